Background: an optimization exercise with open tools, aiming at small area. Do not read the settings as production practice. Only simulation tests tie the RTL to the original design; equivalence was not proved. The runs stand in the order in which they began. Some may have run side by side, so a run need not build on the results above it, and the first need not be the original design. Not every run is shown, and edits may drop behaviour that the tests do not exercise.

==> design/flow/design.v <==
`timescale 1ns/1ps
package cache_pkg;
    localparam int DATA_WIDTH = 8;
    localparam int RAM_DEPTH = 256;
    localparam int ADDR_WIDTH = $clog2(RAM_DEPTH);
    localparam int DEF_WAYS = 4;
    localparam int DEF_SETS = 4;
    localparam int HIT_LATENCY = 2;
    localparam int MISS_LATENCY = 3;
    typedef enum logic {
        OP_READ  = 1'b0,
        OP_WRITE = 1'b1
    } cache_op_e;
    typedef struct packed {
        cache_op_e               op;
        logic [ADDR_WIDTH-1:0]   addr;
        logic [DATA_WIDTH-1:0]   wdata;
    } cache_req_t;
    typedef struct packed {
        logic [DATA_WIDTH-1:0] data;
    } cache_rsp_t;
endpackage
`timescale 1ns/1ps
module ram_aoi3 (
    input  logic [2:0] d,
    input  logic [2:0] s,
    output logic       y
);
    assign y = ~|(d & s);
endmodule
module ram_nand_tree (
    input  logic [85:0] n,
    output logic        y
);
    assign y = ~&n;
endmodule
module ram_read_bit (
    input  logic [255:0] d,
    input  logic [255:0] s,
    output logic         y
);
    logic [85:0] n;
    for (genvar i = 0; i < 85; i++) begin : g_aoi
        ram_aoi3 u_aoi (.d(d[i*3 +: 3]), .s(s[i*3 +: 3]), .y(n[i]));
    end
    assign n[85] = ~(d[255] & s[255]);
    ram_nand_tree u_tree (.n(n), .y(y));
endmodule
module ram_read (
    input  logic [2047:0] mem,
    input  logic [255:0]  row,
    output logic [7:0]    rd
);
    for (genvar b = 0; b < 8; b++) begin : g_bit
        logic [255:0] d;
        for (genvar r = 0; r < 256; r++) begin : g_row
            assign d[r] = mem[r*8 + b];
        end
        ram_read_bit u_bit (.d(d), .s(row), .y(rd[b]));
    end
endmodule
`timescale 1ns/1ps
`timescale 1ns/1ps
`timescale 1ns/1ps
`timescale 1ns/1ps
module cache_top (
    input  logic       clk,
    input  logic       rst,
    input  logic       req_valid,
    input  logic       req_op,
    input  logic [7:0] req_addr,
    input  logic [7:0] req_wdata,
    output logic       req_ready,
    output logic       done,
    output logic [7:0] rsp_data
);
    localparam logic [1:0] S_IDLE = 2'd0, S_LOOKUP = 2'd1, S_MEM = 2'd2, S_DONE = 2'd3;
    logic [1:0] state_q;
    logic       idle, lookup, mem_st;
    assign idle   = (state_q == S_IDLE);
    assign lookup = (state_q == S_LOOKUP);
    assign mem_st = (state_q == S_MEM);
    assign done   = (state_q == S_DONE);
    assign req_ready = idle;
    logic       op_q;
    logic [7:0] addr_q;
    logic [7:0] wd_q;
    always_ff @(posedge clk) begin
        if (idle) begin
            op_q   <= req_op;
            addr_q <= req_addr;
            wd_q   <= req_wdata;
        end
    end
    logic [1:0] set_i;
    logic [5:0] tag_i;
    assign set_i = addr_q[1:0];
    assign tag_i = addr_q[7:2];
    logic [5:0] slot_q [4][4];
    logic [3:0] vld_q  [4];
    logic [3:0] m;
    always_comb begin
        for (int j = 0; j < 4; j++) begin
            m[j] = vld_q[set_i][j] && (slot_q[set_i][j] == tag_i);
        end
    end
    logic hit;
    assign hit = |m;
    logic [3:0] sh;
    assign sh[0] = 1'b1;
    assign sh[1] = ~m[0];
    assign sh[2] = ~(m[0] | m[1]);
    assign sh[3] = ~(m[0] | m[1] | m[2]);
    always_ff @(posedge clk) begin
        for (int s = 0; s < 4; s++) begin
            if (done && set_i == 2'(s)) begin
                slot_q[s][0] <= tag_i;
                for (int j = 1; j < 4; j++) begin
                    if (sh[j]) slot_q[s][j] <= slot_q[s][j-1];
                end
            end
        end
    end
    always_ff @(posedge clk or posedge rst) begin
        if (rst) begin
            for (int s = 0; s < 4; s++) vld_q[s] <= '0;
        end else begin
            for (int s = 0; s < 4; s++) begin
                if (done && !hit && set_i == 2'(s)) vld_q[s] <= {vld_q[s][2:0], 1'b1};
            end
        end
    end
    logic       gv_q;
    logic       clr, wr;
    assign clr = lookup && op_q && !gv_q;
    assign wr  = done && op_q;
    always_ff @(posedge clk or posedge rst) begin
        if (rst) begin
            gv_q <= 1'b0;
        end else if (lookup && op_q) begin
            gv_q <= 1'b1;
        end
    end
    logic [15:0] hsel, lsel;
    always_comb begin
        for (int i = 0; i < 16; i++) begin
            hsel[i] = (addr_q[7:4] == 4'(i)) || clr;
            lsel[i] = (addr_q[3:0] == 4'(i)) || clr;
        end
    end
    logic [255:0] row;
    always_comb begin
        for (int g = 0; g < 16; g++) begin
            for (int b = 0; b < 16; b++) begin
                row[g*16+b] = hsel[g] && lsel[b];
            end
        end
    end
    logic [7:0]   mem_q [256];
    logic [2047:0] mem_flat;
    logic [7:0]   rd_raw;
    always_comb begin
        for (int r = 0; r < 256; r++) mem_flat[r*8 +: 8] = mem_q[r];
    end
    ram_read u_read (.mem(mem_flat), .row(row), .rd(rd_raw));
    logic [7:0] wbus;
    assign wbus = wr ? wd_q : (clr ? 8'h00 : rd_raw);
    always_ff @(posedge clk) begin
        for (int r = 0; r < 256; r++) begin
            if (row[r]) mem_q[r] <= wbus;
        end
    end
    logic [7:0] rd;
    assign rd = gv_q ? rd_raw : 8'h00;
    logic [7:0] rsp_q;
    always_ff @(posedge clk or posedge rst) begin
        if (rst) begin
            rsp_q <= '0;
        end else if ((lookup && hit) || mem_st) begin
            rsp_q <= op_q ? 8'h00 : rd;
        end
    end
    assign rsp_data = rsp_q;
    always_ff @(posedge clk or posedge rst) begin
        if (rst) begin
            state_q <= S_IDLE;
        end else begin
            case (state_q)
                S_IDLE:   if (req_valid) state_q <= S_LOOKUP;
                S_LOOKUP: state_q <= hit ? S_DONE : S_MEM;
                S_MEM:    state_q <= S_DONE;
                default:  state_q <= S_IDLE;
            endcase
        end
    end
endmodule
==> design/flow/run.sh <==
#!/bin/bash
# synth_recipe.tcl (not shown) runs the flow's synth.tcl, then flattens the netlist and writes it again
# the make line also repeats each setting of config.mk as NAME=value (left out here)
make -C /OpenROAD-flow-scripts/flow DESIGN_CONFIG=/design/flow/config.mk WORK_HOME=/design/flow/orfs CLKGATE_MAP_FILE= SYNTH_SCRIPT=/design/flow/synth_recipe.tcl finish
==> design/flow/config.mk <==
export PLATFORM = sky130hd
export DESIGN_NAME = cache_top
export DESIGN_NICKNAME = cache_top
export VERILOG_FILES = /design/flow/design.v
export SDC_FILE = /design/flow/constraint.sdc
export NUM_CORES = 4
export LEC_CHECK = 0
export CAP_MARGIN = 20
export CORE_MARGIN = 2
export CORE_UTILIZATION = 40
export CTS_BUF_LIST = sky130_fd_sc_hd__clkbuf_4
export SLEW_MARGIN = 20
export SYNTH_HIERARCHICAL = 1
==> design/flow/constraint.sdc <==
create_clock -name core_clock -period 10.0 [get_ports {clk}]
set_input_delay 2.0000 -clock core_clock [delete_from_list [all_inputs] [get_ports {clk}]]
set_output_delay 2.0000 -clock core_clock [all_outputs]
set_load 0.01 [all_outputs]
==> flow_summary.ini, run 1 <==
[run_status]
outcome = finished clean

[synthesis]
yosys.area_share.adder = 0.0008126
synth-warning-count = 10
ys.flop_type = edfxtp_1
synth_mux_area_frac = 0.009979
syn_avg_cell_area_um2 = 21.11
synthTopCellsByArea = edfxtp_1, a222oi_1, nand4_1
synth_compound_area_frac = 0.09332
netlist.area_leader.share = 0.8429
synth_edf_count = 2161
synth_seq_cells = 2188
ys_seq_area_frac = 0.8517
ys_types = 41
synthSimpleGateAreaFrac = 0.03722
async_reset_ff_frac = 0.01234
netlist_area_mm2 = 0.07699
synth_top_area_cell = edfxtp_1
synth_comb_area_leader = compound AO/OA/AOI/OAI gates
synth_xor_area_frac = 0.003185
syn-num-nets = 3672
synth_cells = 3647

[cts]
insertion_delay_ns = 1.32
cts_buffers = 565
cts_tree = done
cts_resized = 0
clock_path_buffers = 4
post_cts_buffers = 0
clk_pin_slew_worst_paths_ns = 0.07
cts.htree.levels = 6
holdBufCountCts = 0
cts_root_buf = clkbuf_4
clkSinkCount = 2188

[cells_and_area]
finish.utilization = 0.4668
seq_area_mm2 = 0.06557
nNetsFinal = 4536
drive_above_1_share = 0.2562
final_common_cell = edfxtp_1
multiInputGateArea_mm2 = 0.01156
nFillCells = 16105
final_cell_mix = edfxtp_1, clkbuf_4, a222oi_1, buf_4, nor2_1
syn2layout_area_growth_pct = 16.41

[setup_path]
crit_path_max_incr_delay_ns = 0.87
path_common_cell = buf_4
critical_path_arrival_ns = 7.88
crit_slowest_cell = nor4_1
critical_path_class = flop to flop
cp_max_fo = 69
critPathLaunchType = flop
crit_chain = inv_1 > ha_1 > nand2_1 > nor2_4 > buf_4 > a31oi_2 > buf_4 > nor2_1 > buf_4 > a222oi_1 > nand4_1 > nor4_1 > nand4_1 > or4_1 > nand2_1 > o21ai_4 > buf_16 > buf_4 > buf_4
cp.required_ns = 10.85
end_kind = flop

[sta]
clock.fmax_mhz = 142.1
finClkSkew_ns = 0.1266
min_period_ns = 7.036
rsz0062_at_grt = no
hold_viol_final = 0
tns_ns = 0
fin_crit_sh = 0.7036
tightest_slew_ns = 1.131
maxSlewViolCount = 0
slew_headroom = 0.2388
setup_viol = 0

[floorplanning]
ios = 30
rows = 161
die_h_um = 442.7
die_width_um = 442.7
start_util = 0.4010
coreArea_mm2 = 0.1920
dieArea_mm2 = 0.1960

[place]
globalplace.congestion = 0.8306
port_buffers = 29
hpwl_um = 110000

[grt]
grt_start_max_net_pins = 257
grt_overflow = 0
met3_usage = 0.04550
antenna_found_initial = 9
grt_use_met2 = 0.2918
top_usage_layer = met2
grt_pass1_vias = 42466
grt_first_pass_wirelength_um = 276700
grt.total_usage = 0.1875
globalRouteMet1Util = 0.2559

[route]
viasPerCell = 5.892
vias = 43390
drt-total-wl_um = 188600
first_iter_violations = 6654
ant_nets = 0
drtPass1Iterations = 14
drc_errors = 0
wire_per_inst_um = 25.61

[worst_hold_path]
holdCritPathClass = flop to flop

[run]
maxCapViolCount = 0
## synthesized netlist by cell type (15+ instances only)
cell type  instances
a21oi_1           19
a222oi_1         680
clkbuf_1          43
dfrtp_1           27
edfxtp_1        2161
mux2_2            15
mux4_2            15
nand2_1           46
nand4_1          177
nor2_1           274
nor4_1            32
or4_1             16
xnor2_1           18
## modules after synthesis, one instance, submodules excluded, a selection
module / cells inside / flops+latches / cell area, um^2 / copies in the design
ram_nand_tree: 29 / 0 / 181.4 / 8
ram_aoi3: 1 / 0 / 10.01 / 680
cache_top: 2727 / 2188 / 68700 / 1
ram_read_bit: 1 / 0 / 3.754 / 8
## area by class of cell
class | count | area share
Sequential cell | 2188 | 0.7316
Multi-Input combinational cell | 1395 | 0.1290
Clock buffer | 792 | 0.06635
Tap cell | 2526 | 0.03527
Timing Repair Buffer | 352 | 0.03132
Clock inverter | 92 | 0.005766
Inverter | 9 | 0.0003770
Antenna cell | 10 | 0.0002792
## routing by layer
| metal | vias up | wire length (um) |
|---|---|---|
| met1 | 22329 | 77250 |
| met3 | 288 | 16460 |
| li1 | 18753 | - |
| met2 | 2018 | 89850 |
| met4 | 2 | 5003 |
| met5 | - | 13 |
## worst max-delay path: cells and delay by family, from the launching register on
| kind | cells | cell delay [ns] |
|---|---|---|
| buffers and inverters | 7 | 1.99 |
| AOI/OAI and AO/OA | 3 | 1.31 |
| adders and majority gates | 1 | 0.24 |
| and+or+nand+nor | 8 | 2.52 |
| DFF | 1 | 0.41 |
## registers in the layout (all words and copies together) (netlist names)
| signal | flops |
|---|---|
| slot_q | 96 |
| rsp_q | 8 |
| addr_q | 8 |
| gv_q | 1 |
| mem_q | 2048 |
| vld_q | 16 |
| op_q | 1 |
| wd_q | 8 |
| state_q | 2 |
## metrics by stage
stage,instance area (um^2),std cells,worst slack [ns],hold slack [ns]
floorplan,77020,3647,2.275,0.4172
global placement,82950,6463,2.720,0.4257
detailed placement,83000,6466,2.803,0.4296
CTS,89460,7350,2.729,0.4058
global route,89610,7363,2.788,0.4249
finish,89620,7364,2.964,0.4157
## kinds of logic after synthesis
kind of cell / count (synthesis)
buffers and inverters: 64
AOI/OAI and AO/OA: 738
xor gates and xnor gates: 28
DFF: 2188
and+or+nand+nor: 576
adders and majority gates: 5
muxes: 48
## path summary, 6_finish.rpt
kind	start	endpoint	slack (ns)	cells after the start
max	state_q[1]	mem_q[45][5]	2.96	19
min	slot_q[4][0]	slot_q[5][0]	0.42	0
min reg2reg	slot_q[4][0]	slot_q[5][0]	0.42	0
max in group asynchronous	rst	vld_q[2][2]	8.56	3
min in group asynchronous	rst	rsp_q[2]	1.10	3
max reg2reg	state_q[1]	mem_q[45][5]	2.96	19
Power of run 1 is not shown: the default activity estimate is doubtful for this run.
==> run 2: changes to the inputs <==
--- a/design/flow/config.mk
+++ b/design/flow/config.mk
@@ -7,7 +7,8 @@
 export LEC_CHECK = 0
 export CAP_MARGIN = 20
 export CORE_MARGIN = 2
-export CORE_UTILIZATION = 40
-export CTS_BUF_LIST = sky130_fd_sc_hd__clkbuf_4
+export CORE_UTILIZATION = 65
+export CTS_BUF_LIST = sky130_fd_sc_hd__clkbuf_8
+export CTS_CLUSTER_SIZE = 30
 export SLEW_MARGIN = 20
 export SYNTH_HIERARCHICAL = 1
==> flow_summary.ini, run 2 <==
[synthesis]
synth_top_area_cell = edfxtp_1
ys_types = 41
syn_avg_cell_area_um2 = 21.11
async_reset_ff_frac = 0.01234
ys.flop_type = edfxtp_1
netlist.area_leader.share = 0.8429
synth_edf_count = 2161
synth-warning-count = 10
synth_xor_area_frac = 0.003185
synth_seq_cells = 2188
synth_commonest_cells = edfxtp_1, a222oi_1, nor2_1, nand4_1, nand2_1
syn-num-nets = 3672
yosys.area_share.adder = 0.0008126
synth_cells = 3647
synth_mux_area_frac = 0.009979
synthTopCellsByArea = edfxtp_1, a222oi_1, nand4_1
yosysMostFrequentCell = edfxtp_1
ys_seq_area_frac = 0.8517
synth_compound_area_frac = 0.09332
netlist_area_mm2 = 0.07699
synthSimpleGateAreaFrac = 0.03722
synth_comb_area_leader = compound AO/OA/AOI/OAI gates

[cells_and_area]
syn2layout_area_growth_pct = 13.89
drive_above_1_share = 0.1753
seq_area_mm2 = 0.06557
fin_cells = 6052
top_regs = mem_q x2048, slot_q x96, vld_q x16
final_cell_mix = edfxtp_1, a222oi_1, clkbuf_8, buf_4, nor2_1
regMostFlops = mem_q
final_common_cell = edfxtp_1
nFillCells = 6694
stdcell_area_mm2 = 0.08768
nNetsFinal = 4285
multiInputGateArea_mm2 = 0.01154
largest_register_ffs = 2048

[floorplanning]
die_width_um = 348.2
dieArea_mm2 = 0.1212
ios = 30
coreArea_mm2 = 0.1178
rows = 126
start_util = 0.6537
die_h_um = 348.2

[grt]
globalRouteMet1Util = 0.4414
grt_first_pass_wirelength_um = 260200
antenna_found_initial = 7
grt_use_met2 = 0.4250
met3_usage = 0.05559
grt.total_usage = 0.2896
top_usage_layer = met1
grt_pass1_vias = 40829
grt_overflow = 0
grt_start_max_net_pins = 257

[worst_hold_path]
min_from = slot_q[8][4]
holdCritPathClass = flop to flop

[sta]
tns_ns = 0
clock.fmax_mhz = 135.8
fin_crit_sh = 0.7362
layout_setup_ws_ns = 2.638
tightest_slew_ns = 1.111
slew_headroom = 0.2526
maxSlewViolCount = 0
finClkSkew_ns = 0.03948
setup_viol = 0
rsz0062_at_grt = no
hold_viol_final = 0
min_period_ns = 7.362

[cts]
insertion_delay_ns = 0.99
clk_pin_slew_worst_paths_ns = 0.06
cts.htree.levels = 5
cts_buffers = 344
cts_root_buf = clkbuf_8
clock_path_buffers = 4
clkSinkCount = 2188
cts_tree = done
post_cts_buffers = 0
cts_resized = 0
holdBufCountCts = 0

[place]
place_area_mm2 = 0.08149
post-place-ws_ns = 2.791
port_buffers = 29
globalplace.congestion = 0.8428
dp_cells = 5447
hpwl_um = 104100

[setup_path]
critical_path_arrival_ns = 7.92
crit_start = state_q[1]
rr_startpoint = state_q[1]
end_kind = flop
cp_max_fo = 88
cp.required_ns = 10.56
critPathLaunchType = flop
critical_path_class = flop to flop

[route]
first_iter_violations = 7457
drt-total-wl_um = 175700
drtPass1Iterations = 15
wire_per_inst_um = 29.04
ant_nets = 0
drc_errors = 0
vias = 42257
viasPerCell = 6.982

[run_status]
outcome = finished clean

[run]
maxCapViolCount = 0
run 2: logic make-up after synthesis:
group	Yosys count
fa+ha+maj	5
mux	48
simple gates	576
compound gates	738
flops	2188
buf+inv	64
xor+xnor	28
run 2: cell type report:
| cell class | instances | area share |
|---|---|---|
| Sequential cell | 2188 | 0.7478 |
| Multi-Input combinational cell | 1395 | 0.1317 |
| Clock buffer | 356 | 0.05588 |
| Timing Repair Buffer | 322 | 0.02960 |
| Tap cell | 1536 | 0.02192 |
| Clock inverter | 241 | 0.01261 |
| Inverter | 9 | 0.0003853 |
| Antenna cell | 5 | 0.0001427 |
run 2: metal layers:
metal  part of all wire  vias to the layer above
met4              0.034                        2
met3              0.096                      356
met5           0.000085                        -
li1                   -                    17971
met1               0.41                    21579
met2               0.46                     2349
run 2: modules after synthesis (local to each module, per instance), excerpt:
module	flip-flops and latches	cells
cache_top	2188	2727
ram_nand_tree	0	29
ram_aoi3	0	1
ram_read_bit	0	1
run 2: critical path, stage by stage, from the launching register on:
cell	delay, ns
dfrtp_1	0.41
inv_1	0.10
ha_1	0.25
nand2_1	0.15
nor2_4	0.04
buf_4	0.35
a21oi_4	0.88
nor2_1	0.16
buf_4	0.25
a222oi_1	0.71
nand4_1	0.25
nor4_1	0.79
nand4_1	0.57
or4_1	0.70
nand2_1	0.13
o21ai_4	0.06
buf_4	0.36
buf_4	0.52
run 2: worst paths after layout:
check | endpoint | slack (ns) | cells after the start
max in group asynchronous | vld_q[1][3] | 8.18 | 2
min reg2reg | slot_q[9][4] | 0.45 | 0
max | mem_q[218][5] | 2.64 | 17
min | slot_q[9][4] | 0.45 | 0
max reg2reg | mem_q[218][5] | 2.64 | 17
min in group asynchronous | rsp_q[3] | 1.41 | 2
run 2: metrics by stage:
stage                     hold slack, ns    util
after floorplan                   0.4172       -
after global placement            0.4273  0.6918
after detailed placement          0.4321  0.6920
after CTS                         0.4476  0.7430
after global routing              0.4580  0.7445
final                             0.4466  0.7445
Power of run 2 is not shown: the default activity estimate is doubtful for this run.
==> run 3: changes to the inputs <==
==> design/flow/config.mk (replaced) <==
export PLATFORM = sky130hd
export DESIGN_NAME = cache_top
export DESIGN_NICKNAME = cache_top
export VERILOG_FILES = /design/flow/design.v
export SDC_FILE = /design/flow/constraint.sdc
export NUM_CORES = 4
export LEC_CHECK = 0
export CAP_MARGIN = 10
export CORE_MARGIN = 2
export CORE_UTILIZATION = 65
export CTS_BUF_LIST = sky130_fd_sc_hd__clkbuf_8
export CTS_CLUSTER_DIAMETER = 80
export CTS_CLUSTER_SIZE = 15
export GPL_TIMING_DRIVEN = 0
export SLEW_MARGIN = 10
export SYNTH_HIERARCHICAL = 1
==> flow_summary.ini, run 3 <==
[synthesis]
ys.flop_type = edfxtp_1
ys_types = 41
syn-num-nets = 3672
synth-warning-count = 10
netlist.area_leader.share = 0.8429
netlist_area_mm2 = 0.07699
synth_top_area_cell = edfxtp_1
yosysMostFrequentCell = edfxtp_1
synth_cells = 3647
async_reset_ff_frac = 0.01234
synthTopCellsByArea = edfxtp_1, a222oi_1, nand4_1
syn_avg_cell_area_um2 = 21.11
synth_commonest_cells = edfxtp_1, a222oi_1, nor2_1, nand4_1, nand2_1
synth_edf_count = 2161
synth_seq_cells = 2188
ys_seq_area_frac = 0.8517

[cells_and_area]
seq_area_mm2 = 0.06557
nFillCells = 6941
stdcell_area_mm2 = 0.08381
fin_cells = 5511
regMostFlops = mem_q
syn2layout_area_growth_pct = 8.859
multiInputGateArea_mm2 = 0.01154
final_cell_mix = edfxtp_1, a222oi_1, nor2_1, nand4_1, clkbuf_8
largest_register_ffs = 2048
nNetsFinal = 3965
top_regs = mem_q x2048, slot_q x96, vld_q x16
drive_above_1_share = 0.1138
final_common_cell = edfxtp_1

[cts]
insertion_delay_ns = 0.88
cts_tree = done
cts_root_buf = clkbuf_8
post_cts_buffers = 0
holdBufCountCts = 0
cts_resized = 0
clkSinkCount = 2188
cts_buffers = 163
clk_pin_slew_worst_paths_ns = 0.09
cts.htree.levels = 4
clock_path_buffers = 3

[sta]
maxSlewViolCount = 0
rsz0062_at_grt = no
setup_viol = 0
finClkSkew_ns = 0.03703
tightest_slew_ns = 1.328
clock.fmax_mhz = 117.4
min_period_ns = 8.520
tns_ns = 0
layout_setup_ws_ns = 1.480
hold_viol_final = 0
fin_crit_sh = 0.8520
slew_headroom = 0.1143

[floorplanning]
rows = 126
start_util = 0.6537
die_width_um = 348.2
die_h_um = 348.2
ios = 30
coreArea_mm2 = 0.1178
dieArea_mm2 = 0.1212

[grt]
grt_pass1_vias = 38718
grt.total_usage = 0.2824
grt_overflow = 0
grt_start_max_net_pins = 46
antenna_found_initial = 3
grt_first_pass_wirelength_um = 251600

[route]
viasPerCell = 7.317
vias = 40322
drc_errors = 0
ant_nets = 0
drtPass1Iterations = 14
first_iter_violations = 7847
wire_per_inst_um = 31.21
drt-total-wl_um = 172000

[place]
globalplace.congestion = 0.8210
port_buffers = 29
hpwl_um = 111400
dp_cells = 5284
place_area_mm2 = 0.08094
post-place-ws_ns = 1.834

[setup_path]
end_kind = flop
critical_path_arrival_ns = 9.11
cp_max_fo = 37
critical_path_class = flop to flop
critPathLaunchType = flop
cp.required_ns = 10.59

[worst_hold_path]
holdCritPathClass = flop to flop

[run_status]
outcome = finished clean

[run]
maxCapViolCount = 0
## run 3: critical path, stage by stage, from the launching register on
cell	delay [ns]
edfxtp_1	0.43
buf_2	0.24
buf_1	0.55
nor2b_1	0.24
a21oi_1	0.97
clkbuf_1	0.93
nor2_1	0.58
a222oi_1	0.60
nand4_1	0.29
nor4_1	1.05
nand4_1	0.53
or4_1	0.74
nand2_1	0.17
o21ai_4	0.22
buf_12	0.26
buf_12	0.19
buf_16	0.18
## run 3: worst paths after layout
path	from	end	slack (ns)	cells after the start
min in group asynchronous	rst	rsp_q[1]	1.67	2
worst max register to register	addr_q[7]	mem_q[84][0]	1.48	16
worst min-delay path	slot_q[6][3]	slot_q[7][3]	0.45	0
max in group asynchronous	rst	vld_q[3][2]	7.71	2
worst min register to register	slot_q[6][3]	slot_q[7][3]	0.45	0
worst max-delay path	addr_q[7]	mem_q[84][0]	1.48	16
## run 3: modules after synthesis, one instance, submodules excluded, a selection
module / cells / cell area [um^2] / times used / flops+latches
cache_top: 2727 / 68700 / 1 / 2188
ram_nand_tree: 29 / 181.4 / 8 / 0
ram_aoi3: 1 / 10.01 / 680 / 0
ram_read_bit: 1 / 3.754 / 8 / 0
## run 3: kinds of logic (layout without fill, tap and decap cells)
kind of cell    count (synthesis)  count (layout)  share of synthesized area
xor+xnor                       28              28                   0.003185
flops                        2188            2188                     0.8517
compound gates                738             738                    0.09332
simple gates                  576             576                    0.03722
other cells                     0               3                          0
mux                            48              48                   0.009979
buf+inv                        64             389                   0.003787
fa+ha+maj                       5               5                  0.0008126
## run 3: through the flow
stage,utilization,hold WS (ns)
after floorplan,-,0.4172
after global placement,0.6728,0.4289
after detailed placement,0.6873,0.4299
after CTS,0.7081,0.4512
after global routing,0.7116,0.4554
final,0.7116,0.4460
## run 3: routing by layer
layer,part of all wire,global-route usage,vias up
met5,0,0,-
met4,0.025,0.08358,0
met3,0.097,0.04311,232
met2,0.47,0.4274,2247
met1,0.41,0.4366,20725
li1,-,-,17118
## run 3: final cells by class
type / instances / share of cell area
Buffer: 55 / 0.003314
Clock inverter: 31 / 0.001971
Sequential cell: 2188 / 0.7824
Tap cell: 1536 / 0.02293
Multi-Input combinational cell: 1395 / 0.1377
Timing Repair Buffer: 128 / 0.02399
Antenna cell: 3 / 0.00008958
Clock buffer: 166 / 0.02726
Inverter: 9 / 0.0004031
Power of run 3 is not shown: the default activity estimate is doubtful for this run.
==> run 4: changes to the inputs <==
--- a/design/flow/design.v
+++ b/design/flow/design.v
@@ -59,6 +59,14 @@
         ram_read_bit u_bit (.d(d), .s(row), .y(rd[b]));
     end
 endmodule
+module ram_wsel (
+    input  logic wr,
+    input  logic wd,
+    input  logic rd,
+    output logic y
+);
+    assign y = wr ? wd : rd;
+endmodule
 `timescale 1ns/1ps
 `timescale 1ns/1ps
 `timescale 1ns/1ps
@@ -163,11 +171,17 @@
         for (int r = 0; r < 256; r++) mem_flat[r*8 +: 8] = mem_q[r];
     end
     ram_read u_read (.mem(mem_flat), .row(row), .rd(rd_raw));
-    logic [7:0] wbus;
-    assign wbus = wr ? wd_q : (clr ? 8'h00 : rd_raw);
+    logic [7:0] rd_keep;
+    assign rd_keep = clr ? 8'h00 : rd_raw;
+    logic [7:0] wbus [4];
+    for (genvar k = 0; k < 4; k++) begin : g_wbus
+        for (genvar b = 0; b < 8; b++) begin : g_bit
+            ram_wsel u_wsel (.wr(wr), .wd(wd_q[b]), .rd(rd_keep[b]), .y(wbus[k][b]));
+        end
+    end
     always_ff @(posedge clk) begin
         for (int r = 0; r < 256; r++) begin
-            if (row[r]) mem_q[r] <= wbus;
+            if (row[r]) mem_q[r] <= wbus[r / 64];
         end
     end
     logic [7:0] rd;
==> flow_summary.ini, run 4 <==
[sta]
rsz0062_at_grt = no
finClkSkew_ns = 0.04330
setup_viol = 0
tns_ns = 0
hold_viol_final = 0
clock.fmax_mhz = 120.9
slew_headroom = 0.08917
tightest_slew_ns = 1.366
fin_crit_sh = 0.8273
maxSlewViolCount = 0
min_period_ns = 8.273

[cts]
clkSinkCount = 2188
cts_buffers = 163
cts_root_buf = clkbuf_8
cts.htree.levels = 4
holdBufCountCts = 0
cts_tree = done
cts_resized = 0
clk_pin_slew_worst_paths_ns = 0.09
clock_path_buffers = 3
insertion_delay_ns = 0.93
post_cts_buffers = 0

[synthesis]
ys.flop_type = edfxtp_1
synth_comb_area_leader = compound AO/OA/AOI/OAI gates
ys_types = 42
async_reset_ff_frac = 0.01234
synth_edf_count = 2161
synthSimpleGateAreaFrac = 0.03621
synthTopCellsByArea = edfxtp_1, a222oi_1, nand4_1
synth_compound_area_frac = 0.09249
synth_top_area_cell = edfxtp_1
synth_commonest_cells = edfxtp_1, a222oi_1, nor2_1, nand4_1, clkbuf_1
netlist_area_mm2 = 0.07733
yosysMostFrequentCell = edfxtp_1
synth_seq_cells = 2188
yosys.area_share.adder = 0.0008090
synth_cells = 3653
ys_seq_area_frac = 0.8479
synth-warning-count = 14
syn-num-nets = 3678
synth_xor_area_frac = 0.003171
syn_avg_cell_area_um2 = 21.17
netlist.area_leader.share = 0.8392
synth_mux_area_frac = 0.01597

[place]
port_buffers = 29
hpwl_um = 109600
globalplace.congestion = 0.8400

[cells_and_area]
drive_above_1_share = 0.1081
multiInputGateArea_mm2 = 0.01183
top_regs = mem_q x2048, slot_q x96, vld_q x16
seq_area_mm2 = 0.06557
syn2layout_area_growth_pct = 7.147
nFillCells = 7137
final_cell_mix = edfxtp_1, a222oi_1, nor2_1, nand4_1, clkbuf_8
nNetsFinal = 3915
final_common_cell = edfxtp_1
largest_register_ffs = 2048
regMostFlops = mem_q

[setup_path]
critical_path_arrival_ns = 8.79
r2r-end = mem_q[103][1]
cp_max_fo = 64
r2r_cells = 15
crit_slowest_cell = nor4_1
cp_top_family = simple AND/OR/NAND/NOR gates
crit_path_max_incr_delay_ns = 0.95
rr_startpoint = addr_q[1]
reg2reg_slack_ns = 1.73
path_buf_inv = 5
crit_chain = buf_4 > buf_2 > buf_2 > clkbuf_1 > nor2b_1 > a21oi_2 > clkbuf_2 > nor2_1 > a222oi_1 > nand4_1 > nor4_1 > nand4_1 > or4_1 > nor2b_1 > mux2_4
critical_path_class = flop to flop
end_kind = flop
cp.depth = 15
critPathLaunchType = flop
cp.required_ns = 10.52

[route]
drc_errors = 0
drtPass1Iterations = 14
vias = 40162
ant_nets = 0
drt-total-wl_um = 177300
viasPerCell = 7.354
first_iter_violations = 7869
wire_per_inst_um = 32.46

[grt]
antenna_found_initial = 8
grt_start_max_net_pins = 65
grt.total_usage = 0.2904
grt_first_pass_wirelength_um = 255500
grt_overflow = 0
grt_pass1_vias = 38391

[run_status]
outcome = finished clean

[floorplanning]
ios = 30
rows = 126
die_width_um = 348.9
start_util = 0.6549
die_h_um = 348.9
coreArea_mm2 = 0.1181
dieArea_mm2 = 0.1217

[worst_hold_path]
worstHoldPathCells = 0
min_from = slot_q[8][4]
holdCritPathClass = flop to flop
hold-path-endpoint = slot_q[9][4]

[run]
maxCapViolCount = 0
run 4: changes by cell type after synthesis, moves of 4 or more:
| cell | previous run | this run |
|---|---|---|
| nor2_2 | 0 | 4 |
| nand2b_1 | 10 | 2 |
| mux2_1 | 0 | 9 |
| nand2_1 | 46 | 24 |
| mux2_2 | 15 | 6 |
| a22o_1 | 0 | 8 |
| mux2_4 | 0 | 33 |
| buf_2 | 7 | 3 |
| mux4_1 | 5 | 0 |
| or2_2 | 0 | 5 |
| o21ai_0 | 10 | 2 |
| nor2b_1 | 9 | 16 |
| mux4_2 | 15 | 20 |
| a32o_1 | 8 | 0 |
run 4: worst max path at each step:
stage              start            end  slack [ns]
2_1_floorplan  addr_q[1]    mem_q[0][0]        5.33
5_1_grt        addr_q[1]  mem_q[103][1]        1.67
6_report       addr_q[1]  mem_q[103][1]        1.73
3_5_place_dp   addr_q[1]   mem_q[98][1]        1.79
3_3_place_gp   addr_q[1]   mem_q[21][1]        0.57
4_1_cts        addr_q[1]  mem_q[103][1]        1.77
run 4: Yosys stat by module (local to each module, per instance), excerpt:
module | cells | times used | flops+latches
ram_nand_tree | 29 | 8 | 0
ram_aoi3 | 1 | 680 | 0
ram_read_bit | 1 | 8 | 0
cache_top | 2701 | 1 | 2188
ram_wsel | 1 | 32 | 0
run 4: layout make-up:
class                   count  area share
inverters                   9   0.0004077
clock inverters            26    0.001314
plain buffers              51    0.002990
clock buffers             171     0.02841
flip-flops and latches   2188      0.7914
diodes                      3  0.00009061
well taps                1536     0.02320
multi-input cells        1405      0.1428
repair buffers             72    0.009408
run 4: kinds of logic after synthesis:
family                     count (synthesis)
xor gates and xnor gates                  28
adders and majority gates                  5
muxes                                     80
and+or+nand+nor                          562
AOI/OAI and AO/OA                        730
buffers and inverters                     60
DFF                                     2188
run 4: per-layer routing:
layer / global-route usage / up-vias / routed length, um
li1: - / 17028 / -
met1: 0.4282 / 20567 / 70040
met3: 0.06084 / 277 / 18270
met4: 0.1014 / 2 / 5740
met2: 0.4411 / 2288 / 83220
met5: 0 / - / 7
run 4: metrics by stage:
stage | hold WS (ns) | setup WS (ns) | instances | utilization | area (um^2)
floorplan | 0.4207 | 5.330 | 3653 | - | 77330
global route | 0.4768 | 1.667 | 5460 | 0.7016 | 82850
detailed placement | 0.4296 | 1.795 | 5240 | 0.6774 | 79990
finish | 0.4543 | 1.727 | 5461 | 0.7017 | 82850
global placement | 0.4375 | 0.5652 | 5218 | 0.6736 | 79540
CTS | 0.4572 | 1.773 | 5437 | 0.6982 | 82450
Power of run 4 is not shown: the default activity estimate is doubtful for this run.
==> run 5: changes to the inputs <==
--- a/design/flow/design.v
+++ b/design/flow/design.v
@@ -28,44 +28,52 @@
 );
     assign y = ~|(d & s);
 endmodule
+module ram_aoi2 (
+    input  logic [1:0] d,
+    input  logic [1:0] s,
+    output logic       y
+);
+    assign y = ~|(d & s);
+endmodule
 module ram_nand_tree (
-    input  logic [85:0] n,
+    input  logic [42:0] n,
     output logic        y
 );
     assign y = ~&n;
 endmodule
 module ram_read_bit (
-    input  logic [255:0] d,
-    input  logic [255:0] s,
+    input  logic [127:0] d,
+    input  logic [127:0] s,
     output logic         y
 );
-    logic [85:0] n;
-    for (genvar i = 0; i < 85; i++) begin : g_aoi
+    logic [42:0] n;
+    for (genvar i = 0; i < 42; i++) begin : g_aoi
         ram_aoi3 u_aoi (.d(d[i*3 +: 3]), .s(s[i*3 +: 3]), .y(n[i]));
     end
-    assign n[85] = ~(d[255] & s[255]);
+    ram_aoi2 u_last (.d(d[127:126]), .s(s[127:126]), .y(n[42]));
     ram_nand_tree u_tree (.n(n), .y(y));
 endmodule
 module ram_read (
-    input  logic [2047:0] mem,
-    input  logic [255:0]  row,
+    input  logic [1023:0] mem,
+    input  logic [127:0]  row,
     output logic [7:0]    rd
 );
     for (genvar b = 0; b < 8; b++) begin : g_bit
-        logic [255:0] d;
-        for (genvar r = 0; r < 256; r++) begin : g_row
+        logic [127:0] d;
+        for (genvar r = 0; r < 128; r++) begin : g_row
             assign d[r] = mem[r*8 + b];
         end
         ram_read_bit u_bit (.d(d), .s(row), .y(rd[b]));
     end
 endmodule
-module ram_wsel (
-    input  logic wr,
+module ram_port (
+    input  logic wsel,
     input  logic wd,
-    input  logic rd,
-    output logic y
-);
-    assign y = wr ? wd : rd;
+    input  logic keep,
+    input  logic q,
+    output logic d
+);
+    assign d = (wsel & wd) | (keep & q);
 endmodule
 `timescale 1ns/1ps
 `timescale 1ns/1ps
@@ -90,14 +98,22 @@
     assign mem_st = (state_q == S_MEM);
     assign done   = (state_q == S_DONE);
     assign req_ready = idle;
+    logic       accept;
     logic       op_q;
     logic [7:0] addr_q;
     logic [7:0] wd_q;
-    always_ff @(posedge clk) begin
-        if (idle) begin
-            op_q   <= req_op;
+    assign accept = idle && req_valid;
+    always_ff @(posedge clk) begin
+        if (accept) begin
             addr_q <= req_addr;
             wd_q   <= req_wdata;
+        end
+    end
+    always_ff @(posedge clk or posedge rst) begin
+        if (rst) begin
+            op_q <= 1'b0;
+        end else if (accept) begin
+            op_q <= req_op;
         end
     end
     logic [1:0] set_i;
@@ -138,54 +154,88 @@
             end
         end
     end
-    logic       gv_q;
-    logic       clr, wr;
-    assign clr = lookup && op_q && !gv_q;
-    assign wr  = done && op_q;
-    always_ff @(posedge clk or posedge rst) begin
-        if (rst) begin
-            gv_q <= 1'b0;
-        end else if (lookup && op_q) begin
-            gv_q <= 1'b1;
-        end
-    end
-    logic [15:0] hsel, lsel;
-    always_comb begin
-        for (int i = 0; i < 16; i++) begin
-            hsel[i] = (addr_q[7:4] == 4'(i)) || clr;
-            lsel[i] = (addr_q[3:0] == 4'(i)) || clr;
-        end
-    end
-    logic [255:0] row;
-    always_comb begin
-        for (int g = 0; g < 16; g++) begin
-            for (int b = 0; b < 16; b++) begin
-                row[g*16+b] = hsel[g] && lsel[b];
-            end
-        end
-    end
-    logic [7:0]   mem_q [256];
-    logic [2047:0] mem_flat;
-    logic [7:0]   rd_raw;
-    always_comb begin
-        for (int r = 0; r < 256; r++) mem_flat[r*8 +: 8] = mem_q[r];
-    end
-    ram_read u_read (.mem(mem_flat), .row(row), .rd(rd_raw));
-    logic [7:0] rd_keep;
-    assign rd_keep = clr ? 8'h00 : rd_raw;
-    logic [7:0] wbus [4];
-    for (genvar k = 0; k < 4; k++) begin : g_wbus
-        for (genvar b = 0; b < 8; b++) begin : g_bit
-            ram_wsel u_wsel (.wr(wr), .wd(wd_q[b]), .rd(rd_keep[b]), .y(wbus[k][b]));
-        end
-    end
-    always_ff @(posedge clk) begin
-        for (int r = 0; r < 256; r++) begin
-            if (row[r]) mem_q[r] <= wbus[r / 64];
-        end
+    localparam int RL = 32;
+    localparam int NR = 8;
+    logic [4:0] pos_q;
+    logic [1:0] zc_q;
+    logic       zero, ram_ok;
+    always_ff @(posedge clk or posedge rst) begin
+        if (rst) begin
+            pos_q <= '0;
+            zc_q  <= '0;
+        end else begin
+            pos_q <= pos_q + 5'd1;
+            if (zc_q != 2'd3) zc_q <= zc_q + 2'd1;
+        end
+    end
+    assign zero   = (zc_q != 2'd3);
+    assign ram_ok = !zero;
+    localparam logic [RL-1:0] PORT = 32'h4924_9249;
+    logic [4:0]  wslot;
+    logic [7:0]  wring;
+    logic [31:0] wss;
+    assign wslot = addr_q[4:0] + pos_q;
+    always_comb begin
+        for (int i = 0; i < RL; i++) wss[i] = (wslot == 5'(i));
+        for (int k = 0; k < NR; k++) wring[k] = op_q && (addr_q[7:5] == 3'(k));
+    end
+    logic [7:0] ring_q [NR][RL];
+    logic [7:0] ring_d [NR][RL];
+    for (genvar k = 0; k < NR; k++) begin : g_ring
+        for (genvar i = 0; i < RL; i++) begin : g_slot
+            if (PORT[i]) begin : g_port
+                logic wsel, keep;
+                assign wsel = wring[k] && wss[(i+RL-1)%RL];
+                assign keep = !wsel && !zero;
+                for (genvar b = 0; b < 8; b++) begin : g_bit
+                    ram_port u_port (.wsel(wsel), .wd(wd_q[b]), .keep(keep),
+                                     .q(ring_q[k][(i+RL-1)%RL][b]), .d(ring_d[k][i][b]));
+                end
+            end else begin : g_shift
+                assign ring_d[k][i] = ring_q[k][(i+RL-1)%RL];
+            end
+        end
+    end
+    always_ff @(posedge clk) begin
+        for (int k = 0; k < NR; k++) begin
+            for (int i = 0; i < RL; i++) ring_q[k][i] <= ring_d[k][i];
+        end
+    end
+    logic [7:0]  ra;
+    logic [4:0]  rslot;
+    logic        at_tap;
+    logic [15:0] rss;
+    logic [7:0]  rring;
+    assign ra     = idle ? req_addr : addr_q;
+    assign rslot  = ra[4:0] + pos_q;
+    assign at_tap = !rslot[0];
+    always_comb begin
+        for (int i = 0; i < RL/2; i++) rss[i] = (rslot[4:1] == 4'(i));
+        for (int k = 0; k < NR; k++) rring[k] = (ra[7:5] == 3'(k));
+    end
+    logic [127:0]  row;
+    logic [1023:0] tap_flat;
+    always_comb begin
+        for (int k = 0; k < NR; k++) begin
+            for (int i = 0; i < RL/2; i++) begin
+                row[k*(RL/2)+i] = rring[k] && rss[i];
+                tap_flat[(k*(RL/2)+i)*8 +: 8] = ring_q[k][2*i];
+            end
+        end
+    end
+    logic [7:0] tap_raw, tap_rd;
+    ram_read u_read (.mem(tap_flat), .row(row), .rd(tap_raw));
+    assign tap_rd = ram_ok ? tap_raw : 8'h00;
+    logic       fwd;
+    logic [7:0] rd_q;
+    logic       tap_q;
+    assign fwd = op_q && (addr_q == ra);
+    always_ff @(posedge clk) begin
+        rd_q  <= fwd ? wd_q : tap_rd;
+        tap_q <= at_tap;
     end
     logic [7:0] rd;
-    assign rd = gv_q ? rd_raw : 8'h00;
+    assign rd = tap_q ? rd_q : tap_rd;
     logic [7:0] rsp_q;
     always_ff @(posedge clk or posedge rst) begin
         if (rst) begin
==> flow_summary.ini, run 5 <==
[cts]
clock_path_buffers = 3
cts_resized = 0
holdBufCountCts = 0
post_cts_buffers = 0
cts_tree = done
cts.htree.levels = 4
clk_pin_slew_worst_paths_ns = 0.12
cts_root_buf = clkbuf_8
insertion_delay_ns = 0.92
cts_buffers = 164
clkSinkCount = 2203

[grt]
antenna_found_initial = 9
grt_pass1_vias = 35041
grt_start_max_net_pins = 35
grt_first_pass_wirelength_um = 236400
grt.total_usage = 0.3426
grt_overflow = 0

[cells_and_area]
nNetsFinal = 4328
drive_above_1_share = 0.07409
top_regs = ring_q x2048, slot_q x96, vld_q x16
syn2layout_area_growth_pct = 9.256
regMostFlops = ring_q
largest_register_ffs = 2048
final_cell_mix = dfxtp_1, a22o_1, a222oi_1, nor2_1, clkbuf_8
final_common_cell = dfxtp_1
nFillCells = 6229

[route]
vias = 36557
first_iter_violations = 5412
viasPerCell = 6.635
drtPass1Iterations = 13
ant_nets = 0
drc_errors = 0
drt-total-wl_um = 163400
wire_per_inst_um = 29.65

[sta]
hold_viol_final = 0
finClkSkew_ns = 0.05178
tns_ns = 0
maxSlewViolCount = 0
hold_ws_ns = 0.3039
clock.fmax_mhz = 120.6
setup_viol = 0
tightest_slew_ns = 1.408
min_period_ns = 8.295
rsz0062_at_grt = no
fin_crit_sh = 0.8295
slew_headroom = 0.05896

[floorplanning]
die_h_um = 308.0
die_width_um = 308.0
dieArea_mm2 = 0.09484
start_util = 0.6552
ios = 30
rows = 111
coreArea_mm2 = 0.09166

[synthesis]
synth_seq_cells = 2203
ys.flop_type = dfxtp_1
async_reset_ff_frac = 0.01543
synthTopCellsByArea = dfxtp_1, a22o_1, a222oi_1
netlist_area_mm2 = 0.06006
netlist.area_leader.share = 0.6857
synth_top_area_cell = dfxtp_1
syn-num-nets = 4077
yosysMostFrequentCell = dfxtp_1
synth-warning-count = 15
ys_types = 47
syn_avg_cell_area_um2 = 14.87
synth_commonest_cells = dfxtp_1, a22o_1, a222oi_1, nor2_1, edfxtp_1
ys_seq_area_frac = 0.7558
synth_edf_count = 112
synth_cells = 4040

[setup_path]
cp_max_fo = 10
crit_path_max_incr_delay_ns = 0.92
end_kind = flop
crit_slowest_cell = nand2_1
path_common_cell = inv_1
cp_top_family = simple AND/OR/NAND/NOR gates
critPathLaunchType = flop
path_buf_inv = 5
critical_path_class = flop to flop
cp.required_ns = 10.77
crit_chain = inv_1 > ha_1 > clkbuf_1 > buf_1 > mux2_2 > ha_1 > inv_1 > fa_1 > inv_1 > a21o_1 > a21oi_1 > xnor2_1 > nor2b_1 > nand2_1 > nor2_1 > a222oi_1 > nand4_1 > nor4_1 > nand3_1 > and2_1 > mux2i_1 > nor2_1 > mux2_4
critical_path_arrival_ns = 9.06

[place]
hpwl_um = 113800
port_buffers = 29
globalplace.congestion = 0.9655

[run_status]
outcome = finished clean

[worst_hold_path]
holdCritPathClass = flop to flop

[run]
maxCapViolCount = 0
-- run 5: changes by cell type after synthesis, sizes merged, moves of 17 or more --
cell / before / now
a222oi: 680 / 336
edfxtp: 2161 / 112
dfxtp: 0 / 2057
nor2: 280 / 249
xnor2: 15 / 38
nor2b: 16 / 92
nor4: 34 / 17
a22o: 8 / 704
nand3: 1 / 28
nand4: 178 / 89
-- run 5: worst register-to-register path: cells and delay by family, from the launching register on --
kind / cells / cell delay, ns
flops: 1 / 0.46
xor+xnor: 1 / 0.14
simple gates: 8 / 3.79
compound gates: 3 / 1.08
buf+inv: 5 / 1.13
fa+ha+maj: 3 / 0.75
mux: 3 / 0.84
-- run 5: through the flow --
step	util	setup WS (ns)	cells	instance area, um^2
finish	0.7158	1.705	5510	65620
global route	0.7158	1.647	5509	65610
CTS	0.7157	1.856	5505	65600
detailed placement	0.6885	1.224	5311	63110
global placement	0.6746	1.174	5255	61830
floorplan	-	4.805	4040	60060
-- run 5: path summary, 6_finish.rpt --
kind,start,to,slack (ns),cells past startpoint
max in group asynchronous,rst,rsp_q[0],8.02,2
max,state_q[0],rsp_q[3],1.70,23
min reg2reg,ring_q[193][4],ring_q[194][4],0.30,0
max reg2reg,state_q[0],rsp_q[3],1.70,23
min in group asynchronous,rst,zc_q[1],1.52,2
min,ring_q[193][4],ring_q[194][4],0.30,0
-- run 5: metal layers --
layer  part of all wire  up-vias  wire, um  GRT usage
li1                   -    16043         -          -
met1               0.42    18167     68740     0.4801
met2               0.44     1954     72500     0.5265
met3              0.093      393     15220    0.06631
met4              0.042        0      6924     0.1390
met5                  0        -         0          0
-- run 5: cell type report --
type	count	area, um^2	share of cell area
timing repair buffer	85	1553	0.02366
clock inverter	22	126.4	0.001926
inverter	19	71.32	0.001087
multi-input combinational	1771	14380	0.2191
buffer	47	234.0	0.003566
sequential	2203	45390	0.6918
clock buffer	172	2367	0.03608
tap	1186	1484	0.02261
antenna	5	12.51	0.0001907
-- run 5: cells by family (layout without fill, tap and decap cells) --
group           Yosys count  in the layout  share of synthesized area
fa+ha+maj                17             17                   0.003792
mux                      81             81                    0.01948
compound gates         1070           1070                     0.1630
xor+xnor                 51             51                   0.007438
other cells               0              5                          0
simple gates            552            552                    0.04535
buf+inv                  66            345                   0.005062
flops                  2203           2203                     0.7558
-- run 5: modules after synthesis, one instance, submodules excluded, a selection --
module	area, um^2	copies in the design	cells inside	flip-flops and latches
ram_port	8.758	704	1	0
ram_aoi3	10.01	336	1	0
cache_top	49710	1	2872	2203
ram_aoi2	12.51	8	1	0
ram_nand_tree	90.09	8	15	0
Power of run 5 is not shown: the default activity estimate is doubtful for this run.
==> run 6: changes to the inputs <==
--- a/design/flow/design.v
+++ b/design/flow/design.v
@@ -28,39 +28,39 @@
 );
     assign y = ~|(d & s);
 endmodule
-module ram_aoi2 (
-    input  logic [1:0] d,
-    input  logic [1:0] s,
-    output logic       y
-);
-    assign y = ~|(d & s);
+module ram_aoi1 (
+    input  logic d,
+    input  logic s,
+    output logic y
+);
+    assign y = ~(d & s);
 endmodule
 module ram_nand_tree (
-    input  logic [42:0] n,
+    input  logic [29:0] n,
     output logic        y
 );
     assign y = ~&n;
 endmodule
 module ram_read_bit (
-    input  logic [127:0] d,
-    input  logic [127:0] s,
-    output logic         y
-);
-    logic [42:0] n;
-    for (genvar i = 0; i < 42; i++) begin : g_aoi
+    input  logic [87:0] d,
+    input  logic [87:0] s,
+    output logic        y
+);
+    logic [29:0] n;
+    for (genvar i = 0; i < 29; i++) begin : g_aoi
         ram_aoi3 u_aoi (.d(d[i*3 +: 3]), .s(s[i*3 +: 3]), .y(n[i]));
     end
-    ram_aoi2 u_last (.d(d[127:126]), .s(s[127:126]), .y(n[42]));
+    ram_aoi1 u_last (.d(d[87]), .s(s[87]), .y(n[29]));
     ram_nand_tree u_tree (.n(n), .y(y));
 endmodule
 module ram_read (
-    input  logic [1023:0] mem,
-    input  logic [127:0]  row,
-    output logic [7:0]    rd
+    input  logic [703:0] mem,
+    input  logic [87:0]  row,
+    output logic [7:0]   rd
 );
     for (genvar b = 0; b < 8; b++) begin : g_bit
-        logic [127:0] d;
-        for (genvar r = 0; r < 128; r++) begin : g_row
+        logic [87:0] d;
+        for (genvar r = 0; r < 88; r++) begin : g_row
             assign d[r] = mem[r*8 + b];
         end
         ram_read_bit u_bit (.d(d), .s(row), .y(rd[b]));
@@ -116,16 +116,29 @@
             op_q <= req_op;
         end
     end
+    logic [4:0] pos_q;
+    logic [1:0] zc_q;
+    always_ff @(posedge clk or posedge rst) begin
+        if (rst) begin
+            pos_q <= '0;
+            zc_q  <= '0;
+        end else begin
+            pos_q <= pos_q + 5'd1;
+            if (zc_q != 2'd3) zc_q <= zc_q + 2'd1;
+        end
+    end
     logic [1:0] set_i;
     logic [5:0] tag_i;
-    assign set_i = addr_q[1:0];
-    assign tag_i = addr_q[7:2];
-    logic [5:0] slot_q [4][4];
-    logic [3:0] vld_q  [4];
+    logic [1:0] setpos;
+    assign set_i  = addr_q[1:0];
+    assign tag_i  = addr_q[7:2];
+    assign setpos = set_i + pos_q[1:0];
+    logic [3:0][5:0] tslot_q [4];
+    logic [3:0] tvld_q  [4];
     logic [3:0] m;
     always_comb begin
         for (int j = 0; j < 4; j++) begin
-            m[j] = vld_q[set_i][j] && (slot_q[set_i][j] == tag_i);
+            m[j] = tvld_q[setpos][j] && (tslot_q[setpos][j] == tag_i);
         end
     end
     logic hit;
@@ -135,39 +148,42 @@
     assign sh[1] = ~m[0];
     assign sh[2] = ~(m[0] | m[1]);
     assign sh[3] = ~(m[0] | m[1] | m[2]);
-    always_ff @(posedge clk) begin
-        for (int s = 0; s < 4; s++) begin
-            if (done && set_i == 2'(s)) begin
-                slot_q[s][0] <= tag_i;
+    logic miss_q;
+    always_ff @(posedge clk) begin
+        miss_q <= mem_st;
+    end
+    logic upd;
+    assign upd = setpos[0] && (lookup || mem_st || (done && !miss_q));
+    logic [3:0][5:0] tslot_d [4];
+    logic [3:0] tvld_d  [4];
+    always_comb begin
+        for (int p = 0; p < 4; p++) begin
+            tslot_d[p] = tslot_q[(p+3)%4];
+            tvld_d[p]  = tvld_q[(p+3)%4];
+        end
+        for (int p = 0; p < 4; p += 2) begin
+            if (upd && setpos == 2'((p+3)%4)) begin
+                tslot_d[p][0] = tag_i;
                 for (int j = 1; j < 4; j++) begin
-                    if (sh[j]) slot_q[s][j] <= slot_q[s][j-1];
+                    if (sh[j]) tslot_d[p][j] = tslot_q[(p+3)%4][j-1];
                 end
+                if (!hit) tvld_d[p] = {tvld_q[(p+3)%4][2:0], 1'b1};
             end
         end
     end
-    always_ff @(posedge clk or posedge rst) begin
-        if (rst) begin
-            for (int s = 0; s < 4; s++) vld_q[s] <= '0;
+    always_ff @(posedge clk) begin
+        for (int p = 0; p < 4; p++) tslot_q[p] <= tslot_d[p];
+    end
+    always_ff @(posedge clk or posedge rst) begin
+        if (rst) begin
+            for (int p = 0; p < 4; p++) tvld_q[p] <= '0;
         end else begin
-            for (int s = 0; s < 4; s++) begin
-                if (done && !hit && set_i == 2'(s)) vld_q[s] <= {vld_q[s][2:0], 1'b1};
-            end
+            for (int p = 0; p < 4; p++) tvld_q[p] <= tvld_d[p];
         end
     end
     localparam int RL = 32;
     localparam int NR = 8;
-    logic [4:0] pos_q;
-    logic [1:0] zc_q;
     logic       zero, ram_ok;
-    always_ff @(posedge clk or posedge rst) begin
-        if (rst) begin
-            pos_q <= '0;
-            zc_q  <= '0;
-        end else begin
-            pos_q <= pos_q + 5'd1;
-            if (zc_q != 2'd3) zc_q <= zc_q + 2'd1;
-        end
-    end
     assign zero   = (zc_q != 2'd3);
     assign ram_ok = !zero;
     localparam logic [RL-1:0] PORT = 32'h4924_9249;
@@ -201,25 +217,26 @@
             for (int i = 0; i < RL; i++) ring_q[k][i] <= ring_d[k][i];
         end
     end
-    logic [7:0]  ra;
-    logic [4:0]  rslot;
-    logic        at_tap;
-    logic [15:0] rss;
-    logic [7:0]  rring;
+    localparam int NT = 11;
+    logic [7:0]    ra;
+    logic [4:0]    rslot;
+    logic [NT-1:0] rss;
+    logic [7:0]    rring;
+    logic          at_tap;
     assign ra     = idle ? req_addr : addr_q;
     assign rslot  = ra[4:0] + pos_q;
-    assign at_tap = !rslot[0];
-    always_comb begin
-        for (int i = 0; i < RL/2; i++) rss[i] = (rslot[4:1] == 4'(i));
+    assign at_tap = |rss;
+    always_comb begin
+        for (int i = 0; i < NT; i++) rss[i] = (rslot == 5'(3*i));
         for (int k = 0; k < NR; k++) rring[k] = (ra[7:5] == 3'(k));
     end
-    logic [127:0]  row;
-    logic [1023:0] tap_flat;
+    logic [NR*NT-1:0]   row;
+    logic [NR*NT*8-1:0] tap_flat;
     always_comb begin
         for (int k = 0; k < NR; k++) begin
-            for (int i = 0; i < RL/2; i++) begin
-                row[k*(RL/2)+i] = rring[k] && rss[i];
-                tap_flat[(k*(RL/2)+i)*8 +: 8] = ring_q[k][2*i];
+            for (int i = 0; i < NT; i++) begin
+                row[k*NT+i] = rring[k] && rss[i];
+                tap_flat[(k*NT+i)*8 +: 8] = ring_q[k][3*i];
             end
         end
     end
@@ -227,24 +244,22 @@
     ram_read u_read (.mem(tap_flat), .row(row), .rd(tap_raw));
     assign tap_rd = ram_ok ? tap_raw : 8'h00;
     logic       fwd;
-    logic [7:0] rd_q;
-    logic       tap_q;
+    logic [7:0] cap_q;
     assign fwd = op_q && (addr_q == ra);
     always_ff @(posedge clk) begin
-        rd_q  <= fwd ? wd_q : tap_rd;
-        tap_q <= at_tap;
-    end
-    logic [7:0] rd;
-    assign rd = tap_q ? rd_q : tap_rd;
+        if (at_tap) cap_q <= fwd ? wd_q : tap_rd;
+    end
+    logic [7:0] rsp_d;
+    assign rsp_d = op_q ? 8'h00 : (at_tap ? tap_rd : cap_q);
     logic [7:0] rsp_q;
     always_ff @(posedge clk or posedge rst) begin
         if (rst) begin
             rsp_q <= '0;
-        end else if ((lookup && hit) || mem_st) begin
-            rsp_q <= op_q ? 8'h00 : rd;
-        end
-    end
-    assign rsp_data = rsp_q;
+        end else if (done) begin
+            rsp_q <= rsp_d;
+        end
+    end
+    assign rsp_data = done ? rsp_d : rsp_q;
     always_ff @(posedge clk or posedge rst) begin
         if (rst) begin
             state_q <= S_IDLE;
==> design/flow/flow/run.sh (new file) <==
#!/bin/bash
# Standard layout, with clock tree synthesis told to leave out dummy loads
# and to use larger sink clusters. Each tool's output goes to the ORFS logs;
# the make output goes to standard.log.
set -euo pipefail
export CTS_ARGS="-sink_clustering_enable -repair_clock_nets -dont_use_dummy_load -sink_clustering_size 18 -sink_clustering_max_diameter 80 -buf_list sky130_fd_sc_hd__clkbuf_8"
bash standard.sh > standard.log 2>&1
==> design/flow/standard.sh (new file) <==
#!/bin/bash
# synth_recipe.tcl (not shown) runs the flow's synth.tcl, then flattens the netlist and writes it again
# the make line also repeats each setting of config.mk as NAME=value (left out here)
make -C /OpenROAD-flow-scripts/flow DESIGN_CONFIG=/design/flow/config.mk WORK_HOME=/design/flow/orfs CLKGATE_MAP_FILE= SYNTH_SCRIPT=/design/flow/synth_recipe.tcl "${@:-finish}"
--- a/design/flow/config.mk
+++ b/design/flow/config.mk
@@ -12,5 +12,6 @@
 export CTS_CLUSTER_DIAMETER = 80
 export CTS_CLUSTER_SIZE = 15
 export GPL_TIMING_DRIVEN = 0
+export SETUP_SLACK_MARGIN = 0.2
 export SLEW_MARGIN = 10
 export SYNTH_HIERARCHICAL = 1
removed: design/flow/run.sh
==> flow_summary.ini, run 6 <==
[route]
routed.top_layer = met4
dr_wl_met3_um = 13510
vias = 34569
met1_length_um = 65180
ant_nets = 0
wire_per_inst_um = 29.02
drc_errors = 0
met2_length_um = 69060
first_iter_violations = 5008
drt-total-wl_um = 154500
drtPass1Iterations = 12
viasPerCell = 6.492

[synthesis]
yosysMostFrequentCell = dfxtp_1
synth_seq_cells = 2203
async_reset_ff_frac = 0.01543
ys_seq_area_frac = 0.7639
syn_avg_cell_area_um2 = 14.87
synth_top_area_cell = dfxtp_1
netlist.area_leader.share = 0.7369
syn-num-nets = 3956
ys_types = 52
synthTopCellsByArea = dfxtp_1, a22o_1, a222oi_1
ys.flop_type = dfxtp_1
synth_edf_count = 24
synth-warning-count = 19
netlist_area_mm2 = 0.05827
synth_commonest_cells = dfxtp_1, a22o_1, a222oi_1, nor2_1, nor2b_1
synth_cells = 3918

[sta]
tns_ns = 0
maxSlewViolCount = 0
finClkSkew_ns = 0.08714
hold_viol_final = 0
rsz0062_at_grt = no
slew_headroom = 0.1489
min_period_ns = 9.693
fin_crit_sh = 0.9693
tightest_slew_ns = 1.273
clock.fmax_mhz = 103.2
setup_viol = 0

[grt]
grt_pass1_vias = 33691
grt.total_usage = 0.3318
antenna_found_initial = 4
grt_overflow = 0
grt_first_pass_wirelength_um = 222100
grt_start_max_net_pins = 35

[cells_and_area]
final_cell_mix = dfxtp_1, a22o_1, a222oi_1, nor2_1, clkbuf_8
nFillCells = 5787
largest_register_ffs = 2048
top_regs = ring_q x2048, tslot_q x96, tvld_q x16
final_common_cell = dfxtp_1
nNetsFinal = 4198
drive_above_1_share = 0.08466
finish.utilization = 0.7174
syn2layout_area_growth_pct = 9.145
regMostFlops = ring_q

[cts]
clk_pin_slew_worst_paths_ns = 0.10
holdBufCountCts = 0
cts_root_buf = clkbuf_8
clock_path_buffers = 3
cts.htree.levels = 4
insertion_delay_ns = 0.86
cts_buffers = 140
cts_tree = done
clkSinkCount = 2203

[setup_path]
critical_path_class = input port to primary output
cp_max_fo = 8
critical_path_arrival_ns = 7.69
critPathLaunchType = input port
cp.required_ns = 8.00
end_kind = primary output

[place]
hpwl_um = 107600
port_buffers = 29
globalplace.congestion = 0.9573

[run_status]
outcome = finished clean

[floorplanning]
die_width_um = 303.4
rows = 109
dieArea_mm2 = 0.09206
die_h_um = 303.4
ios = 30
start_util = 0.6573
coreArea_mm2 = 0.08865

[worst_hold_path]
holdCritPathClass = flop to flop

[run]
maxCapViolCount = 0
-- run 6: changes by cell type after synthesis, moves of 16 or more --
cell      delta
nor2_1      -58
nand2_1     +30
o21ai_0     +17
dfxtp_1     +88
a222oi_1   -104
nand4_1     -19
edfxtp_1    -88
mux2_2      +16
-- run 6: critical path, stage by stage --
cell             delay (ns)
clkdlybuf4s50_1        0.52
mux2_2                 0.18
ha_1                   0.15
inv_1                  0.05
fa_1                   0.52
o21ai_2                0.34
xor2_2                 0.35
nor2_1                 0.22
nand3_4                0.42
nor2_1                 0.24
a222oi_1               0.64
nand4_1                0.51
nor4_2                 0.44
nand2_1                0.14
nand3_1                0.15
o221ai_2               0.21
clkdlybuf4s50_1        0.57
-- run 6: what timing repair did --
item                                    4_1_cts  5_1_grt
pin swaps                                     4       11
endpoints found under the setup margin        8        8
setup buffers                                 3        6
gates resized for setup                      24       20
-- run 6: kinds of logic after synthesis --
| family | synth area share |
|---|---|
| compound gates | 0.1532 |
| xor+xnor | 0.007837 |
| fa+ha+maj | 0.004123 |
| buf+inv | 0.006076 |
| flops | 0.7639 |
| mux | 0.02186 |
| simple gates | 0.04301 |
-- run 6: path summary, 6_finish.rpt --
kind,start,to,slack [ns],cells after the start
min,ring_q[240][2],ring_q[241][2],0.31,0
max reg2reg,state_q[0],rsp_q[3],3.62,19
min reg2reg,ring_q[240][2],ring_q[241][2],0.31,0
max,req_addr[0],rsp_data[3],0.31,17
max in group asynchronous,rst,tvld_q[0][1],7.80,2
min in group asynchronous,rst,pos_q[1],1.63,2
-- run 6: Yosys stat by module, one instance, submodules excluded, excerpt --
module	area, um^2	times used	flip-flops and latches
ram_port	8.758	704	0
ram_aoi3	10.01	232	0
ram_aoi1	3.754	8	0
cache_top	49240	1	2203
ram_nand_tree	63.81	8	0
-- run 6: metrics by stage --
step / hold slack, ns / cells / worst slack, ns / cell area, um^2
2_1_floorplan: 0.3096 / 3918 / 3.034 / 58270
3_3_place_gp: 0.3095 / 5112 / -0.5529 / 60020
3_5_place_dp: 0.3121 / 5174 / -0.6647 / 61340
4_1_cts: 0.3038 / 5317 / 0.2528 / 63420
5_1_grt: 0.3101 / 5324 / 0.2066 / 63600
6_report: 0.3085 / 5325 / 0.3069 / 63600
-- run 6: final cells by class --
class,count,area [um^2],share of cell area
sequential,2203,44510,0.6999
multi-input combinational,1636,13650,0.2147
clock buffer,140,1927,0.03030
timing repair buffer,100,1687,0.02652
tap,1165,1458,0.02292
buffer,53,261.5,0.004112
inverter,26,97.59,0.001534
antenna,2,5.005,0.00007869
-- run 6: per-layer routing --
layer / vias to the layer above / GRT usage
met3: 372 / 0.05811
met4: 0 / 0.1433
met1: 17284 / 0.4644
met2: 1807 / 0.5124
met5: - / 0
li1: 15106 / -
Power of run 6 is not shown: the default activity estimate is doubtful for this run.
==> run 7: changes to the inputs <==
==> design/flow/run.sh (new file) <==
#!/bin/bash
# synth_recipe.tcl (not shown) runs the flow's synth.tcl, then flattens the netlist and writes it again
# the make line also repeats each setting of config.mk as NAME=value (left out here)
make -C /OpenROAD-flow-scripts/flow DESIGN_CONFIG=/design/flow/config.mk WORK_HOME=/design/flow/orfs CLKGATE_MAP_FILE= SYNTH_SCRIPT=/design/flow/synth_recipe.tcl finish
removed: design/flow/flow/run.sh
removed: design/flow/standard.sh
==> flow_summary.ini, run 7 <==
[cts]
insertion_delay_ns = 0.88
clk_pin_slew_worst_paths_ns = 0.09
cts_tree = done
holdBufCountCts = 0
clock_path_buffers = 3
cts_buffers = 165
cts_root_buf = clkbuf_8
clkSinkCount = 2203
cts.htree.levels = 4

[floorplanning]
die_width_um = 303.4
die_h_um = 303.4
rows = 109
coreArea_mm2 = 0.08865
dieArea_mm2 = 0.09206
ios = 30
start_util = 0.6573

[setup_path]
critPathLaunchType = input port
cp_max_fo = 8
crit_path_max_incr_delay_ns = 0.65
cp.required_ns = 8.00
critical_path_class = input port to primary output
critical_path_arrival_ns = 7.72
cp_top_family = simple AND/OR/NAND/NOR gates
path_buf_inv = 2
path_common_cell = nand2_1
crit_chain = clkdlybuf4s50_1 > nand2_1 > o21ai_0 > ha_1 > a21oi_1 > nand2_1 > xnor2_1 > nor2_1 > nand3_4 > nor2_1 > a222oi_1 > nand4_1 > nor4_2 > nand2_1 > nand3_1 > o221ai_2 > clkdlybuf4s50_1
end_kind = primary output
crit_slowest_cell = a222oi_1

[sta]
finClkSkew_ns = 0.04057
layout_setup_ws_ns = 0.2777
hold_ws_ns = 0.3128
tightest_slew_ns = 1.288
min_period_ns = 9.722
fin_crit_sh = 0.9722
rsz0062_at_grt = no
setup_viol = 0
clock.fmax_mhz = 102.9
slew_headroom = 0.1388
maxSlewViolCount = 0
hold_viol_final = 0

[worst_hold_path]
holdCritPathClass = flop to flop

[run_status]
outcome = finished clean

[place]
globalplace.congestion = 0.9573
port_buffers = 29
dp_cells = 5174
post-place-ws_ns = -0.6647
place_area_mm2 = 0.06134
hpwl_um = 107600

[cells_and_area]
fin_cells = 5372
final_common_cell = dfxtp_1
syn2layout_area_growth_pct = 10.05
drive_above_1_share = 0.09162
regMostFlops = ring_q
nNetsFinal = 4221
largest_register_ffs = 2048
top_regs = ring_q x2048, tslot_q x96, tvld_q x16
stdcell_area_mm2 = 0.06413
nFillCells = 5732
final_cell_mix = dfxtp_1, a22o_1, a222oi_1, nor2_1, clkbuf_8

[synthesis]
async_reset_ff_frac = 0.01543
syn-num-nets = 3956
synth_edf_count = 24
netlist.area_leader.share = 0.7369
yosysMostFrequentCell = dfxtp_1
synth_top_area_cell = dfxtp_1
netlist_area_mm2 = 0.05827
synthTopCellsByArea = dfxtp_1, a22o_1, a222oi_1
syn_avg_cell_area_um2 = 14.87
synth_commonest_cells = dfxtp_1, a22o_1, a222oi_1, nor2_1, nor2b_1
synth-warning-count = 19
synth_seq_cells = 2203
ys_types = 52
synth_cells = 3918
ys_seq_area_frac = 0.7639
ys.flop_type = dfxtp_1

[route]
drt-total-wl_um = 155400
drtPass1Iterations = 14
vias = 34713
first_iter_violations = 5179
ant_nets = 0
drc_errors = 0
wire_per_inst_um = 28.92
viasPerCell = 6.462

[grt]
grt_start_max_net_pins = 35
antenna_found_initial = 7
grt_pass1_vias = 33970
grt_overflow = 0
grt_first_pass_wirelength_um = 222800
grt.total_usage = 0.3329

[run]
maxCapViolCount = 0
## run 7: final timing paths
check                                from              to  slack (ns)  cells past startpoint
max in group asynchronous             rst    tvld_q[0][1]        7.84                      2
min                        ring_q[252][5]  ring_q[253][5]        0.31                      0
max reg2reg                    state_q[0]        rsp_q[3]        3.79                     19
min in group asynchronous             rst        rsp_q[6]        1.62                      2
max                           req_addr[2]     rsp_data[3]        0.28                     17
min reg2reg                ring_q[252][5]  ring_q[253][5]        0.31                      0
## run 7: final cells by class
cell class / instances / area (um^2) / area share
Sequential cell: 2203 / 44510 / 0.6941
Multi-Input combinational cell: 1636 / 13670 / 0.2131
Clock buffer: 171 / 2354 / 0.03670
Timing Repair Buffer: 98 / 1659 / 0.02587
Tap cell: 1165 / 1458 / 0.02273
Buffer: 53 / 262.8 / 0.004097
Clock inverter: 15 / 106.4 / 0.001658
Inverter: 26 / 97.59 / 0.001522
Antenna cell: 5 / 12.51 / 0.0001951
## run 7: modules after synthesis, one instance, submodules excluded, a selection
| module | times used | cells | flops+latches | area (um^2) |
|---|---|---|---|---|
| ram_nand_tree | 8 | 11 | 0 | 63.81 |
| cache_top | 1 | 2886 | 2203 | 49240 |
| ram_aoi3 | 232 | 1 | 0 | 10.01 |
| ram_aoi1 | 8 | 1 | 0 | 3.754 |
| ram_port | 704 | 1 | 0 | 8.758 |
## run 7: metrics by stage
| stage | setup TNS, ns | util |
|---|---|---|
| 3_3_place_gp | -3.998 | 0.6771 |
| 4_1_cts | 0 | 0.7215 |
| 6_report | 0 | 0.7234 |
| 2_1_floorplan | 0 | - |
| 5_1_grt | 0 | 0.7233 |
| 3_5_place_dp | -3.603 | 0.6919 |
## run 7: per-layer routing
metal  track usage  vias to the layer above  routed length [um]
met5             0                        -                  13
met4        0.1557                        2                7433
met1        0.4617                    17254               65730
li1              -                    15167                   -
met3       0.06597                      392               13650
met2        0.5076                     1898               68550
## run 7: cell families after synthesis
logic type,share of synthesized area
flops,0.7639
compound gates,0.1532
simple gates,0.04301
mux,0.02186
buf+inv,0.006076
xor+xnor,0.007837
fa+ha+maj,0.004123
## run 7: repair_timing
item	4_1_cts	5_1_grt
gates resized for setup	22	25
endpoints found under the setup margin	8	8
pin swaps	3	9
setup buffers	4	3
Power of run 7 is not shown: the default activity estimate is doubtful for this run.
==> run 8: changes to the inputs <==
==> design/flow/flow/run.sh (new file) <==
#!/bin/bash
# Standard layout with three changes to how it is built: clock tree synthesis
# leaves out dummy loads and uses larger sink clusters; the port buffers are
# plain buf_2 cells; the synthesis step runs first on its own, unchanged.
# Each tool's output goes to the ORFS logs; make's output goes to *.log here.
set -euo pipefail
bash standard.sh synth > standard_synth.log 2>&1
export CTS_ARGS="-sink_clustering_enable -repair_clock_nets -dont_use_dummy_load -sink_clustering_size 18 -sink_clustering_max_diameter 80 -buf_list sky130_fd_sc_hd__clkbuf_8"
export BUFFER_PORTS_ARGS="-buffer_cell sky130_fd_sc_hd__buf_2"
bash standard.sh > standard.log 2>&1
==> design/flow/standard.sh (new file) <==
#!/bin/bash
# synth_recipe.tcl (not shown) runs the flow's synth.tcl, then flattens the netlist and writes it again
# the make line also repeats each setting of config.mk as NAME=value (left out here)
make -C /OpenROAD-flow-scripts/flow DESIGN_CONFIG=/design/flow/config.mk WORK_HOME=/design/flow/orfs CLKGATE_MAP_FILE= SYNTH_SCRIPT=/design/flow/synth_recipe.tcl "${@:-finish}"
--- a/design/flow/config.mk
+++ b/design/flow/config.mk
@@ -7,7 +7,7 @@
 export LEC_CHECK = 0
 export CAP_MARGIN = 10
 export CORE_MARGIN = 2
-export CORE_UTILIZATION = 65
+export CORE_UTILIZATION = 72
 export CTS_BUF_LIST = sky130_fd_sc_hd__clkbuf_8
 export CTS_CLUSTER_DIAMETER = 80
 export CTS_CLUSTER_SIZE = 15
removed: design/flow/run.sh
==> flow_summary.ini, run 8 <==
[grt]
antenna_found_initial = 3
grt_first_pass_wirelength_um = 219700
grt_overflow = 0
grt_pass1_vias = 34043
grt.total_usage = 0.3607
grt_start_max_net_pins = 35

[cells_and_area]
top_regs = ring_q x2048, tslot_q x96, tvld_q x16
syn2layout_area_growth_pct = 8.243
final_common_cell = dfxtp_1
regMostFlops = ring_q
drive_above_1_share = 0.08653
nNetsFinal = 4189
final_cell_mix = dfxtp_1, a22o_1, a222oi_1, nor2_1, clkbuf_8
largest_register_ffs = 2048

[cts]
cts_root_buf = clkbuf_8
clock_path_buffers = 3
clkSinkCount = 2203
cts_tree = done
cts.htree.levels = 4
clk_pin_slew_worst_paths_ns = 0.11
insertion_delay_ns = 0.84
cts_buffers = 140

[floorplanning]
ios = 30
coreArea_mm2 = 0.08029
start_util = 0.7258
dieArea_mm2 = 0.08322
die_h_um = 288.5
rows = 104
die_width_um = 288.5

[synthesis]
synth_edf_count = 24
synth_commonest_cells = dfxtp_1, a22o_1, a222oi_1, nor2_1, nor2b_1
yosysMostFrequentCell = dfxtp_1
synth_seq_cells = 2203
ys_types = 52
synth_top_area_cell = dfxtp_1
netlist.area_leader.share = 0.7369
ys.flop_type = dfxtp_1
netlist_area_mm2 = 0.05827
async_reset_ff_frac = 0.01543
synth_cells = 3918
synthTopCellsByArea = dfxtp_1, a22o_1, a222oi_1
synth-warning-count = 19
syn_avg_cell_area_um2 = 14.87
syn-num-nets = 3956
ys_seq_area_frac = 0.7639

[sta]
tightest_slew_ns = 1.436
clock.fmax_mhz = 105.0
fin_crit_sh = 0.9526
min_period_ns = 9.526
tns_ns = 0
slew_headroom = 0.03966
setup_viol = 0
rsz0062_at_grt = no
hold_viol_final = 0
maxSlewViolCount = 0
finClkSkew_ns = 0.07115

[route]
drt-total-wl_um = 151300
first_iter_violations = 5349
drtPass1Iterations = 14
vias = 34581
viasPerCell = 6.637
ant_nets = 0
wire_per_inst_um = 29.04
drc_errors = 0

[setup_path]
critPathLaunchType = flop
cp_top_family = simple AND/OR/NAND/NOR gates
r2r_cells = 20
cp.depth = 21
cp_max_fo = 10
path_buf_inv = 5
crit_path_max_incr_delay_ns = 0.77
cp.required_ns = 8.00
critical_path_arrival_ns = 7.53
crit_slowest_cell = a222oi_1
path_common_cell = nor2_1
crit_chain = inv_1 > ha_1 > clkbuf_1 > buf_1 > mux2_2 > ha_1 > inv_1 > fa_1 > xnor2_2 > nor2_1 > mux2i_1 > nor2_1 > nand2_2 > nor2_1 > a222oi_1 > nand4_1 > nor4_1 > nand2_1 > nand3_1 > o221ai_2 > buf_2
critical_path_class = flop to primary output
end_kind = primary output

[worst_hold_path]
worstHoldPathCells = 0
holdCritPathClass = flop to flop

[run_status]
outcome = finished clean

[place]
hpwl_um = 106000
globalplace.congestion = 1.036
port_buffers = 29

[run]
maxCapViolCount = 0
==> run 8: cell counts after synthesis <==
No cell type changed its count.
==> run 8: what timing repair did <==
item                                    CTS  global route
endpoints found under the setup margin    8             8
setup buffers                             0             3
hold buffers                              0             0
gates resized for setup                   6            17
cloned                                    0             0
pin swaps                                 0             3
endpoints found under the hold margin     0             0
==> run 8: per-module statistics from Yosys (local to each module, per instance), a selection <==
module         cells inside  cell area [um^2]  copies in the design
cache_top              2886             49240                     1
ram_aoi1                  1             3.754                     8
ram_aoi3                  1             10.01                   232
ram_nand_tree            11             63.81                     8
ram_port                  1             8.758                   704
==> run 8: layout make-up <==
cell class,instances,area (um^2)
buffer,53,257.7
inverter,26,97.59
sequential,2203,44510
antenna,1,2.502
multi-input combinational,1636,13530
fill,4647,17210
clock buffer,140,1927
timing repair buffer,91,1421
tap,1060,1326
==> run 8: stage by stage <==
stage	std cells	setup slack, ns	area [um^2]	utilization	hold WS, ns
finish	5210	0.4739	63070	0.7856	0.2953
global route	5210	0.2219	63070	0.7856	0.3045
CTS	5206	0.2255	62950	0.7841	0.2888
detailed placement	5066	0.2633	61000	0.7598	0.3121
global placement	5007	0.5000	59740	0.7441	0.3095
floorplan	3918	3.034	58270	-	0.3096
==> run 8: path summary, 6_finish.rpt <==
check	startpoint	to	slack (ns)
max	state_q[0]	rsp_data[4]	0.47
min in group asynchronous	rst	pos_q[4]	1.37
min reg2reg	ring_q[214][6]	ring_q[215][6]	0.30
max in group asynchronous	rst	pos_q[2]	8.06
max reg2reg	state_q[0]	rsp_q[4]	3.32
min	ring_q[214][6]	ring_q[215][6]	0.30
==> run 8: cell families after synthesis <==
logic type / synth area share
and+or+nand+nor: 0.04301
muxes: 0.02186
DFF: 0.7639
AOI/OAI and AO/OA: 0.1532
adders and majority gates: 0.004123
xor gates and xnor gates: 0.007837
buffers and inverters: 0.006076
==> run 8: layer usage <==
metal / up-vias / share of wire / track usage
li1: 15086 / - / -
met1: 17000 / 0.40 / 0.4923
met2: 2074 / 0.44 / 0.5538
met3: 419 / 0.11 / 0.07717
met4: 2 / 0.052 / 0.1742
met5: - / 0.000066 / 0
Power of run 8 is not shown: the default activity estimate is doubtful for this run.
==> run 9: changes to the inputs <==
==> design/flow/flow/run.sh (replaced) <==
#!/bin/bash
# Standard layout with three changes to how it is built: clock tree synthesis
# leaves out dummy loads and uses larger sink clusters; the port buffers are
# plain buf_2 cells; repair uses no buffer larger than buf_6; the synthesis
# step runs first on its own, unchanged.
# Each tool's output goes to the ORFS logs; make's output goes to *.log here.
set -euo pipefail
bash standard.sh synth > standard_synth.log 2>&1
export CTS_ARGS="-sink_clustering_enable -repair_clock_nets -dont_use_dummy_load -sink_clustering_size 18 -sink_clustering_max_diameter 80 -buf_list sky130_fd_sc_hd__clkbuf_8"
export BUFFER_PORTS_ARGS="-buffer_cell sky130_fd_sc_hd__buf_2"
export DONT_USE_CELLS="sky130_fd_sc_hd__buf_12 sky130_fd_sc_hd__buf_16 sky130_fd_sc_hd__buf_8 sky130_fd_sc_hd__bufinv_16"
bash standard.sh > standard.log 2>&1
--- a/design/flow/config.mk
+++ b/design/flow/config.mk
@@ -7,7 +7,7 @@
 export LEC_CHECK = 0
 export CAP_MARGIN = 10
 export CORE_MARGIN = 2
-export CORE_UTILIZATION = 72
+export CORE_UTILIZATION = 65
 export CTS_BUF_LIST = sky130_fd_sc_hd__clkbuf_8
 export CTS_CLUSTER_DIAMETER = 80
 export CTS_CLUSTER_SIZE = 15
==> flow_summary.ini, run 9 <==
[synthesis]
synth_commonest_cells = dfxtp_1, a22o_1, a222oi_1, nor2_1, nor2b_1
synthSimpleGateAreaFrac = 0.04301
synth_comb_area_leader = compound AO/OA/AOI/OAI gates
synth_compound_area_frac = 0.1532
yosys.area_share.adder = 0.004123
async_reset_ff_frac = 0.01543
synth-warning-count = 19
ys_seq_area_frac = 0.7639
syn_avg_cell_area_um2 = 14.87
synth_xor_area_frac = 0.007837
netlist_area_mm2 = 0.05827
ys.flop_type = dfxtp_1
netlist.area_leader.share = 0.7369
synthTopCellsByArea = dfxtp_1, a22o_1, a222oi_1
synth_edf_count = 24
ys_types = 52
synth_mux_area_frac = 0.02186
synth_seq_cells = 2203
synth_cells = 3918
yosysMostFrequentCell = dfxtp_1
syn-num-nets = 3956
synth_top_area_cell = dfxtp_1

[setup_path]
cp.required_ns = 8.00
crit_path_max_incr_delay_ns = 0.76
crit_slowest_cell = a222oi_1
cp_max_fo = 10
path_buf_inv = 5
critical_path_class = flop to primary output
end_kind = primary output
path_common_cell = nor2_1
critical_path_arrival_ns = 7.72
crit_chain = inv_1 > ha_1 > clkbuf_1 > clkbuf_2 > mux2_2 > ha_1 > inv_1 > fa_1 > xnor2_1 > nor2_1 > mux2i_1 > nor2_1 > nand2_2 > nor2_1 > a222oi_1 > nand4_1 > nor4_1 > nand2_1 > nand3_1 > o221ai_2 > buf_2
cp_top_family = simple AND/OR/NAND/NOR gates
critPathLaunchType = flop

[grt]
grt.total_usage = 0.3325
grt_overflow = 0
grt_use_met2 = 0.5042
grt_start_max_net_pins = 35
met3_usage = 0.05861
globalRouteMet1Util = 0.4690
grt_first_pass_wirelength_um = 222700
grt_pass1_vias = 33957
antenna_found_initial = 10
top_usage_layer = met2

[sta]
min_period_ns = 9.721
fin_crit_sh = 0.9721
finClkSkew_ns = 0.05763
hold_viol_final = 0
slew_headroom = 0.1408
rsz0062_at_grt = yes
tightest_slew_ns = 1.285
clock.fmax_mhz = 102.9
tns_ns = 0
maxSlewViolCount = 0
setup_viol = 0

[route]
wire_per_inst_um = 28.87
drtPass1Iterations = 13
vias = 34476
drt-total-wl_um = 153800
ant_nets = 0
drc_errors = 0
first_iter_violations = 5062
viasPerCell = 6.471

[worst_hold_path]
holdCritPathClass = flop to flop

[place]
port_buffers = 29
globalplace.congestion = 0.9813
hpwl_um = 107500

[cells_and_area]
seq_area_mm2 = 0.04451
final_cell_mix = dfxtp_1, a22o_1, a222oi_1, nor2_1, clkbuf_8
nNetsFinal = 4197
top_regs = ring_q x2048, tslot_q x96, tvld_q x16
largest_register_ffs = 2048
nFillCells = 5872
regMostFlops = ring_q
syn2layout_area_growth_pct = 8.591
final_common_cell = dfxtp_1
multiInputGateArea_mm2 = 0.01350
drive_above_1_share = 0.08828

[cts]
insertion_delay_ns = 0.85
cts_root_buf = clkbuf_8
cts_buffers = 140
clock_path_buffers = 3
clk_pin_slew_worst_paths_ns = 0.11
cts.htree.levels = 4
holdBufCountCts = 0
cts_tree = done
clkSinkCount = 2203

[floorplanning]
die_width_um = 303.4
start_util = 0.6573
ios = 30
coreArea_mm2 = 0.08865
rows = 109
die_h_um = 303.4
dieArea_mm2 = 0.09206

[run_status]
outcome = finished clean

[run]
maxCapViolCount = 0
## run 9: cell counts after synthesis
Identical to the previous run, type by type.
## run 9: repair_timing
action,in CTS,in global routing
setup buffers,4,0
setup endpoints to repair,8,8
pin swaps,1,2
resized for setup,9,8
## run 9: final timing paths
check / startpoint / endpoint / slack, ns / cells past startpoint
setup / recovery: state_q[0] / rsp_data[4] / 0.28 / 21
hold / removal: ring_q[45][1] / ring_q[46][1] / 0.29 / 0
setup reg to reg: state_q[0] / rsp_q[7] / 3.15 / 19
hold reg to reg: ring_q[45][1] / ring_q[46][1] / 0.29 / 0
max in group asynchronous: rst / tvld_q[0][1] / 8.12 / 2
min in group asynchronous: rst / zc_q[0] / 1.33 / 2
## run 9: layout make-up
| class | instances | share of cell area |
|---|---|---|
| plain buffers | 53 | 0.004093 |
| diodes | 6 | 0.0002373 |
| multi-input cells | 1636 | 0.2134 |
| well taps | 1165 | 0.02304 |
| flip-flops and latches | 2203 | 0.7035 |
| repair buffers | 99 | 0.02381 |
| clock buffers | 140 | 0.03045 |
| inverters | 26 | 0.001542 |
## run 9: cell families (layout without fill, tap and decap cells)
logic type / after synthesis / after routing
AND/OR/NAND/NOR: 493 / 493
AO/OA/AOI/OAI: 988 / 988
buffers and inverters: 79 / 318
adder cells (fa/ha/maj): 18 / 18
multiplexers: 88 / 88
XOR/XNOR: 49 / 49
other: 0 / 6
flip-flops: 2203 / 2203
## run 9: per-layer routing
metal	wire, um	part of all wire
met1	65390	0.43
met2	67840	0.44
met3	13360	0.087
met4	7215	0.047
met5	11	0.000072
## run 9: per-module statistics from Yosys (local to each module, per instance), a selection
module	cell area, um^2	flip-flops and latches	copies in the design	cells
cache_top	49240	2203	1	2886
ram_aoi3	10.01	0	232	1
ram_port	8.758	0	704	1
ram_aoi1	3.754	0	8	1
ram_nand_tree	63.81	0	8	11
## run 9: stage by stage
step                      setup WS (ns)  area (um^2)    util  instances  hold WS [ns]
after floorplan                   3.034        58270       -       3918        0.3096
after global placement           0.3233        59870  0.6754       5112        0.3095
after detailed placement         0.1307        61220  0.6906       5178        0.3121
after CTS                        0.1989        63220  0.7131       5322        0.2938
after global routing             0.1495        63270  0.7137       5325        0.2933
final                            0.2789        63280  0.7138       5328        0.2937
Power of run 9 is not shown: the default activity estimate is doubtful for this run.
==> run 10: changes to the inputs <==
==> design/flow/flow/run.sh (replaced) <==
#!/bin/bash
# Standard layout with three changes to how it is built: clock tree synthesis
# leaves out dummy loads and uses larger sink clusters; the port buffers are
# plain buf_2 cells; the synthesis step runs first on its own, unchanged.
# Each tool's output goes to the ORFS logs; make's output goes to *.log here.
set -euo pipefail
bash standard.sh synth > standard_synth.log 2>&1
export CTS_ARGS="-sink_clustering_enable -repair_clock_nets -dont_use_dummy_load -sink_clustering_size 18 -sink_clustering_max_diameter 80 -buf_list sky130_fd_sc_hd__clkbuf_8"
export BUFFER_PORTS_ARGS="-buffer_cell sky130_fd_sc_hd__buf_2"
bash standard.sh > standard.log 2>&1
==> flow_summary.ini, run 10 <==
[synthesis]
netlist.area_leader.share = 0.7369
syn_avg_cell_area_um2 = 14.87
yosysMostFrequentCell = dfxtp_1
synthTopCellsByArea = dfxtp_1, a22o_1, a222oi_1
ys.flop_type = dfxtp_1
syn-num-nets = 3956
netlist_area_mm2 = 0.05827
synth-warning-count = 19
synth_commonest_cells = dfxtp_1, a22o_1, a222oi_1, nor2_1, nor2b_1
ys_seq_area_frac = 0.7639
synth_edf_count = 24
synth_seq_cells = 2203
synth_top_area_cell = dfxtp_1
synth_cells = 3918
ys_types = 52
async_reset_ff_frac = 0.01543

[cts]
cts_buffers = 140
insertion_delay_ns = 0.85
clock_path_buffers = 3
clkSinkCount = 2203
cts_root_buf = clkbuf_8
cts_tree = done
clk_pin_slew_worst_paths_ns = 0.11
holdBufCountCts = 0
cts.htree.levels = 4

[route]
met1_length_um = 65390
routed.top_layer = met5
ant_nets = 0
met2_length_um = 67840
dr_wl_met3_um = 13360
viasPerCell = 6.471
wire_per_inst_um = 28.87
drtPass1Iterations = 13
drc_errors = 0
vias = 34476
first_iter_violations = 5062
drt-total-wl_um = 153800

[cells_and_area]
final_common_cell = dfxtp_1
final_cell_mix = dfxtp_1, a22o_1, a222oi_1, nor2_1, clkbuf_8
regMostFlops = ring_q
syn2layout_area_growth_pct = 8.591
stdcell_area_mm2 = 0.06328
largest_register_ffs = 2048
top_regs = ring_q x2048, tslot_q x96, tvld_q x16
fin_cells = 5328
nNetsFinal = 4197
drive_above_1_share = 0.08828

[grt]
grt_first_pass_wirelength_um = 222700
grt_overflow = 0
grt_start_max_net_pins = 35
grt_pass1_vias = 33957
antenna_found_initial = 10
grt.total_usage = 0.3325

[floorplanning]
dieArea_mm2 = 0.09206
rows = 109
die_h_um = 303.4
ios = 30
coreArea_mm2 = 0.08865
start_util = 0.6573
die_width_um = 303.4

[sta]
tightest_slew_ns = 1.285
fin_crit_sh = 0.9721
rsz0062_at_grt = yes
maxSlewViolCount = 0
clock.fmax_mhz = 102.9
slew_headroom = 0.1408
min_period_ns = 9.721
hold_viol_final = 0
tns_ns = 0
setup_viol = 0
finClkSkew_ns = 0.05763

[setup_path]
critPathLaunchType = flop
cp_max_fo = 10
cp.required_ns = 8.00
critical_path_arrival_ns = 7.72
critical_path_class = flop to primary output
end_kind = primary output

[place]
dp_cells = 5178
hpwl_um = 107500
place_area_mm2 = 0.06122
globalplace.congestion = 0.9813
port_buffers = 29

[run]
maxCapViolCount = 0

[worst_hold_path]
holdCritPathClass = flop to flop

[run_status]
outcome = finished clean
==> run 10: cell counts in the layout (fill, tap and decap cells not counted) <==
Identical to the previous run, type by type.
==> run 10: worst max-delay path, cell delays in order, from the launching register on <==
cell	delay [ns]
dfrtp_1	0.45
inv_1	0.13
ha_1	0.21
clkbuf_1	0.40
clkbuf_2	0.35
mux2_2	0.22
ha_1	0.17
inv_1	0.06
fa_1	0.42
xnor2_1	0.58
nor2_1	0.10
mux2i_1	0.26
nor2_1	0.17
nand2_2	0.59
nor2_1	0.36
a222oi_1	0.76
nand4_1	0.33
nor4_1	0.70
nand2_1	0.16
nand3_1	0.13
o221ai_2	0.10
buf_2	0.22
==> run 10: logic make-up (layout without fill, tap and decap cells) <==
family	after synthesis	after routing	share of synthesized area
XOR/XNOR	49	49	0.007837
AND/OR/NAND/NOR	493	493	0.04301
buffers and inverters	79	318	0.006076
adder cells (fa/ha/maj)	18	18	0.004123
multiplexers	88	88	0.02186
flip-flops	2203	2203	0.7639
AO/OA/AOI/OAI	988	988	0.1532
other	0	6	0
==> run 10: repair_timing <==
action | 4_1_cts | 5_1_grt
setup buffers | 4 | 0
pin swaps | 1 | 2
gates resized for setup | 9 | 8
cloned | 0 | 0
endpoints found under the setup margin | 8 | 8
==> run 10: final timing paths <==
path	from	endpoint	slack, ns	depth (start not counted)
hold reg to reg	ring_q[45][1]	ring_q[46][1]	0.29	0
setup reg to reg	state_q[0]	rsp_q[7]	3.15	19
hold / removal	ring_q[45][1]	ring_q[46][1]	0.29	0
max in group asynchronous	rst	tvld_q[0][1]	8.12	2
min in group asynchronous	rst	zc_q[0]	1.33	2
setup / recovery	state_q[0]	rsp_data[4]	0.28	21
==> run 10: final cells by class <==
class	count	area (um^2)
Sequential cell	2203	44510
Timing Repair Buffer	99	1506
Inverter	26	97.59
Buffer	53	259.0
Clock buffer	140	1927
Tap cell	1165	1458
Antenna cell	6	15.01
Multi-Input combinational cell	1636	13500
Fill cell	5872	25370
==> run 10: Yosys stat by module (local to each module, per instance), a selection <==
module,times used,area (um^2)
ram_port,704,8.758
ram_nand_tree,8,63.81
ram_aoi1,8,3.754
ram_aoi3,232,10.01
cache_top,1,49240
==> run 10: per-layer routing <==
| metal | GRT usage | up-vias |
|---|---|---|
| met4 | 0.1548 | 2 |
| met5 | 0 | - |
| met1 | 0.4690 | 17149 |
| li1 | - | 15117 |
| met2 | 0.5042 | 1814 |
| met3 | 0.05861 | 394 |
==> run 10: stage by stage <==
stage / hold WS, ns / setup slack, ns / util
final: 0.2937 / 0.2789 / 0.7138
after global routing: 0.2933 / 0.1495 / 0.7137
after CTS: 0.2938 / 0.1989 / 0.7131
after detailed placement: 0.3121 / 0.1307 / 0.6906
after global placement: 0.3095 / 0.3233 / 0.6754
after floorplan: 0.3096 / 3.034 / -
Power of run 10 is not shown: the default activity estimate is doubtful for this run.
==> run 11: changes to the inputs <==
--- a/design/flow/design.v
+++ b/design/flow/design.v
@@ -127,20 +127,26 @@
             if (zc_q != 2'd3) zc_q <= zc_q + 2'd1;
         end
     end
-    logic [1:0] set_i;
+    logic [7:0] ra;
+    assign ra = idle ? req_addr : addr_q;
     logic [5:0] tag_i;
     logic [1:0] setpos;
-    assign set_i  = addr_q[1:0];
-    assign tag_i  = addr_q[7:2];
-    assign setpos = set_i + pos_q[1:0];
+    logic       at_even;
+    assign tag_i   = addr_q[7:2];
+    assign setpos  = ra[1:0] + pos_q[1:0];
+    assign at_even = !setpos[0];
     logic [3:0][5:0] tslot_q [4];
     logic [3:0] tvld_q  [4];
-    logic [3:0] m;
+    logic [3:0] m_now, m_q, m;
     always_comb begin
         for (int j = 0; j < 4; j++) begin
-            m[j] = tvld_q[setpos][j] && (tslot_q[setpos][j] == tag_i);
-        end
-    end
+            m_now[j] = tvld_q[{setpos[1], 1'b0}][j] && (tslot_q[{setpos[1], 1'b0}][j] == ra[7:2]);
+        end
+    end
+    always_ff @(posedge clk) begin
+        m_q <= m_now;
+    end
+    assign m = at_even ? m_now : m_q;
     logic hit;
     assign hit = |m;
     logic [3:0] sh;
@@ -218,12 +224,10 @@
         end
     end
     localparam int NT = 11;
-    logic [7:0]    ra;
     logic [4:0]    rslot;
     logic [NT-1:0] rss;
     logic [7:0]    rring;
     logic          at_tap;
-    assign ra     = idle ? req_addr : addr_q;
     assign rslot  = ra[4:0] + pos_q;
     assign at_tap = |rss;
     always_comb begin
==> flow_summary.ini, run 11 <==
[run_status]
outcome = finished clean

[sta]
finClkSkew_ns = 0.05619
hold_viol_final = 0
layout_setup_ws_ns = 0.2641
slew_headroom = 0.1084
min_period_ns = 9.736
maxSlewViolCount = 0
fin_crit_sh = 0.9736
clock.fmax_mhz = 102.7
rsz0062_at_grt = no
setup_viol = 0
tightest_slew_ns = 1.334

[route]
viasPerCell = 6.386
vias = 34234
drt-total-wl_um = 151800
drtPass1Iterations = 14
drc_errors = 0
ant_nets = 0
first_iter_violations = 4818
wire_per_inst_um = 28.31

[synthesis]
syn_avg_cell_area_um2 = 14.70
netlist.area_leader.share = 0.7398
synth_commonest_cells = dfxtp_1, a22o_1, a222oi_1, nor2_1, nor2b_1
ys.flop_type = dfxtp_1
ys_seq_area_frac = 0.7668
synth_top_area_cell = dfxtp_1
synth_cells = 3957
syn-num-nets = 3994
synth-warning-count = 19
synth_seq_cells = 2207
synthTopCellsByArea = dfxtp_1, a22o_1, a222oi_1
synth_edf_count = 24
ys_types = 61
async_reset_ff_frac = 0.01541
netlist_area_mm2 = 0.05815
yosysMostFrequentCell = dfxtp_1

[setup_path]
path_buf_inv = 5
end_kind = primary output
r2r_cells = 20
crit_slowest_cell = a222oi_1
rr_startpoint = state_q[0]
critical_path_class = input port to primary output
crit_chain = buf_2 > mux2i_2 > inv_1 > ha_1 > buf_2 > or2_2 > o31a_1 > xnor2_2 > or3b_2 > clkbuf_2 > nor2_1 > a222oi_1 > nand4_1 > nor4_1 > nand2_1 > nand3_1 > o211ai_2 > buf_2
critPathLaunchType = input port
cp_max_fo = 9
reg2reg_slack_ns = 3.22
r2r-end = cap_q[1]
cp_top_family = simple AND/OR/NAND/NOR gates
path_common_cell = buf_2
crit_path_max_incr_delay_ns = 0.65
critical_path_arrival_ns = 7.74
cp.required_ns = 8.00

[worst_hold_path]
hold-path-endpoint = ring_q[125][6]
holdCritPathClass = flop to flop
min_from = ring_q[124][6]
worstHoldPathCells = 0

[cts]
holdBufCountCts = 0
clkSinkCount = 2207
clock_path_buffers = 3
cts_root_buf = clkbuf_8
cts.htree.levels = 4
cts_buffers = 140
cts_tree = done
clk_pin_slew_worst_paths_ns = 0.10
insertion_delay_ns = 0.86

[grt]
grt.total_usage = 0.3289
grt_start_max_net_pins = 35
grt_overflow = 0
antenna_found_initial = 8
grt_pass1_vias = 33973
grt_first_pass_wirelength_um = 220600

[run]
maxCapViolCount = 0

[place]
place_area_mm2 = 0.06102
hpwl_um = 103900
post-place-ws_ns = -0.4195
globalplace.congestion = 0.9390
port_buffers = 29

[floorplanning]
dieArea_mm2 = 0.09188
ios = 30
rows = 109
start_util = 0.6570
die_h_um = 303.1
coreArea_mm2 = 0.08851
die_width_um = 303.1

[cells_and_area]
final_cell_mix = dfxtp_1, a22o_1, a222oi_1, nor2_1, clkbuf_8
stdcell_area_mm2 = 0.06313
drive_above_1_share = 0.08284
largest_register_ffs = 2048
syn2layout_area_growth_pct = 8.552
nFillCells = 5892
regMostFlops = ring_q
nNetsFinal = 4228
top_regs = ring_q x2048, tslot_q x96, tvld_q x16
final_common_cell = dfxtp_1
## run 11: cell types whose count changed in the layout (fill, tap and decap cells not counted), moves of 9 or more
| cell | previous run | this run |
|---|---|---|
| mux4_2 | 26 | 0 |
| nand3_1 | 17 | 34 |
| mux2i_1 | 8 | 22 |
| nand2_1 | 66 | 54 |
| nand2b_1 | 5 | 14 |
| nand4_1 | 70 | 61 |
## run 11: worst max-delay path by stage
stage / start / endpoint / cells past startpoint
finish: req_addr[3] / rsp_data[7] / 18
global route: state_q[0] / rsp_data[1] / 21
CTS: req_addr[3] / rsp_data[5] / 18
detailed placement: req_addr[0] / rsp_data[5] / 18
global placement: req_addr[3] / rsp_data[1] / 18
floorplan: req_addr[3] / rsp_data[5] / 16
## run 11: Yosys stat by module (local to each module, per instance), a selection
module | cell area, um^2 | copies in the design | flip-flops and latches | cells
ram_aoi1 | 3.754 | 8 | 0 | 1
cache_top | 49120 | 1 | 2207 | 2925
ram_aoi3 | 10.01 | 232 | 0 | 1
ram_port | 8.758 | 704 | 0 | 1
ram_nand_tree | 63.81 | 8 | 0 | 11
## run 11: what timing repair did
action,in CTS,in global routing
pin swaps,1,1
setup endpoints to repair,8,8
gates resized for setup,16,6
setup buffers,3,0
## run 11: layout make-up
cell class              instances  area (um^2)  area share
diodes                          7        17.52   0.0002775
plain buffers                  54        230.2    0.003647
clock buffers                 140         1927     0.03052
inverters                      27        101.3    0.001605
multi-input cells            1669        13400      0.2122
flip-flops and latches       2207        44590      0.7064
well taps                    1165         1458     0.02309
repair buffers                 92         1404     0.02224
## run 11: logic make-up (layout without fill, tap and decap cells)
logic type / count (synthesis) / count (layout) / share of synthesized area
simple gates: 512 / 512 / 0.04396
flops: 2207 / 2207 / 0.7668
fa+ha+maj: 17 / 17 / 0.003916
mux: 86 / 86 / 0.01642
xor+xnor: 55 / 55 / 0.009209
other cells: 0 / 7 / 0
buf+inv: 81 / 313 / 0.005637
compound gates: 999 / 999 / 0.1541
## run 11: stage by stage
| stage | std cells | TNS [ns] | hold WS [ns] | utilization |
|---|---|---|---|---|
| 6_report | 5361 | 0 | 0.2935 | 0.7132 |
| 3_3_place_gp | 5151 | -5.987 | 0.3096 | 0.6751 |
| 3_5_place_dp | 5211 | -2.454 | 0.3121 | 0.6894 |
| 5_1_grt | 5359 | 0 | 0.3102 | 0.7132 |
| 4_1_cts | 5354 | 0 | 0.2939 | 0.7125 |
| 2_1_floorplan | 3957 | 0 | 0.3096 | - |
## run 11: per-layer routing
metal,track usage,share of wire
met4,0.1685,0.056
met2,0.5001,0.44
met1,0.4463,0.42
met3,0.07218,0.084
met5,0,0.000072
Power of run 11 is not shown: the default activity estimate is doubtful for this run.
==> run 12: changes to the inputs <==
==> design/flow/flow/run.sh (replaced) <==
#!/bin/bash
# Standard layout with three changes to how it is built: clock tree synthesis
# leaves out dummy loads and uses clkbuf_4 cells for small sink clusters; the port buffers are
# plain buf_2 cells; the synthesis step runs first on its own, unchanged.
# Each tool's output goes to the ORFS logs; make's output goes to *.log here.
set -euo pipefail
bash standard.sh synth > standard_synth.log 2>&1
export CTS_ARGS="-sink_clustering_enable -repair_clock_nets -dont_use_dummy_load -sink_clustering_size 10 -sink_clustering_max_diameter 60 -buf_list sky130_fd_sc_hd__clkbuf_4"
export BUFFER_PORTS_ARGS="-buffer_cell sky130_fd_sc_hd__buf_2"
bash standard.sh > standard.log 2>&1
--- a/design/flow/config.mk
+++ b/design/flow/config.mk
@@ -7,7 +7,7 @@
 export LEC_CHECK = 0
 export CAP_MARGIN = 10
 export CORE_MARGIN = 2
-export CORE_UTILIZATION = 65
+export CORE_UTILIZATION = 72
 export CTS_BUF_LIST = sky130_fd_sc_hd__clkbuf_8
 export CTS_CLUSTER_DIAMETER = 80
 export CTS_CLUSTER_SIZE = 15
==> flow_summary.ini, run 12 <==
[run_status]
outcome = finished clean

[cells_and_area]
regMostFlops = ring_q
multiInputGateArea_mm2 = 0.01340
finish.utilization = 0.7800
nFillCells = 4761
seq_area_mm2 = 0.04459
stdcell_area_mm2 = 0.06263
top_regs = ring_q x2048, tslot_q x96, tvld_q x16
final_cell_mix = dfxtp_1, a22o_1, clkbuf_4, a222oi_1, nor2_1
syn2layout_area_growth_pct = 7.690
final_common_cell = dfxtp_1
nNetsFinal = 4323
drive_above_1_share = 0.1029
largest_register_ffs = 2048

[sta]
finClkSkew_ns = 0.1181
rsz0062_at_grt = yes
maxSlewViolCount = 0
setup_viol = 0
clock.fmax_mhz = 102.6
slew_headroom = 0.08405
fin_crit_sh = 0.9750
hold_viol_final = 0
tightest_slew_ns = 1.370
min_period_ns = 9.750

[synthesis]
synth-warning-count = 19
synthTopCellsByArea = dfxtp_1, a22o_1, a222oi_1
synth_cells = 3957
async_reset_ff_frac = 0.01541
ys_seq_area_frac = 0.7668
netlist_area_mm2 = 0.05815
syn_avg_cell_area_um2 = 14.70
yosysMostFrequentCell = dfxtp_1
ys_types = 61
ys.flop_type = dfxtp_1
syn-num-nets = 3994
synth_edf_count = 24
netlist.area_leader.share = 0.7398
synth_top_area_cell = dfxtp_1
synth_seq_cells = 2207
synth_commonest_cells = dfxtp_1, a22o_1, a222oi_1, nor2_1, nor2b_1

[place]
globalplace.congestion = 0.9685
place_area_mm2 = 0.06057
hpwl_um = 102000
port_buffers = 29

[floorplanning]
die_h_um = 288.2
rows = 104
ios = 30
coreArea_mm2 = 0.08029
dieArea_mm2 = 0.08306
start_util = 0.7243
die_width_um = 288.2

[grt]
grt.total_usage = 0.3566
grt_start_max_net_pins = 35
grt_pass1_vias = 34858
grt_first_pass_wirelength_um = 217500
grt_overflow = 0
antenna_found_initial = 8

[route]
routed.top_layer = met5
drtPass1Iterations = 12
first_iter_violations = 4896
ant_nets = 0
viasPerCell = 6.560
dr_wl_met3_um = 15170
drc_errors = 0
wire_per_inst_um = 27.95
met2_length_um = 65850
vias = 35131
drt-total-wl_um = 149700
met1_length_um = 60030

[cts]
cts_tree = done
clkSinkCount = 2207
cts.htree.levels = 4
cts_root_buf = clkbuf_4
clk_pin_slew_worst_paths_ns = 0.11
cts_buffers = 239
insertion_delay_ns = 1.20
clock_path_buffers = 3

[setup_path]
critical_path_arrival_ns = 7.75
critical_path_class = flop to primary output
end_kind = primary output
cp_max_fo = 10
cp.required_ns = 8.00
critPathLaunchType = flop

[worst_hold_path]
holdCritPathClass = flop to flop

[run]
maxCapViolCount = 0
run 12: cell counts after synthesis:
No cell type changed its count.
run 12: cell type report:
| type | count | area share |
|---|---|---|
| flip-flops and latches | 2207 | 0.7121 |
| multi-input cells | 1669 | 0.2140 |
| clock buffers | 239 | 0.02865 |
| well taps | 1060 | 0.02118 |
| repair buffers | 88 | 0.01832 |
| plain buffers | 54 | 0.003716 |
| inverters | 27 | 0.001618 |
| diodes | 11 | 0.0004395 |
run 12: cell families after synthesis:
logic type / synth area share
adder cells (fa/ha/maj): 0.003916
multiplexers: 0.01642
XOR/XNOR: 0.009209
flip-flops: 0.7668
AND/OR/NAND/NOR: 0.04396
buffers and inverters: 0.005637
AO/OA/AOI/OAI: 0.1541
run 12: path summary, 6_finish.rpt:
check	startpoint	end	slack, ns	cells past startpoint
max in group asynchronous	rst	tvld_q[0][2]	8.57	2
worst max-delay path	state_q[1]	rsp_data[3]	0.25	21
worst max register to register	state_q[1]	cap_q[0]	3.35	20
min in group asynchronous	rst	state_q[1]	0.92	2
worst min-delay path	ring_q[48][4]	ring_q[49][4]	0.25	0
worst min register to register	ring_q[48][4]	ring_q[49][4]	0.25	0
run 12: critical path: stages (launching register included):
cell and delay (ns):
dfrtp_1 0.44, inv_1 0.12, ha_1 0.20, buf_6 0.14
buf_2 0.29, mux2_2 0.38, ha_1 0.21, inv_1 0.08
fa_1 0.41, buf_2 0.23, buf_2 0.27, nand2_1 0.28
inv_1 0.19, nand3_2 0.52, nor2_1 0.33, a222oi_1 0.63
nand4_1 0.38, nor4_2 0.64, nand2_1 0.34, nand3_1 0.19
o211ai_2 0.09, buf_2 0.17
run 12: through the flow:
stage / cells / setup TNS, ns / worst slack (ns) / hold slack, ns
floorplan: 3957 / 0 / 2.678 / 0.3096
global placement: 5046 / -4.513 / -0.6429 / 0.3098
detailed placement: 5098 / -2.383 / -0.3860 / 0.3121
CTS: 5344 / 0 / 0.2496 / 0.2547
global route: 5348 / 0 / 0.1581 / 0.2691
finish: 5355 / 0 / 0.2498 / 0.2505
run 12: per-layer routing:
layer	GRT usage	vias to the layer above
met5	0	-
met4	0.1925	2
met3	0.07457	484
met2	0.5428	2040
met1	0.4839	17137
li1	-	15468
run 12: per-module statistics from Yosys, one instance, submodules excluded, excerpt:
| module | times used | cell area [um^2] | flops+latches |
|---|---|---|---|
| ram_aoi1 | 8 | 3.754 | 0 |
| ram_nand_tree | 8 | 63.81 | 0 |
| ram_aoi3 | 232 | 10.01 | 0 |
| ram_port | 704 | 8.758 | 0 |
| cache_top | 1 | 49120 | 2207 |
run 12: what timing repair did:
item                       CTS  global route
hold buffers                 0             0
resized for setup           22             5
pin swaps                    1             2
setup endpoints to repair    8             8
setup buffers                7             0
Power of run 12 is not shown: the default activity estimate is doubtful for this run.
==> run 13: changes to the inputs <==
==> design/flow/flow/run.sh (replaced) <==
#!/bin/bash
# Standard layout with three changes to how it is built: clock tree synthesis
# leaves out dummy loads and uses larger sink clusters; the port buffers are
# plain buf_2 cells; the synthesis step runs first on its own, unchanged.
# Each tool's output goes to the ORFS logs; make's output goes to *.log here.
set -euo pipefail
bash standard.sh synth > standard_synth.log 2>&1
export CTS_ARGS="-sink_clustering_enable -repair_clock_nets -dont_use_dummy_load -sink_clustering_size 18 -sink_clustering_max_diameter 80 -buf_list sky130_fd_sc_hd__clkbuf_8"
export BUFFER_PORTS_ARGS="-buffer_cell sky130_fd_sc_hd__buf_2"
bash standard.sh > standard.log 2>&1
==> flow_summary.ini, run 13 <==
[run_status]
outcome = finished clean

[grt]
grt_start_max_net_pins = 35
grt.total_usage = 0.3545
antenna_found_initial = 8
grt_overflow = 0
grt_pass1_vias = 34059
grt_first_pass_wirelength_um = 216200

[synthesis]
synth_commonest_cells = dfxtp_1, a22o_1, a222oi_1, nor2_1, nor2b_1
yosysMostFrequentCell = dfxtp_1
synth_seq_cells = 2207
netlist.area_leader.share = 0.7398
synth-warning-count = 19
synth_top_area_cell = dfxtp_1
syn_avg_cell_area_um2 = 14.70
async_reset_ff_frac = 0.01541
netlist_area_mm2 = 0.05815
ys_seq_area_frac = 0.7668
synthTopCellsByArea = dfxtp_1, a22o_1, a222oi_1
synth_edf_count = 24
synth_cells = 3957
syn-num-nets = 3994
ys_types = 61
ys.flop_type = dfxtp_1

[floorplanning]
rows = 104
dieArea_mm2 = 0.08306
start_util = 0.7243
ios = 30
die_h_um = 288.2
coreArea_mm2 = 0.08029
die_width_um = 288.2

[setup_path]
cp_max_fo = 9
critPathLaunchType = input port
critical_path_class = input port to primary output
critical_path_arrival_ns = 7.70
cp.required_ns = 8.00
end_kind = primary output

[cells_and_area]
final_common_cell = dfxtp_1
final_cell_mix = dfxtp_1, a22o_1, a222oi_1, nor2_1, clkbuf_8
drive_above_1_share = 0.08144
regMostFlops = ring_q
syn2layout_area_growth_pct = 7.842
nNetsFinal = 4226
stdcell_area_mm2 = 0.06271
nFillCells = 4680
largest_register_ffs = 2048
top_regs = ring_q x2048, tslot_q x96, tvld_q x16
fin_cells = 5249

[sta]
min_period_ns = 9.703
hold_viol_final = 0
rsz0062_at_grt = no
maxSlewViolCount = 0
clock.fmax_mhz = 103.1
tightest_slew_ns = 1.397
fin_crit_sh = 0.9703
slew_headroom = 0.06578
finClkSkew_ns = 0.07691
setup_viol = 0

[route]
drtPass1Iterations = 14
viasPerCell = 6.631
drc_errors = 0
ant_nets = 0
first_iter_violations = 5258
drt-total-wl_um = 149800
wire_per_inst_um = 28.54
vias = 34805

[cts]
clock_path_buffers = 3
cts_root_buf = clkbuf_8
insertion_delay_ns = 0.85
clkSinkCount = 2207
cts_tree = done
holdBufCountCts = 0
clk_pin_slew_worst_paths_ns = 0.10
cts.htree.levels = 4
cts_buffers = 140

[worst_hold_path]
holdCritPathClass = flop to flop

[place]
globalplace.congestion = 0.9685
hpwl_um = 102000
port_buffers = 29
dp_cells = 5098
place_area_mm2 = 0.06057

[run]
maxCapViolCount = 0
## run 13: changes by cell type in the layout (fill, tap and decap cells not counted), sizes merged
| cell | previous run | this run |
|---|---|---|
| diode | 11 | 2 |
| clkbuf | 283 | 185 |
| buf | 98 | 99 |
## run 13: cell families after synthesis
group,share of synthesized area
AOI/OAI and AO/OA,0.1541
xor gates and xnor gates,0.009209
adders and majority gates,0.003916
buffers and inverters,0.005637
DFF,0.7668
muxes,0.01642
and+or+nand+nor,0.04396
## run 13: path summary, 6_finish.rpt
path / from / endpoint / slack [ns] / cells past startpoint
setup / recovery: req_addr[3] / rsp_data[2] / 0.30 / 18
hold / removal: ring_q[48][4] / ring_q[49][4] / 0.27 / 0
setup reg to reg: state_q[1] / cap_q[2] / 3.07 / 20
hold reg to reg: ring_q[48][4] / ring_q[49][4] / 0.27 / 0
max in group asynchronous: rst / op_q / 8.18 / 2
min in group asynchronous: rst / state_q[1] / 1.28 / 2
## run 13: critical path, cell delays in order
cell and delay, ns:
buf_2 0.14, mux2i_4 0.39, inv_1 0.10, ha_1 0.28, buf_2 0.17, or2_2 0.30
o31a_1 0.18, xnor2_1 0.46, or3b_2 0.22, clkbuf_2 0.57, nor2_1 0.32, a222oi_1 0.68
nand4_1 0.45, nor4_1 0.63, nand2_1 0.35, nand3_1 0.20, o211ai_2 0.09, buf_2 0.16
## run 13: final cells by class
cell class / count / area (um^2) / area share
sequential: 2207 / 44590 / 0.7111
timing repair buffer: 90 / 1162 / 0.01853
multi-input combinational: 1669 / 13370 / 0.2132
buffer: 54 / 230.2 / 0.003671
tap: 1060 / 1326 / 0.02115
clock buffer: 140 / 1927 / 0.03072
antenna: 2 / 5.005 / 0.00007980
inverter: 27 / 101.3 / 0.001616
## run 13: Yosys stat by module, one instance, submodules excluded, a selection
module,cell area (um^2),times used,flops+latches,cells inside
cache_top,49120,1,2207,2925
ram_aoi1,3.754,8,0,1
ram_aoi3,10.01,232,0,1
ram_nand_tree,63.81,8,0,11
ram_port,8.758,704,0,1
## run 13: what timing repair did
| item | CTS | global route |
|---|---|---|
| gates resized for setup | 10 | 11 |
| setup buffers | 9 | 0 |
| setup endpoints to repair | 8 | 8 |
## run 13: routing by layer
layer | GRT usage | part of all wire
met1 | 0.4873 | 0.41
met2 | 0.5483 | 0.45
met3 | 0.06722 | 0.095
met4 | 0.1687 | 0.052
met5 | 0 | 0.00018
## run 13: metrics by stage
step	utilization	setup TNS, ns	hold slack (ns)	setup WS (ns)
after floorplan	-	0	0.3096	2.678
after global placement	0.7426	-4.513	0.3098	-0.6429
after detailed placement	0.7544	-2.383	0.3121	-0.3860
after CTS	0.7802	0	0.2786	0.1875
after global routing	0.7811	0	0.2720	0.2902
final	0.7811	0	0.2717	0.2968
Power of run 13 is not shown: the default activity estimate is doubtful for this run.

==> static timing again, ports no longer ideal <==
In the flow no input, the clock included, has a driving cell. The finished layouts below were timed again as built, in two steps. Step 1 sets driving cells, clkbuf_16 on the clock port and buf_2 on the other inputs (assumed; they add their load-dependent delay and slew). Step 2 adds t to the input delays and takes it off the output delays; t is the mean of the earliest and latest rising clock arrival at the registers after step 1. Input paths then give back, and output paths get back, about the clock's delay inside the block. a / b / c = no drivers / after step 1 / after step 2; a / b = the first two.
| run | shift t [ns] | setup slack, ns | worst register clock-pin slew, ns | worst slew at a driven data input, ns |
|---|---|---|---|---|
| run 1 | 1.334 | 2.964 / 2.964 / 2.964 | 0.08 / 0.08 | 0.05 |
| run 2 | 1.042 | 2.638 / 2.638 / 2.638 | 0.07 / 0.07 | 0.08 |
| run 3 | 0.925 | 1.480 / 1.480 / 1.480 | 0.10 / 0.10 | 0.07 |
| run 4 | 0.981 | 1.727 / 1.727 / 1.727 | 0.10 / 0.10 | 0.03 |
| run 5 | 0.954 | 1.705 / 1.705 / 0.988 | 0.12 / 0.12 | 0.05 |
| run 6 | 0.876 | 0.307 / 0.272 / 0.272 | 0.11 / 0.11 | 0.04 |
| run 7 | 0.915 | 0.278 / 0.249 / 0.249 | 0.10 / 0.10 | 0.04 |
| run 8 | 0.865 | 0.474 / 0.411 / 0.836 | 0.11 / 0.11 | 0.03 |
| run 9 | 0.883 | 0.279 / 0.216 / 0.534 | 0.12 / 0.12 | 0.03 |
| run 10 | 0.883 | 0.279 / 0.216 / 0.534 | 0.12 / 0.12 | 0.03 |
| run 11 | 0.903 | 0.264 / 0.243 / 0.243 | 0.11 / 0.11 | 0.04 |
| run 12 | 1.214 | 0.250 / 0.177 / 0.343 | 0.12 / 0.12 | 0.04 |
| run 13 | 0.881 | 0.297 / 0.265 / 0.275 | 0.11 / 0.11 | 0.04 |
After both steps every run listed still meets setup and hold. The setup slack of run 5, which loses most, moves by 0.000 ns with the drivers and by -0.717 ns with both steps.
